This is an optimization exercise on Yosys and OpenROAD, whose aim is small area, not a production implementation.
The RTL was checked by simulation tests, not by an equivalence proof against the original design.
The runs stand in the order in which they began. Some may have run side by side, so a run need not build on the results above it, and the first need not be the original design.
Not every run is shown, and edits may drop behaviour that the tests do not exercise.
No activity file was given, so power comes from the tool's default toggle rates.

==> flow/design.v <==
package wb_register_file_pkg;
  localparam int DEF_DATA_W = 32;
  localparam int DEF_ADDR_W = 5;
  localparam int DEF_PEND_W = 2;
  localparam logic [4:0] REG_ZERO = 5'd0;
endpackage
module wb_pending_scoreboard
#(
  parameter int ADDR_W = wb_register_file_pkg::DEF_ADDR_W,
  parameter int PEND_W = wb_register_file_pkg::DEF_PEND_W
) (
  input  logic              clk,
  input  logic              rst_n,
  input  logic              issue_vld,
  input  logic              issue_writes_reg,
  input  logic [ADDR_W-1:0] issue_dest,
  input  logic              ret_vld,
  input  logic [ADDR_W-1:0] ret_addr,
  input  logic [ADDR_W-1:0] rd_addr_a,
  input  logic [ADDR_W-1:0] rd_addr_b,
  input  logic              use_a,
  input  logic              use_b,
  output logic              stall,
  output logic              underflow
);
  localparam int NREG = 2 ** ADDR_W;
  localparam logic [PEND_W-1:0] PEND_MAX = '1;
  localparam logic [PEND_W-1:0] PEND_ONE = PEND_W'(1);
  localparam logic [ADDR_W-1:0] ZERO = ADDR_W'(wb_register_file_pkg::REG_ZERO);
  logic [NREG-1:0][PEND_W-1:0] pend_q;
  logic [NREG-1:0][PEND_W-1:0] pend_d;
  logic              underflow_q;
  logic              underflow_d;
  logic              ret_live;
  logic              issue_live;
  logic              hazard_a;
  logic              hazard_b;
  logic              saturate;
  logic              accept;
  logic [NREG-1:0]   inc_vec;
  logic [NREG-1:0]   dec_vec;
  always_comb begin
    ret_live   = ret_vld && (ret_addr != ZERO);
    issue_live = issue_writes_reg && (issue_dest != ZERO);
    hazard_a   = use_a && (rd_addr_a != ZERO) && (pend_q[rd_addr_a] != '0)
                 && !(ret_live && (ret_addr == rd_addr_a) && (pend_q[rd_addr_a] == PEND_ONE));
    hazard_b   = use_b && (rd_addr_b != ZERO) && (pend_q[rd_addr_b] != '0)
                 && !(ret_live && (ret_addr == rd_addr_b) && (pend_q[rd_addr_b] == PEND_ONE));
    saturate   = issue_live && (pend_q[issue_dest] == PEND_MAX)
                 && !(ret_live && (ret_addr == issue_dest));
    stall      = issue_vld && (hazard_a || hazard_b || saturate);
    accept     = issue_vld && !stall && issue_live;
    inc_vec    = '0;
    dec_vec    = '0;
    if (accept)   inc_vec[issue_dest] = 1'b1;
    if (ret_live) dec_vec[ret_addr]   = 1'b1;
  end
  always_comb begin
    pend_d      = pend_q;
    underflow_d = underflow_q;
    for (int r = 1; r < NREG; r++) begin
      if (dec_vec[r] && (pend_q[r] == '0)) underflow_d = 1'b1;
      case ({inc_vec[r], dec_vec[r]})
        2'b10:   pend_d[r] = pend_q[r] + PEND_ONE;
        2'b01:   if (pend_q[r] != '0) pend_d[r] = pend_q[r] - PEND_ONE;
        default: pend_d[r] = pend_q[r];
      endcase
    end
    pend_d[0] = '0;
  end
  always_ff @(posedge clk or negedge rst_n) begin
    if (!rst_n) begin
      for (int r = 0; r < NREG; r++) pend_q[r] <= '0;
      underflow_q <= 1'b0;
    end else begin
      pend_q      <= pend_d;
      underflow_q <= underflow_d;
    end
  end
  assign underflow = underflow_q;
endmodule
module wb_register_file
#(
  parameter int DATA_W = wb_register_file_pkg::DEF_DATA_W,
  parameter int ADDR_W = wb_register_file_pkg::DEF_ADDR_W,
  parameter int PEND_W = wb_register_file_pkg::DEF_PEND_W
) (
  input  logic              ClockInput,
  input  logic              ResetInputN,
  input  logic [ADDR_W-1:0] WriteAddr,
  input  logic [DATA_W-1:0] WriteData,
  input  logic              RegWriteSignal,
  input  logic [ADDR_W-1:0] ReadAddrA,
  input  logic [ADDR_W-1:0] ReadAddrB,
  input  logic              UseA,
  input  logic              UseB,
  input  logic              IssueValid,
  input  logic              IssueWritesReg,
  input  logic [ADDR_W-1:0] IssueDest,
  output logic [DATA_W-1:0] ReadDataA,
  output logic [DATA_W-1:0] ReadDataB,
  output logic              Stall,
  output logic              RetireUnderflow
);
  localparam int NREG = 2 ** ADDR_W;
  localparam logic [ADDR_W-1:0] ZERO = ADDR_W'(wb_register_file_pkg::REG_ZERO);
  logic [NREG-1:0][DATA_W-1:0] mem_q;
  logic [NREG-1:0][DATA_W-1:0] mem_d;
  logic              wr_live;
  assign wr_live = RegWriteSignal && (WriteAddr != ZERO);
  always_comb begin
    mem_d = mem_q;
    if (wr_live) mem_d[WriteAddr] = WriteData;
  end
  always_ff @(posedge ClockInput or negedge ResetInputN) begin
    if (!ResetInputN) begin
      for (int r = 0; r < NREG; r++) mem_q[r] <= '0;
    end else begin
      mem_q <= mem_d;
    end
  end
  assign ReadDataA = (wr_live && (WriteAddr == ReadAddrA)) ? WriteData
                                                           : mem_q[ReadAddrA];
  assign ReadDataB = (wr_live && (WriteAddr == ReadAddrB)) ? WriteData
                                                           : mem_q[ReadAddrB];
  wb_pending_scoreboard #(
    .ADDR_W (ADDR_W),
    .PEND_W (PEND_W)
  ) u_scoreboard (
    .clk              (ClockInput),
    .rst_n            (ResetInputN),
    .issue_vld        (IssueValid),
    .issue_writes_reg (IssueWritesReg),
    .issue_dest       (IssueDest),
    .ret_vld          (RegWriteSignal),
    .ret_addr         (WriteAddr),
    .rd_addr_a        (ReadAddrA),
    .rd_addr_b        (ReadAddrB),
    .use_a            (UseA),
    .use_b            (UseB),
    .stall            (Stall),
    .underflow        (RetireUnderflow)
  );
endmodule
==> flow/run.sh <==
#!/bin/bash
# synth_recipe.tcl (not shown) runs the flow's synth.tcl, then flattens the netlist and writes it again
# the make line also repeats each setting of config.mk as NAME=value (left out here)
make -C /OpenROAD-flow-scripts/flow DESIGN_CONFIG=/design/flow/config.mk WORK_HOME=/design/flow/orfs CLKGATE_MAP_FILE= SYNTH_SCRIPT=/design/flow/synth_recipe.tcl finish
==> flow/config.mk <==
export PLATFORM = sky130hd
export DESIGN_NAME = wb_register_file
export DESIGN_NICKNAME = wb_register_file
export VERILOG_FILES = /design/flow/design.v
export SDC_FILE = /design/flow/constraint.sdc
export NUM_CORES = 4
export LEC_CHECK = 0
export CAP_MARGIN = 20
export CORE_MARGIN = 2
export CORE_UTILIZATION = 40
export SLEW_MARGIN = 20
==> flow/constraint.sdc <==
create_clock -name core_clock -period 6.0 [get_ports {ClockInput}]
set_input_delay 1.2000 -clock core_clock [delete_from_list [all_inputs] [get_ports {ClockInput}]]
set_output_delay 1.2000 -clock core_clock [all_outputs]
set_load 0.01 [all_outputs]
==> notes.md, run 1 <==
status finished clean; most common cell in the netlist nand2_1; gr usage total 26.86%; Core Footprint about 0.15 mm^2; worst skew pair latency between 700 and 800 ps; CTS Buf Count 116; gpl congestion 0.9263; Setup Skew between 15 and 20 ps; Area contributors post-synth dfrtp_1 44%, mux4_2 25%, mux2_2 12%, nand2_1 8.1%, clkbuf_1 2.2%; WL per Instance just under 30 um; Post-route DRC 0; Post-synth top cells 1313 x nand2_1, 1087 x dfrtp_1, 667 x mux4_2, 628 x mux2_2, 366 x clkbuf_1; Post-Syn Instances slightly below 5000; area of the multi-input gates 0.03222 mm^2; die width 395.1 um; #FFs+latches synth between 1000 and 1500; Top FF cell, synth dfrtp_1; largest net degree at the start of global routing between 100 and 150; busiest grt layer met2; Max Fanout on Critical Path 6; Initial Utilization roughly 40%; CTS root buf clkbuf_16; fmax between 0.15 and 0.2 GHz; max-cap violations 0; Syn Area/Cell around 12 um^2; DP Area ~0.066 mm^2; first-pass GRT wire length 308.5 mm; hold_ws 393.3 ps; Mapped Area 0.06118 mm^2; Hold Crit Class flop to flop; Psw 0.006827 W; Switching Share roughly 29%; Final Cycle Share 96.59%; grt met1 use between 30% and 40%; die area between 0.15 and 0.2 mm^2; synth warn 2; Tmin final roughly 5800 ps; initial drt markers 5117; design area 0.06979 mm^2; Yosys top cell by area dfrtp_1; Final setup viols 0; met3 Resource Use GR about 4.7%; ys async rst share between 90% and 100%; DP Wirelength approximately 120 mm; PD cells approximately 340 mW/mm^2; crit path DAT around 4600 ps; post-synth cell types 66; Storage cell area 0.02720 mm^2; antenna violations before repair 5; slew margin rel. 18.07%; setup slack, reg-to-reg around 2100 ps; total number of vias roughly 44000; filler instances around 13000; Hold Buf Count CTS 0; Worst setup SP type primary input; met2 GRT Util ~42%; Clock transition at path regs ~60 ps; Worst VDD drop roughly 240 uV; H-tree Lvls 3; Post-synth EDFFs 0; Synth top area share between 40% and 50%; Die Span Y 395.1 um; Flop pwr share 43.4%; Rows 143; CP Class primary input to output pin; Power Internal around 0.017 W; Worst Setup End Kind output pin; DR pass1 iterations 5; Routed Antenna Nets 0; Final Hold Fails 0; Sink Count approximately 1100; sequential-to-total area share from yosys stat between 40% and 50%; Lkg Pwr 30.37 nW; worst slew pin tran ~1200 ps; total wire length 209.3 mm; Ports 125; Critical Path RT 4800 ps; layout cell share with drive strength beyond 1 around 36%; TritonCTS clock tree done; vias per std cell just over 6; port bufs around 120; Nets 4970; Max Slew Vio Count 0; Layout area overhead 14.07%; grt total ovfl 0; clock power share between 30% and 40%; CTS max path bufs 3; vias in the first global route 43550; part of the power in combinational logic about 24%; RSZ-0062 raised after global routing false
## final timing paths
path | from | endpoint | depth (start not counted)
setup / recovery | WriteAddr[0] | Stall | 13
hold / removal | mem_q[3] | mem_q[3] | 0
setup reg to reg | u_scoreboard.pend_q[62] | u_scoreboard.pend_q[47] | 9
hold reg to reg | mem_q[3] | mem_q[3] | 0
max in group asynchronous | ResetInputN | mem_q[397] | 2
min in group asynchronous | ResetInputN | mem_q[136] | 1
## sequential cells by signal, summed over array words and instances (netlist names)
| name | flops |
|---|---|
| u_scoreboard.underflow_q | 1 |
| mem_q | 1024 |
| u_scoreboard.pend_q | 62 |
## placed cells by master (no fill, tap or decap), drive strengths merged, types with 16 or more instances in the layout
cell type and n:
buf 227, mux4 667, o31ai 16, clkinv 26
mux2 629, nor3 46, bufinv 16, nor4 42
a21oi 36, a211oi 29, and2 22, inv 40
dfrtp 1087, nor2 96, clkdlybuf4s50 113, xnor2 30
a31oi 26, nand2 1313, clkbuf 161, o21ai 97
mux2i 93
## layout make-up
type,instances,area share [%]
Clock inverter,49,1.078
Tap cell,2030,3.639
Timing Repair Buffer,340,5.205
Antenna cell,2,0.007171
Inverter,36,0.1954
Sequential cell,1087,38.98
Clock buffer,161,4.731
Multi-Input combinational cell,3324,46.17
## through the flow
stage	power, W	instances	util, %	TNS [ps]	worst slack (ps)
after floorplan	0.01415	4940	-	0	571.0
final	0.02380	7029	45.94	0	204.7
after CTS	0.02389	7022	45.90	0	122.6
after detailed placement	0.01616	6812	43.23	-513.3	-50.51
after global placement	0.01591	6812	43.23	-4.044	-4.044
after global routing	0.02485	7027	45.94	0	16.11
## worst max-delay path, stage by stage
cell and delay [ps]:
clkdlybuf4s50_1 500, inv_1 80, ha_1 240, nor2b_1 150, nor2b_1 130, ha_1 230, nand2b_1 310, nor2_2 310
a211oi_1 130, a2111oi_2 460, nor2_4 70, o31a_1 290, clkdlybuf4s50_1 490
## routing by layer
layer  share of wire (%)  routed length [um]
met1                  41               85950
met2                  47               97670
met3                 8.3               17350
met4                 4.0                8349
met5              0.0053                  11
## what timing repair did
item	in CTS	in global routing
endpoints found under the setup margin	30	29
pin swaps	0	1
gates cloned	0	0
resized for setup	1	1
setup buffers	0	4
## cells by family after synthesis
kind of cell,synth area share [%]
AO/OA/AOI/OAI,2.947
XOR/XNOR,0.5440
adder cells (fa/ha/maj),0.1227
buffers and inverters,3.374
flip-flops,44.46
multiplexers,37.65
AND/OR/NAND/NOR,10.90
## power groups by stage
stage               logic (W)  registers [W]  clock network [W]
global route          0.00614         0.0106            0.00813
CTS                   0.00575         0.0103            0.00783
global placement      0.00560         0.0103                  0
finish                0.00573         0.0103            0.00774
floorplan             0.00416        0.00999                  0
detailed placement    0.00573         0.0104                  0
==> run 2, diff against run 1 <==
==> flow/design.v (replaced) <==
package wb_register_file_pkg;
  localparam int DEF_DATA_W = 32;
  localparam int DEF_ADDR_W = 5;
  localparam int DEF_PEND_W = 2;
  localparam logic [4:0] REG_ZERO = 5'd0;
endpackage
module wb_pending_scoreboard
#(
  parameter int NREG = 32
) (
  input  logic                  issue_vld,
  input  logic                  issue_writes_reg,
  input  logic [NREG-1:1]       issue_dec,   
  input  logic [NREG-1:1]       ret_dec,     
  input  logic [NREG-1:1]       ret_keep,    
  input  logic                  same_dest,   
  input  logic                  ret_live,    
  input  logic [NREG-1:1]       rd_dec_a,    
  input  logic [NREG-1:1]       rd_dec_b,    
  input  logic                  use_a,
  input  logic                  use_b,
  input  logic [NREG-1:1][1:0]  pend_q,
  input  logic                  underflow_q,
  output logic [NREG-1:1][1:0]  pend_d,
  output logic                  underflow_d,
  output logic                  stall
);
  logic [NREG-1:1]      haz_r;     
  logic [1:0][NREG-1:1] pend_t;    
  logic [NREG-1:1]      hold_r;    
  logic [NREG-1:1]      iss_r;     
  logic                 hazard_a;
  logic                 hazard_b;
  logic [1:0]           pend_ret;  
  logic [1:0]           pend_iss;  
  logic [1:0]           next_ret;
  logic [1:0]           next_iss;
  logic                 saturate;
  logic                 accept;
  always_comb begin
    for (int r = 1; r < NREG; r++) begin
      haz_r[r]     = pend_q[r][1] || (pend_q[r][0] && ret_keep[r]);
      pend_t[0][r] = pend_q[r][0];
      pend_t[1][r] = pend_q[r][1];
    end
  end
  wb_rf_select #(.N(NREG-1), .W(1)) u_haz_a (.sel(rd_dec_a),  .din(haz_r),     .dout(hazard_a));
  wb_rf_select #(.N(NREG-1), .W(1)) u_haz_b (.sel(rd_dec_b),  .din(haz_r),     .dout(hazard_b));
  wb_rf_select #(.N(NREG-1), .W(1)) u_ret0  (.sel(ret_dec),   .din(pend_t[0]), .dout(pend_ret[0]));
  wb_rf_select #(.N(NREG-1), .W(1)) u_ret1  (.sel(ret_dec),   .din(pend_t[1]), .dout(pend_ret[1]));
  wb_rf_select #(.N(NREG-1), .W(1)) u_iss0  (.sel(issue_dec), .din(pend_t[0]), .dout(pend_iss[0]));
  wb_rf_select #(.N(NREG-1), .W(1)) u_iss1  (.sel(issue_dec), .din(pend_t[1]), .dout(pend_iss[1]));
  always_comb begin
    saturate    = (pend_iss == 2'd3) && !(ret_live && same_dest);
    stall       = issue_vld && ((use_a && hazard_a) || (use_b && hazard_b)
                                || (issue_writes_reg && saturate));
    accept      = issue_vld && !stall && issue_writes_reg;
    underflow_d = underflow_q || (ret_live && (pend_ret == 2'd0));
    if (accept && same_dest)   next_ret = pend_ret;
    else if (pend_ret != 2'd0) next_ret = pend_ret - 2'd1;
    else                       next_ret = 2'd0;
    next_iss = pend_iss + 2'd1;
    for (int r = 1; r < NREG; r++) begin
      iss_r[r]  = accept && issue_dec[r] && ret_keep[r];
      hold_r[r] = !(ret_dec[r] || (accept && issue_dec[r]));
    end
  end
  for (genvar r = 1; r < NREG; r++) begin : g_slot
    for (genvar b = 0; b < 2; b++) begin : g_bit
      logic nxt_n;
      wb_rf_aoi222 u_nxt (
        .a0 (next_ret[b]),   .s0 (ret_dec[r]),
        .a1 (next_iss[b]),   .s1 (iss_r[r]),
        .a2 (pend_q[r][b]),  .s2 (hold_r[r]),
        .y_n(nxt_n)
      );
      assign pend_d[r][b] = !nxt_n;
    end
  end
endmodule
module wb_rf_select
#(
  parameter int N = 32,
  parameter int W = 32
) (
  input  logic [N-1:0]        sel,
  input  logic [N-1:0][W-1:0] din,
  output logic [W-1:0]        dout
);
  localparam int G = (N + 2) / 3;
  logic [3*G-1:0]        s;
  logic [3*G-1:0][W-1:0] d;
  logic [G-1:0][W-1:0]   grp_n;
  always_comb begin
    s = '0;
    d = '0;
    s[N-1:0] = sel;
    for (int i = 0; i < N; i++) d[i] = din[i];
  end
  for (genvar g = 0; g < G; g++) begin : g_grp
    for (genvar b = 0; b < W; b++) begin : g_bit
      wb_rf_aoi222 u_aoi (
        .a0 (d[3*g][b]),   .s0 (s[3*g]),
        .a1 (d[3*g+1][b]), .s1 (s[3*g+1]),
        .a2 (d[3*g+2][b]), .s2 (s[3*g+2]),
        .y_n(grp_n[g][b])
      );
    end
  end
  always_comb begin
    dout = '0;
    for (int g = 0; g < G; g++) dout = dout | ~grp_n[g];
  end
endmodule
module wb_rf_aoi222 (
  input  logic a0, s0, a1, s1, a2, s2,
  output logic y_n
);
  assign y_n = ~((a0 & s0) | (a1 & s1) | (a2 & s2));
endmodule
module wb_register_file
#(
  parameter int DATA_W = wb_register_file_pkg::DEF_DATA_W,
  parameter int ADDR_W = wb_register_file_pkg::DEF_ADDR_W,
  parameter int PEND_W = wb_register_file_pkg::DEF_PEND_W
) (
  input  logic              ClockInput,
  input  logic              ResetInputN,
  input  logic [ADDR_W-1:0] WriteAddr,
  input  logic [DATA_W-1:0] WriteData,
  input  logic              RegWriteSignal,
  input  logic [ADDR_W-1:0] ReadAddrA,
  input  logic [ADDR_W-1:0] ReadAddrB,
  input  logic              UseA,
  input  logic              UseB,
  input  logic              IssueValid,
  input  logic              IssueWritesReg,
  input  logic [ADDR_W-1:0] IssueDest,
  output logic [DATA_W-1:0] ReadDataA,
  output logic [DATA_W-1:0] ReadDataB,
  output logic              Stall,
  output logic              RetireUnderflow
);
  localparam int NREG = 2 ** ADDR_W;
  logic [NREG-1:1]             we_dec;    
  logic [NREG-1:1]             keep;      
  logic [NREG-1:1]             a_dec;
  logic [NREG-1:1]             b_dec;
  logic [NREG-1:1]             i_dec;
  logic                        wr_live;
  logic                        hit_a;
  logic                        hit_b;
  logic [NREG-1:1]             valid_q;
  logic [NREG-1:1][DATA_W-1:0] mem_q;
  logic [NREG-1:1][DATA_W-1:0] mem_d;
  logic [NREG-1:1][1:0]        pend_q;
  logic [NREG-1:1][1:0]        pend_d;
  logic                        underflow_q;
  logic                        underflow_d;
  always_comb begin
    for (int r = 1; r < NREG; r++) begin
      we_dec[r] = RegWriteSignal && (WriteAddr == ADDR_W'(r));
      keep[r]   = !we_dec[r];
      a_dec[r]  = (ReadAddrA == ADDR_W'(r));
      b_dec[r]  = (ReadAddrB == ADDR_W'(r));
      i_dec[r]  = (IssueDest == ADDR_W'(r));
    end
  end
  assign wr_live = RegWriteSignal && (WriteAddr != '0);
  assign hit_a   = wr_live && (WriteAddr == ReadAddrA);
  assign hit_b   = wr_live && (WriteAddr == ReadAddrB);
  for (genvar r = 1; r < NREG; r++) begin : g_row
    for (genvar b = 0; b < DATA_W; b++) begin : g_bit
      wb_rf_load u_load (
        .load (we_dec[r]),
        .d    (WriteData[b]),
        .keep (keep[r]),
        .q    (mem_q[r][b]),
        .nxt  (mem_d[r][b])
      );
    end
  end
  always_ff @(posedge ClockInput) begin
    mem_q <= mem_d;
  end
  always_ff @(posedge ClockInput or negedge ResetInputN) begin
    if (!ResetInputN) begin
      valid_q     <= '0;
      pend_q      <= '0;
      underflow_q <= 1'b0;
    end else begin
      valid_q     <= valid_q | we_dec;
      pend_q      <= pend_d;
      underflow_q <= underflow_d;
    end
  end
  logic [NREG-1:0]             sel_a;
  logic [NREG-1:0]             sel_b;
  logic [NREG-1:0][DATA_W-1:0] src;
  always_comb begin
    src[0]   = WriteData;
    sel_a[0] = hit_a;
    sel_b[0] = hit_b;
    for (int r = 1; r < NREG; r++) begin
      src[r]   = mem_q[r];
      sel_a[r] = a_dec[r] && valid_q[r] && !hit_a;
      sel_b[r] = b_dec[r] && valid_q[r] && !hit_b;
    end
  end
  wb_rf_select #(.N(NREG), .W(DATA_W)) u_read_a (.sel(sel_a), .din(src), .dout(ReadDataA));
  wb_rf_select #(.N(NREG), .W(DATA_W)) u_read_b (.sel(sel_b), .din(src), .dout(ReadDataB));
  wb_pending_scoreboard #(
    .NREG (NREG)
  ) u_scoreboard (
    .issue_vld        (IssueValid),
    .issue_writes_reg (IssueWritesReg),
    .issue_dec        (i_dec),
    .ret_dec          (we_dec),
    .ret_keep         (keep),
    .same_dest        (IssueDest == WriteAddr),
    .ret_live         (wr_live),
    .rd_dec_a         (a_dec),
    .rd_dec_b         (b_dec),
    .use_a            (UseA),
    .use_b            (UseB),
    .pend_q           (pend_q),
    .underflow_q      (underflow_q),
    .pend_d           (pend_d),
    .underflow_d      (underflow_d),
    .stall            (Stall)
  );
  assign RetireUnderflow = underflow_q;
endmodule
module wb_rf_load (
  input  logic load,
  input  logic d,
  input  logic keep,
  input  logic q,
  output logic nxt
);
  assign nxt = (load & d) | (keep & q);
endmodule
==> flow/flow/run.sh (new file) <==
#!/bin/bash
# Layout flow: the standard ORFS flow (standard.sh, unchanged synthesis), with
#  - clock tree synthesis without dummy loads and with larger sink clusters (the clock
#    tree is still built by CTS from the clock port through buffers, with its usual
#    balancing),
#  - the port buffers made with a small buffer cell instead of the default pick (a
#    clock delay buffer).
# make's whole output goes to flow_make.log; ORFS keeps each step's log under orfs/logs.
set -euo pipefail
CTS="-sink_clustering_enable -repair_clock_nets -dont_use_dummy_load"
CTS="$CTS -sink_clustering_size 20 -sink_clustering_max_diameter 80"
CTS="$CTS -buf_list {sky130_fd_sc_hd__clkbuf_8 sky130_fd_sc_hd__clkbuf_16}"
bash standard.sh \
  "CTS_ARGS=$CTS" \
  "BUFFER_PORTS_ARGS=-buffer_cell sky130_fd_sc_hd__buf_2" \
  finish > flow_make.log 2>&1
==> flow/standard.sh (new file) <==
#!/bin/bash
# synth_recipe.tcl (not shown) runs the flow's synth.tcl, then flattens the netlist and writes it again
# the make line also repeats each setting of config.mk as NAME=value (left out here)
make -C /OpenROAD-flow-scripts/flow DESIGN_CONFIG=/design/flow/config.mk WORK_HOME=/design/flow/orfs CLKGATE_MAP_FILE= SYNTH_SCRIPT=/design/flow/synth_recipe.tcl "${@:-finish}"
--- a/flow/config.mk
+++ b/flow/config.mk
@@ -8,4 +8,7 @@
 export CAP_MARGIN = 20
 export CORE_MARGIN = 2
 export CORE_UTILIZATION = 40
+export PLACE_DENSITY = 0.5
 export SLEW_MARGIN = 20
+export SYNTH_HIERARCHICAL = 1
+export SYNTH_MINIMUM_KEEP_SIZE = 0
removed: flow/run.sh
==> run 2 against run 1 <==
  * Now fails the layout checks on setup timing
  * First-iteration DRC count grew 110%
  * Cell count is 17% lower
  * Fmax shrank 3.7%
  * Register-to-register slack better by 460 ps
  * Hold slack gained 63 ps
  * Global-route usage up 14 points
  * Combinational power shrank 55%
  * Synthesized cell count shrank 23%
  * Wire length rose by 15%
  * Power fell by 28%
  * Clock skew is 40 ps higher
  * Non-clock buffer count rose by 33
  * Critical endpoint is now ReadDataA[14]
==> notes.md, run 2 <==
post-route insts no fill around 5800; ys async rst share between 8 and 9%; Post-route DRC 0; Mapped Area around 0.044 mm^2; Post-synth EDFFs 0; Critical Path RT approximately 4800 ps; CTS max path bufs 3; Post-synth top cells 993 x a22o_1, 992 x dfxtp_1, 832 x a222oi_1, 140 x nand4_1, 96 x inv_1; largest net degree at the start of global routing 63; Lkg Pwr 21.45 nW; initial drt markers around 11000; Switching Share 30.14%; gr usage total between 40% and 50%; violated checks setup timing; PD cells ~330 mW/mm^2; Final Cycle Share 100.3%; Final setup viols 1; die area between 0.1 and 0.15 mm^2; Final WS setup -18.46 ps; Nets between 4000 and 5000; Post-Syn Instances approximately 3800; CTS Buf Count 68; Max Fanout on Critical Path 32; fmax approximately 0.17 GHz; first-pass GRT wire length approximately 330 mm; max FFs per register ~990; dpl ws 147.3 ps; most common cell after layout, fill and taps aside a22o_1; Worst setup SP type primary input; Area contributors post-synth dfxtp_1 45%, a22o_1 20%, a222oi_1 19%, dfrtp_1 5.3%, nand4_1 2.0%; Core Footprint 0.1102 mm^2; total number of vias 45850; DP Wirelength between 100 and 150 mm; die width roughly 340 um; antenna violations before repair 12; TritonCTS clock tree done; Rows between 100 and 150; WL per Instance 41.41 um; Power Internal ~0.012 W; Routed Antenna Nets 0; Synth top area share 44.82%; Top FF cell, synth dfxtp_1; Psw 0.005157 W; Initial Utilization 40.20%; #FFs+latches synth roughly 1100; Setup Skew ~60 ps; synth warn 10; RSZ-0062 raised after global routing false; most common cell in the netlist a22o_1; Hold Crit Class flop to flop; Worst VDD drop about 190 uV; CTS root buf clkbuf_16; Max Slew Vio Count 0; sequential-to-total area share from yosys stat about half; DR pass1 iterations 17; Tmin final around 6000 ps; Layout area overhead 16.59%; filler instances between 10000 and 15000; post-synth cell types between 40 and 50; status complete, but fails checks; Final Hold Fails 0; Sink Count approximately 1100; grt total ovfl 0; Syn Area/Cell 11.67 um^2; Most flops, register mem_q; vias in the first global route between 40000 and 50000; highest-count cells in the layout ignoring fill and taps 993 x a22o_1, 992 x dfxtp_1, 832 x a222oi_1, 207 x buf_4, 152 x conb_1; Yosys top cell by area dfxtp_1; hold_ws 456.2 ps; vias per std cell approximately 7.9; Worst Setup End Kind output pin; total wire length ~240 mm; CP Class primary input to output pin; worst skew pair latency between 600 and 700 ps; total power about 0.017 W; gpl congestion ~0.93; part of the power in combinational logic 15.1%; worst slew pin tran between 1000 and 1500 ps; port bufs about 120; Ports 125; Flop pwr share 57.9%; layout cell share with drive strength beyond 1 a little over an eighth; Largest regs mem_q: 992 flops, pend_q: 62 flops, valid_q: 31 flops; Die Span Y about 340 um; max-cap violations 0; H-tree Lvls 3; crit path DAT about 4800 ps; Clock transition at path regs about 50 ps; slew margin rel. 18.74%; DP Cell Count roughly 5700; clock power share between 20% and 30%
run 2: cell count changes in the layout (fill, tap and decap cells not counted), moves of 93 or more:
cell / previous run / this run
nand2_1: 1293 / 55
dfrtp_1: 1087 / 94
a22o_1: 1 / 993
dfxtp_1: 0 / 992
a222oi_1: 0 / 832
mux4_2: 667 / 0
mux2_2: 628 / 0
conb_1: 0 / 152
nand4_1: 5 / 140
buf_2: 1 / 123
clkdlybuf4s50_1: 113 / 0
o21ai_0: 96 / 0
mux2i_1: 93 / 0
run 2: logic make-up after synthesis:
| logic type | Yosys count | synth area share [%] |
|---|---|---|
| compound gates | 1893 | 39.49 |
| flops | 1086 | 50.13 |
| simple gates | 644 | 8.523 |
| buf+inv | 149 | 1.440 |
| xor+xnor | 15 | 0.2965 |
| other cells | 8 | 0.06778 |
| fa+ha+maj | 1 | 0.02823 |
| mux | 1 | 0.02259 |
run 2: area by class of cell:
| cell class | instances | area, um^2 | share of cell area, % |
|---|---|---|---|
| antenna | 6 | 15.01 | 0.02907 |
| clock buffer | 68 | 1702 | 3.294 |
| inverter | 96 | 360.3 | 0.6976 |
| multi-input combinational | 2706 | 22560 | 43.68 |
| sequential | 1086 | 22210 | 43.00 |
| tap | 1488 | 1862 | 3.604 |
| timing repair buffer | 373 | 2943 | 5.697 |
run 2: worst paths after layout:
| kind | startpoint | endpoint | slack [ps] | cells after the start |
|---|---|---|---|---|
| setup / recovery | WriteAddr[3] | ReadDataA[14] | -20 | 12 |
| hold / removal | underflow_q | underflow_q | 460 | 1 |
| setup reg to reg | pend_q[31] | pend_q[4] | 2590 | 10 |
| hold reg to reg | underflow_q | underflow_q | 460 | 1 |
| max in group asynchronous | ResetInputN | pend_q[47] | 4260 | 2 |
| min in group asynchronous | ResetInputN | pend_q[15] | 660 | 1 |
run 2: worst max-delay path, stage by stage:
cell and delay [ps]:
buf_2 190, or2_1 170, o41ai_4 100, nor4_4 520, buf_12 220, buf_4 270, nor3_2 70, buf_4 350
a222oi_1 520, nand4_1 460, or3_1 540, buf_2 170
run 2: what timing repair did:
action,4_1_cts,5_1_grt
resized for setup,0,1
setup buffers,0,0
hold buffers,0,0
setup endpoints to repair,0,2
run 2: stage by stage:
step	util [%]	cell area, um^2	setup TNS [ps]
global route	46.86	51650	0
detailed placement	45.27	49890	0
finish	46.87	51660	-18.46
floorplan	-	44870	0
global placement	45.22	49840	0
CTS	46.81	51590	0
run 2: power by group through the flow:
stage	Clock, W	Combinational [W]	Sequential [W]
after floorplan	0	0.00163	0.00964
after global placement	0	0.00248	0.0100
after detailed placement	0	0.00253	0.00997
after CTS	0.00465	0.00253	0.00984
after global routing	0.00489	0.00274	0.0101
final	0.00462	0.00259	0.00990
run 2: metal layers:
layer / GRT usage, % / wire length, um
met1: 53.70 / 92860
met2: 56.90 / 96600
met3: 12.03 / 31860
met4: 29.37 / 19800
met5: 0.2553 / 36
run 2: modules after synthesis, one instance, submodules excluded, a selection:
module | times used | flip-flops and latches | area, um^2 | cells
wb_rf_aoi222 | 832 | 0 | 10.01 | 1
wb_rf_load | 992 | 0 | 8.758 | 1
wb_register_file | 1 | 1086 | 24600 | 1508
==> run 3, diff against run 2 <==
--- a/flow/config.mk
+++ b/flow/config.mk
@@ -6,9 +6,10 @@
 export NUM_CORES = 4
 export LEC_CHECK = 0
 export CAP_MARGIN = 20
+export CELL_PAD_IN_SITES_GLOBAL_PLACEMENT = 1
 export CORE_MARGIN = 2
-export CORE_UTILIZATION = 40
-export PLACE_DENSITY = 0.5
+export CORE_UTILIZATION = 45
+export GPL_TIMING_DRIVEN = 0
 export SLEW_MARGIN = 20
 export SYNTH_HIERARCHICAL = 1
 export SYNTH_MINIMUM_KEEP_SIZE = 0
==> run 3 against run 2 <==
  * The layout still fails its checks (setup timing)
  * Fmax decreased by 2.4%
  * Cell count decreased by 1.9%
  * Setup slack worse by 150 ps
  * Final area rose by 2.3%
  * Die area shrank 11%
  * Synthesized area unchanged
  * Utilization is 7.0 points higher
  * Combinational power about the same
  * Hold slack worse by 41 ps
  * Critical path depth grew 2
  * Synthesized cell count stayed put
  * Critical path type unchanged
==> notes.md, run 3 <==
H-tree Lvls 3; Storage cell area 0.02221 mm^2; Routed Antenna Nets 0; worst skew pair latency between 600 and 700 ps; sequential-to-total area share from yosys stat about 50%; Most flops, register mem_q; setup slack, reg-to-reg 2210 ps; Initial Utilization 45.22%; Final setup viols 11; synth warn 10; Nets 4473; PD cells around 320 mW/mm^2; reg2reg path depth 10; Rows roughly 120; TritonCTS clock tree done; Layout area overhead 19.24%; critical path startpoint WriteAddr[2]; worst slew pin tran roughly 1200 ps; Critical Path RT around 4800 ps; Sink Count 1086; Post-synth EDFFs 0; Setup Skew 36.62 ps; area of the multi-input gates 0.02281 mm^2; highest-count cells in the layout ignoring fill and taps 993 x a22o_1, 992 x dfxtp_1, 832 x a222oi_1, 152 x conb_1, 142 x buf_4; Mapped Area about 0.044 mm^2; total number of vias ~47000; CTS max path bufs 3; Ports ~130; CTS root buf clkbuf_16; die width between 300 and 400 um; most common cell in the netlist a22o_1; dpl ws -865.7 ps; Tmin final slightly above 6000 ps; DP Wirelength 151.4 mm; most common cell after layout, fill and taps aside a22o_1; Critical R2R Capture pend_q[49]; Hold Crit Class primary input to async pin; ys async rst share between 8 and 9%; vias in the first global route 43580; violated checks setup timing; Worst Setup End Kind output pin; Yosys top cell by area dfxtp_1; Synth top area share between 40 and 50%; max FFs per register 992; filler instances 8487; vias per std cell around 8.2; Post-synth top cells 993 x a22o_1, 992 x dfxtp_1, 832 x a222oi_1, 140 x nand4_1, 96 x inv_1; gpl congestion a little over 0.9; Worst setup SP type primary input; Critical Path Sink ReadDataB[18]; post-synth cell types 42; Core Footprint between 0.09 and 0.1 mm^2; Hold Buf Count CTS 0; #FFs+latches synth around 1100; Final Util 53.92%; Max Slew Vio Count 0; Post-Syn Instances roughly 3800; port bufs roughly 110; Final WS setup -168.1 ps; Final Hold Fails 0; WL per Instance approximately 41 um; Clock transition at path regs 90 ps; die area 0.1010 mm^2; Largest regs mem_q: 992 flops, pend_q: 62 flops, valid_q: 31 flops; hold_ws around 410 ps; Lkg Pwr 22.37 nW; Area contributors post-synth dfxtp_1 45%, a22o_1 20%, a222oi_1 19%, dfrtp_1 5.3%, nand4_1 2.0%; worst reg2reg path startpoint pend_q[24]; slew margin rel. a little under a quarter; Top FF cell, synth dfxtp_1; Max Fanout on Critical Path 41; CTS Buf Count 67; grt total ovfl 0; gr usage total about 44%; DR pass1 iterations 15; fmax ~0.16 GHz; Die Span Y 317.8 um; max-cap violations 0; Worst VDD drop ~200 uV; total wire length 235.8 mm; antenna violations before repair 18; CP Class primary input to output pin; RSZ-0062 raised after global routing true; status complete, but fails checks; layout cell share with drive strength beyond 1 about 15%; initial drt markers 11370; Syn Area/Cell approximately 12 um^2; crit path DAT 4970 ps; largest net degree at the start of global routing 68; first-pass GRT wire length roughly 330 mm; Post-route DRC 0; Final Cycle Share 102.8%
## run 3: cell counts after synthesis
Identical to the previous run, type by type.
## run 3: how the worst min path moves through the flow
stage	cells past startpoint	from	slack (ps)	end
global placement	1	valid_q[31]	460	valid_q[31]
detailed placement	1	mem_q[359]	480	mem_q[359]
CTS	1	ResetInputN	410	valid_q[18]
global route	1	ResetInputN	410	valid_q[18]
floorplan	1	valid_q[31]	450	valid_q[31]
finish	1	ResetInputN	410	valid_q[25]
## run 3: worst max-delay path: stages
cell,delay (ps)
buf_2,190
or2_1,280
o41ai_4,430
nor4_4,80
buf_4,160
buf_12,200
nor3_2,970
buf_4,370
buf_4,250
buf_4,230
a222oi_1,130
nand3_1,110
or3_1,160
buf_2,150
## run 3: modules after synthesis, one instance, submodules excluded, excerpt
module            flip-flops and latches  cell area (um^2)  cells  times used
wb_register_file                    1086             24600   1508           1
wb_rf_load                             0             8.758      1         992
wb_rf_aoi222                           0             10.01      1         832
## run 3: power by group
part           switching (W)  total, W  internal, W
Clock                0.00257   0.00457      0.00200
Sequential           0.00119   0.00986      0.00867
Combinational        0.00131   0.00258      0.00128
Total                0.00507    0.0170       0.0119
## run 3: layout make-up
class                           count  share of cell area, %
Inverter                           96                 0.8241
Timing Repair Buffer              406                  7.109
Buffer                             50                 0.5707
Antenna cell                       12                0.05684
Clock buffer                       67                  3.173
Multi-Input combinational cell   2706                  43.18
Sequential cell                  1086                  42.04
Tap cell                         1287                  3.048
## run 3: layer usage
metal,vias to the layer above,part of all wire (%),track usage (%)
met4,6,6.5,24.53
met5,-,0.018,0
met2,4546,40,61.58
li1,18470,-,-
met1,22840,37,58.14
met3,925,16,17.60
## run 3: logic make-up (layout without fill, tap and decap cells)
kind of cell | after synthesis | after routing | synth area share [%]
other | 8 | 164 | 0.06778
DFF | 1086 | 1086 | 50.13
muxes | 1 | 1 | 0.02259
buffers and inverters | 149 | 619 | 1.440
xor gates and xnor gates | 15 | 15 | 0.2965
and+or+nand+nor | 644 | 644 | 8.523
adders and majority gates | 1 | 1 | 0.02823
AOI/OAI and AO/OA | 1893 | 1893 | 39.49
## run 3: metrics by stage
step                TNS, ps  std cells  cell area [um^2]  power (W)
finish                -1030       5710             52830    0.01701
global route         -68.80       5698             52800    0.01757
CTS                  -92.04       5697             52720    0.01687
detailed placement   -39560       5628             50980    0.01243
global placement    -836940       5339             47030    0.01223
floorplan                 0       3941             44870    0.01127
## run 3: repair_timing
item	in CTS	in global routing
gates resized for setup	10	18
endpoints found under the hold margin	0	0
endpoints found under the setup margin	49	14
setup buffers	3	2
pin swaps	2	3
gates cloned	0	1
==> run 4, diff against run 3 <==
--- a/flow/design.v
+++ b/flow/design.v
@@ -87,25 +87,31 @@
   input  logic [N-1:0][W-1:0] din,
   output logic [W-1:0]        dout
 );
-  localparam int G = (N + 2) / 3;
-  logic [3*G-1:0]        s;
-  logic [3*G-1:0][W-1:0] d;
-  logic [G-1:0][W-1:0]   grp_n;
-  always_comb begin
-    s = '0;
-    d = '0;
-    s[N-1:0] = sel;
-    for (int i = 0; i < N; i++) d[i] = din[i];
-  end
-  for (genvar g = 0; g < G; g++) begin : g_grp
+  localparam int G3 = N / 3;         
+  localparam int R  = N - 3 * G3;    
+  localparam int G  = G3 + (R > 0 ? 1 : 0);
+  logic [G-1:0][W-1:0] grp_n;
+  for (genvar g = 0; g < G3; g++) begin : g_grp
     for (genvar b = 0; b < W; b++) begin : g_bit
       wb_rf_aoi222 u_aoi (
-        .a0 (d[3*g][b]),   .s0 (s[3*g]),
-        .a1 (d[3*g+1][b]), .s1 (s[3*g+1]),
-        .a2 (d[3*g+2][b]), .s2 (s[3*g+2]),
+        .a0 (din[3*g][b]),   .s0 (sel[3*g]),
+        .a1 (din[3*g+1][b]), .s1 (sel[3*g+1]),
+        .a2 (din[3*g+2][b]), .s2 (sel[3*g+2]),
         .y_n(grp_n[g][b])
       );
     end
+  end
+  if (R == 2) begin : g_rest2
+    for (genvar b = 0; b < W; b++) begin : g_bit
+      wb_rf_aoi222 u_aoi (
+        .a0 (din[3*G3][b]),   .s0 (sel[3*G3]),
+        .a1 (din[3*G3+1][b]), .s1 (sel[3*G3+1]),
+        .a2 (din[3*G3+1][b]), .s2 (sel[3*G3+1]),
+        .y_n(grp_n[G3][b])
+      );
+    end
+  end else if (R == 1) begin : g_rest1
+    assign grp_n[G3] = ~(din[3*G3] & {W{sel[3*G3]}});
   end
   always_comb begin
     dout = '0;
@@ -203,8 +209,8 @@
     sel_b[0] = hit_b;
     for (int r = 1; r < NREG; r++) begin
       src[r]   = mem_q[r];
-      sel_a[r] = a_dec[r] && valid_q[r] && !hit_a;
-      sel_b[r] = b_dec[r] && valid_q[r] && !hit_b;
+      sel_a[r] = a_dec[r] && valid_q[r] && keep[r];
+      sel_b[r] = b_dec[r] && valid_q[r] && keep[r];
     end
   end
   wb_rf_select #(.N(NREG), .W(DATA_W)) u_read_a (.sel(sel_a), .din(src), .dout(ReadDataA));
--- a/flow/flow/run.sh
+++ b/flow/flow/run.sh
@@ -8,8 +8,8 @@
 # make's whole output goes to flow_make.log; ORFS keeps each step's log under orfs/logs.
 set -euo pipefail
 CTS="-sink_clustering_enable -repair_clock_nets -dont_use_dummy_load"
-CTS="$CTS -sink_clustering_size 20 -sink_clustering_max_diameter 80"
-CTS="$CTS -buf_list {sky130_fd_sc_hd__clkbuf_8 sky130_fd_sc_hd__clkbuf_16}"
+CTS="$CTS -sink_clustering_size 24 -sink_clustering_max_diameter 70"
+CTS="$CTS -buf_list {sky130_fd_sc_hd__clkbuf_16}"
 bash standard.sh \
   "CTS_ARGS=$CTS" \
   "BUFFER_PORTS_ARGS=-buffer_cell sky130_fd_sc_hd__buf_2" \
--- a/flow/config.mk
+++ b/flow/config.mk
@@ -6,10 +6,10 @@
 export NUM_CORES = 4
 export LEC_CHECK = 0
 export CAP_MARGIN = 20
-export CELL_PAD_IN_SITES_GLOBAL_PLACEMENT = 1
 export CORE_MARGIN = 2
-export CORE_UTILIZATION = 45
-export GPL_TIMING_DRIVEN = 0
+export CORE_UTILIZATION = 40
+export PLACE_DENSITY = 0.5
+export SETUP_SLACK_MARGIN = 0.25
 export SLEW_MARGIN = 20
 export SYNTH_HIERARCHICAL = 1
 export SYNTH_MINIMUM_KEEP_SIZE = 0
==> run 4 against run 3 <==
  * Now clean on timing, DRC and antenna
  * Clock-buffer cell count grew 8
  * Utilization fell by 7.9 points
  * Sequential share of layout area is 2.3 points higher
  * Setup slack better by 340 ps
  * Synthesized area is 0.89% lower
  * Die area is 11% higher
  * Power is 1.2% higher
  * Via count shrank 0.25%
  * Flip-flop and latch count unchanged
  * Hold slack gained 50 ps
  * Non-clock buffer count is 130 lower
  * Critical endpoint is now ReadDataA[12]
==> notes.md, run 4 <==
status finished clean; Final Cycle Share between 90% and 100%; Nets ~4200; WHS Path Cells 1; first-pass GRT wire length about 340 mm; Area contributors post-synth dfxtp_1 45%, a22o_1 20%, a222oi_1 19%, dfrtp_1 5.4%, nand4_1 2.0%; sequential-to-total area share from yosys stat between 50% and 60%; gr usage total between 40 and 50%; Yosys top cell by area dfxtp_1; highest-count cells in the layout ignoring fill and taps 993 x a22o_1, 992 x dfxtp_1, 826 x a222oi_1, 190 x buf_4, 141 x nand4_1; Post-synth EDFFs 0; H-tree Lvls 3; worst slew pin tran 1180 ps; grt total ovfl 0; crit path DAT ~4600 ps; RSZ-0062 raised after global routing false; Hold Buf Count CTS 0; Worst VDD drop approximately 190 uV; total wire length roughly 250 mm; total number of vias about 47000; worst reg2reg path startpoint pend_q[24]; Sink Count approximately 1100; worst skew pair latency about 680 ps; #FFs+latches synth 1086; Hold Crit Class flop to flop; Max Slew Vio Count 0; fmax around 0.17 GHz; Buf/Inv on CP 2; Max Fanout on Critical Path 26; CP Class primary input to output pin; Largest regs mem_q: 992 flops, pend_q: 62 flops, valid_q: 31 flops; WL per Instance ~45 um; worst path cell trace buf_2 -> nor2b_1 -> nand2_2 -> and3_2 -> a222oi_1 -> nand4_1 -> or3_1 -> buf_2; most common cell after layout, fill and taps aside a22o_1; max incr delay on CP ~670 ps; most common cell in the netlist a22o_1; largest net degree at the start of global routing 65; DP Wirelength roughly 140 mm; setup slack, reg-to-reg ~2600 ps; max-cap violations 0; post-synth cell types 45; Worst Setup End Kind output pin; port bufs between 100 and 150; ys async rst share between 8 and 9%; gpl congestion between 0.9 and 1; Routed Antenna Nets 0; Worst setup SP type primary input; delay-heaviest family, CP simple AND/OR/NAND/NOR gates; antenna violations before repair 19; Final Hold Fails 0; Clock transition at path regs 60 ps; Mapped Area 0.04391 mm^2; initial drt markers between 10000 and 15000; Rows ~120; Setup Skew between 70 and 80 ps; most frequent CP cell buf_2; Syn Area/Cell about 12 um^2; Switching Share 29.98%; clock power share between 20% and 30%; DP Cell Count ~5500; synth warn 10; Post-CTS Setup Bufs 0; Initial Utilization 40.34%; Resized Gates After CTS 0; Tmin final 5826 ps; Post-synth top cells 993 x a22o_1, 992 x dfxtp_1, 826 x a222oi_1, 141 x nand4_1, 100 x nor2_1; vias in the first global route about 45000; Hold Path Sink valid_q[2]; Lkg Pwr around 21 nW; max FFs per register 992; reg2reg path depth 10; vias per std cell between 8 and 9; Die Span Y 335.3 um; Final setup viols 0; Post-Syn Instances about 3800; layout cell share with drive strength beyond 1 around an eighth; Post-route DRC 0; CTS Buf Count 75; Most flops, register mem_q; CTS root buf clkbuf_16; part of the power in combinational logic approximately 15%; TNS Setup 0 ps; Layout area overhead 14.02%; post-route insts no fill ~5500; Critical Path RT approximately 4800 ps; Top FF cell, synth dfxtp_1; die area 0.1125 mm^2; DR pass1 iterations 13; PD cells about 340 mW/mm^2; Power Internal between 0.01 and 0.015 W; die width 335.3 um; TritonCTS clock tree done; Psw around 0.0052 W; Critical R2R Capture pend_q[58]; Ports about 130; min-delay src valid_q[2]; slew margin rel. a little over a fifth; CTS max path bufs 3; CP max-delay cell and3_2; Flop pwr share approximately 57%; Core Footprint 0.1089 mm^2; Synth top area share 45.22%
## run 4: per-layer routing
layer	track usage, %	vias up	share of wire, %
li1	-	17970	-
met1	52.01	23240	36
met2	62.64	4382	42
met3	12.80	1056	13
met4	29.71	8	8.1
met5	0.3908	-	0.021
## run 4: cell type report
cell class              instances  area [um^2]
well taps                    1414         1769
repair buffers                326         2302
flip-flops and latches       1086        22210
diodes                         13        32.53
multi-input cells            2533        21520
fillers                      9948        58780
inverters                      96        360.3
clock buffers                  75         1877
## run 4: how the worst max path moves through the flow
| stage | startpoint | cells after the start | slack, ps | endpoint |
|---|---|---|---|---|
| after floorplan | WriteAddr[3] | 7 | -710 | ReadDataA[0] |
| after global routing | WriteAddr[4] | 9 | 280 | ReadDataB[16] |
| final | WriteAddr[2] | 8 | 170 | ReadDataA[12] |
| after detailed placement | WriteAddr[0] | 10 | 450 | ReadDataA[2] |
| after CTS | WriteAddr[2] | 9 | 440 | ReadDataA[16] |
| after global placement | WriteAddr[2] | 8 | 470 | ReadDataB[11] |
## run 4: power by group through the flow
stage          combinational (W)  clock [W]  sequential (W)
2_1_floorplan            0.00156          0         0.00959
3_3_place_gp             0.00238          0         0.00981
3_5_place_dp             0.00246          0         0.00992
4_1_cts                  0.00247    0.00484         0.00978
5_1_grt                  0.00268    0.00507          0.0100
6_report                 0.00254    0.00482         0.00985
## run 4: through the flow
stage | setup slack [ps] | total power [W] | hold WS, ps | util (%) | instance area (um^2)
after floorplan | -713.1 | 0.01115 | 427.5 | - | 43970
after global placement | 474.9 | 0.01219 | 445.7 | 44.24 | 48160
after detailed placement | 453.3 | 0.01238 | 446.4 | 44.24 | 48160
after CTS | 438.6 | 0.01709 | 464.0 | 45.97 | 50040
after global routing | 278.9 | 0.01774 | 476.3 | 45.97 | 50040
final | 174.0 | 0.01721 | 464.6 | 46.00 | 50070
## run 4: cell families after synthesis
kind of cell	count (synthesis)	share of synthesized area, %
AOI/OAI and AO/OA	1919	40.13
DFF	1086	50.58
muxes	1	0.02279
and+or+nand+nor	597	7.590
adders and majority gates	1	0.02849
buffers and inverters	136	1.348
xor gates and xnor gates	15	0.2992
## run 4: Yosys stat by module, one instance, submodules excluded, a selection
| module | times used | cells | area, um^2 | flip-flops and latches |
|---|---|---|---|---|
| wb_rf_aoi222 | 826 | 1 | 10.01 | 0 |
| wb_rf_load | 992 | 1 | 8.758 | 0 |
| wb_register_file | 1 | 1480 | 24280 | 1086 |
==> run 5, diff against run 4 <==
--- a/flow/config.mk
+++ b/flow/config.mk
@@ -5,11 +5,11 @@
 export SDC_FILE = /design/flow/constraint.sdc
 export NUM_CORES = 4
 export LEC_CHECK = 0
-export CAP_MARGIN = 20
+export CAP_MARGIN = 10
 export CORE_MARGIN = 2
 export CORE_UTILIZATION = 40
 export PLACE_DENSITY = 0.5
 export SETUP_SLACK_MARGIN = 0.25
-export SLEW_MARGIN = 20
+export SLEW_MARGIN = 10
 export SYNTH_HIERARCHICAL = 1
 export SYNTH_MINIMUM_KEEP_SIZE = 0
==> run 5 against run 4 <==
  * Register-to-register slack about the same
  * Sequential share of layout area unchanged
  * Power unchanged
  * Flip-flop and latch count unchanged
  * Cell count unchanged
  * Global-route usage unchanged
  * Utilization unchanged
  * Setup slack unchanged
  * Critical endpoint unchanged
  * Largest power group unchanged
==> notes.md, run 5 <==
status finished clean; Post-route DRC 0; vias per std cell roughly 8.4; Yosys top cell by area dfxtp_1; met1 WL about 90 mm; Area contributors post-synth dfxtp_1 45%, a22o_1 20%, a222oi_1 19%, dfrtp_1 5.4%, nand4_1 2.0%; CP Class primary input to output pin; Max Slew Vio Count 0; sequential-to-total area share from yosys stat 50.58%; DP Cell Count approximately 5500; clock power share between 20% and 30%; Final Util between 40% and 50%; Lkg Pwr approximately 21 nW; highest-count cells in the layout ignoring fill and taps 993 x a22o_1, 992 x dfxtp_1, 826 x a222oi_1, 190 x buf_4, 141 x nand4_1; #FFs+latches synth 1086; slew margin rel. 21.32%; filler instances just under 10000; Hold Crit Class flop to flop; initial drt markers 10500; synth warn 10; Routed Antenna Nets 0; Flop pwr share 57.2%; Worst VDD drop about 190 uV; Setup Skew approximately 79 ps; most common cell in the netlist a22o_1; total power 0.01721 W; Rows approximately 120; total wire length ~250 mm; Psw ~0.0052 W; max FFs per register just under 1000; RSZ-0062 raised after global routing false; post-synth cell types 45; Most flops, register mem_q; Post-synth top cells 993 x a22o_1, 992 x dfxtp_1, 826 x a222oi_1, 141 x nand4_1, 100 x nor2_1; Switching Share 29.98%; first-pass GRT wire length 341.3 mm; port bufs 124; total number of vias between 40000 and 50000; Post-Syn Instances around 3800; fmax approximately 0.17 GHz; Tmin final approximately 5800 ps; Die Span Y 335.3 um; Post-CTS Setup Bufs 0; Mapped Area 0.04391 mm^2; Post-synth EDFFs 0; Syn Area/Cell between 10 and 15 um^2; Hold Buf Count CTS 0; layout cell share with drive strength beyond 1 12.59%; DP Wirelength roughly 140 mm; Largest regs mem_q: 992 flops, pend_q: 62 flops, valid_q: 31 flops; Initial Utilization ~40%; Core Footprint 0.1089 mm^2; Nets ~4200; Top FF cell, synth dfxtp_1; Synth top area share between 40% and 50%; antenna violations before repair 19; TritonCTS clock tree done; Final WS setup roughly 170 ps; Critical Path RT around 4800 ps; Worst Setup End Kind output pin; crit path DAT around 4600 ps; WL per Instance around 45 um; part of the power in combinational logic about 15%; top routing layer in use met5; met3 wire length between 30 and 40 mm; PD cells 343.8 mW/mm^2; worst slew pin tran 1180 ps; Resized Gates After CTS 0; worst skew pair latency just under 700 ps; post-route insts no fill roughly 5500; die width approximately 340 um; Clock transition at path regs roughly 60 ps; Sink Count about 1100; largest net degree at the start of global routing 65; gr usage total between 40 and 50%; Ports roughly 130; Final Cycle Share a little over nine tenths; max-cap violations 0; gpl congestion 0.9632; vias in the first global route approximately 45000; ys async rst share about 8.7%; DR pass1 iterations 13; Power Internal 0.01205 W; most common cell after layout, fill and taps aside a22o_1; Final setup viols 0; dpl ws about 450 ps; routed wl met2 approximately 100 mm; Worst setup SP type primary input; H-tree Lvls 3; Max Fanout on Critical Path 26; CTS root buf clkbuf_16; Final Hold Fails 0; grt total ovfl 0; Layout area overhead 14.02%; CTS max path bufs 3; CTS Buf Count 75; hold_ws roughly 460 ps; die area roughly 0.11 mm^2
run 5: worst max-delay path, cell delays in order:
cell	delay, ps
buf_2	210
nor2b_1	550
nand2_2	230
and3_2	670
a222oi_1	630
nand4_1	470
or3_1	490
buf_2	150
run 5: per-layer routing:
layer,up-vias,global-route usage (%)
li1,17970,-
met1,23240,52.01
met2,4382,62.64
met3,1056,12.80
met4,8,29.71
met5,-,0.3908
run 5: stage by stage:
stage,TNS [ps],area (um^2)
after floorplan,-45580,43970
after global placement,0,48160
after detailed placement,0,48160
after CTS,0,50040
after global routing,0,50040
final,0,50070
run 5: logic make-up (layout without fill, tap and decap cells):
group	Yosys count	count (layout)	share of synthesized area [%]
AO/OA/AOI/OAI	1919	1919	40.13
buffers and inverters	136	497	1.348
adder cells (fa/ha/maj)	1	1	0.02849
flip-flops	1086	1086	50.58
XOR/XNOR	15	15	0.2992
AND/OR/NAND/NOR	597	597	7.590
other	0	13	0
multiplexers	1	1	0.02279
run 5: cell type report:
class                   count  area (um^2)  share of cell area, %
repair buffers            326         2302                  4.598
flip-flops and latches   1086        22210                  44.36
well taps                1414         1769                  3.534
multi-input cells        2533        21520                  42.97
inverters                  96        360.3                 0.7197
diodes                     13        32.53                0.06497
clock buffers              75         1877                  3.748
run 5: Yosys stat by module (local to each module, per instance), excerpt:
module / flip-flops and latches / times used / area, um^2
wb_register_file: 1086 / 1 / 24280
wb_rf_load: 0 / 992 / 8.758
wb_rf_aoi222: 0 / 826 / 10.01
run 5: path summary, 6_finish.rpt:
path | from | end | slack (ps) | cells past startpoint
setup reg to reg | pend_q[24] | pend_q[58] | 2620 | 10
hold reg to reg | valid_q[2] | valid_q[2] | 460 | 1
min in group asynchronous | ResetInputN | pend_q[59] | 590 | 1
hold / removal | valid_q[2] | valid_q[2] | 460 | 1
setup / recovery | WriteAddr[2] | ReadDataA[12] | 170 | 8
max in group asynchronous | ResetInputN | valid_q[1] | 4210 | 2
run 5: power by group through the flow:
stage | combinational (W) | clock, W | sequential (W)
after floorplan | 0.00156 | 0 | 0.00959
after global placement | 0.00238 | 0 | 0.00981
after detailed placement | 0.00246 | 0 | 0.00992
after CTS | 0.00247 | 0.00484 | 0.00978
after global routing | 0.00268 | 0.00507 | 0.0100
final | 0.00254 | 0.00482 | 0.00985
==> run 6, diff against run 5 <==
--- a/flow/flow/run.sh
+++ b/flow/flow/run.sh
@@ -8,7 +8,7 @@
 # make's whole output goes to flow_make.log; ORFS keeps each step's log under orfs/logs.
 set -euo pipefail
 CTS="-sink_clustering_enable -repair_clock_nets -dont_use_dummy_load"
-CTS="$CTS -sink_clustering_size 24 -sink_clustering_max_diameter 70"
+CTS="$CTS -sink_clustering_size 30 -sink_clustering_max_diameter 80"
 CTS="$CTS -buf_list {sky130_fd_sc_hd__clkbuf_16}"
 bash standard.sh \
   "CTS_ARGS=$CTS" \
==> flow/config.mk (replaced) <==
export PLATFORM = sky130hd
export DESIGN_NAME = wb_register_file
export DESIGN_NICKNAME = wb_register_file
export VERILOG_FILES = /design/flow/design.v
export SDC_FILE = /design/flow/constraint.sdc
export NUM_CORES = 4
export LEC_CHECK = 0
export CAP_MARGIN = 20
export CORE_MARGIN = 2
export CORE_UTILIZATION = 40
export PLACE_DENSITY = 0.5
export SETUP_SLACK_MARGIN = 0.18
export SLEW_MARGIN = 20
export SYNTH_HIERARCHICAL = 1
export SYNTH_MINIMUM_KEEP_SIZE = 0
==> run 6 against run 5 <==
  * Global-route usage is 0.20 points lower
  * Power is 4.3% lower
  * Wire length is 0.21% lower
  * Critical path type unchanged
  * Largest cell class unchanged
==> notes.md, run 6 <==
sequential-to-total area share from yosys stat between 50% and 60%; grt total ovfl 0; DR pass1 iterations 13; Top FF cell, synth dfxtp_1; clock power share about a quarter; most common cell in the netlist a22o_1; Final Cycle Share a little over nine tenths; Max Slew Vio Count 0; xor and xnor area share after synthesis less than 1%; WL per Instance between 40 and 50 um; Syn Area/Cell around 12 um^2; min-delay src underflow_q; vias in the first global route around 45000; total number of vias roughly 46000; hold_ws around 460 ps; Core Footprint approximately 0.11 mm^2; Die Span Y roughly 340 um; first-pass GRT wire length around 340 mm; Lkg Pwr 20.52 nW; H-tree Lvls 2; Post-Syn Instances 3755; most common cell after layout, fill and taps aside a22o_1; Max Fanout on Critical Path 26; Power Internal about 0.011 W; post-synth cell types 45; synth warn 10; Flop pwr share between 50% and 60%; Post-CTS Setup Bufs 0; Rows between 100 and 150; CP Class primary input to output pin; Final WS setup roughly 190 ps; CTS root buf clkbuf_16; Initial Utilization 40.34%; RSZ-0062 raised after global routing false; Mapped Area between 0.04 and 0.05 mm^2; CTS Buf Count 54; Most flops, register mem_q; antenna violations before repair 16; Area contributors post-synth dfxtp_1 45%, a22o_1 20%, a222oi_1 19%, dfrtp_1 5.4%, nand4_1 2.0%; max FFs per register a little under 1000; Ports about 130; part of the power in combinational logic around 15%; crit path DAT about 4600 ps; Hold Buf Count CTS 0; Final setup viols 0; PD cells 332.6 mW/mm^2; Worst setup SP type primary input; status finished clean; Post-synth top cells 993 x a22o_1, 992 x dfxtp_1, 826 x a222oi_1, 141 x nand4_1, 100 x nor2_1; ys async rst share 8.656%; Psw ~0.0050 W; die area 0.1125 mm^2; Critical Path RT 4800 ps; Largest regs mem_q: 992 flops, pend_q: 62 flops, valid_q: 31 flops; slew margin rel. just over 20%; highest-count cells in the layout ignoring fill and taps 993 x a22o_1, 992 x dfxtp_1, 826 x a222oi_1, 190 x buf_4, 141 x nand4_1; Routed Antenna Nets 0; Clock transition at path regs roughly 60 ps; port bufs roughly 120; Sink Count 1086; Post-synth EDFFs 0; DP Wirelength between 100 and 150 mm; Nets between 4000 and 5000; Tmin final about 5800 ps; Yosys top cell by area dfxtp_1; Synth top area share a little under half; Resized Gates After CTS 0; post-synthesis compound-gate area fraction 40.13%; worst skew pair latency 710 ps; gr usage total between 40% and 50%; layout cell share with drive strength beyond 1 about an eighth; multiplexer share of the synthesized area 0.02279%; initial drt markers between 10000 and 15000; dpl ws between 400 and 500 ps; worst reg2reg path startpoint pend_q[24]; fmax approximately 0.17 GHz; TritonCTS clock tree done; Worst VDD drop about 250 uV; Switching Share 30.58%; largest net degree at the start of global routing 65; vias per std cell roughly 8.4; area share of and/or/nand/nor cells after synthesis approximately 7.6%; gpl congestion 0.9632; CTS max path bufs 3; Final Hold Fails 0; #FFs+latches synth 1086; largest family of logic cells by synthesized area compound AO/OA/AOI/OAI gates; Worst Setup End Kind output pin; Layout area overhead 12.77%; die width roughly 340 um; Post-route DRC 0; post-synthesis adder-cell area fraction less than 1%; worst slew pin tran 1191 ps; max-cap violations 0; Setup Skew between 30 and 40 ps; critical path startpoint WriteAddr[2]; Hold Crit Class flop to flop; total wire length 247.1 mm
[run 6: critical path: stages]
cell,delay (ps)
buf_2,210
nor2b_1,530
nand2_2,230
and3_2,680
a222oi_1,630
nand4_1,460
or3_1,480
buf_2,150
[run 6: path summary, 6_finish.rpt]
check                                     end  slack, ps  cells after the start
worst min-delay path              underflow_q        460                      1
worst min register to register    underflow_q        460                      1
min in group asynchronous         valid_q[19]        540                      1
worst max register to register     pend_q[10]       2590                     10
max in group asynchronous         valid_q[26]       4250                      2
worst max-delay path            ReadDataA[12]        190                      8
[run 6: modules after synthesis (local to each module, per instance), excerpt]
module | flip-flops and latches | cells inside | cell area (um^2) | copies in the design
wb_rf_load | 0 | 1 | 8.758 | 992
wb_register_file | 1086 | 1480 | 24280 | 1
wb_rf_aoi222 | 0 | 1 | 10.01 | 826
[run 6: logic make-up after synthesis]
| group | after synthesis |
|---|---|
| AOI/OAI and AO/OA | 1919 |
| DFF | 1086 |
| and+or+nand+nor | 597 |
| buffers and inverters | 136 |
| xor gates and xnor gates | 15 |
| muxes | 1 |
| adders and majority gates | 1 |
[run 6: area by class of cell]
cell class              instances  area [um^2]
diodes                          5        12.51
clock buffers                  54         1351
fillers                      9997        59330
inverters                      96        360.3
multi-input cells            2533        21520
flip-flops and latches       1086        22210
well taps                    1414         1769
repair buffers                326         2302
[run 6: layer usage]
| layer | track usage [%] | vias up | wire length, um |
|---|---|---|---|
| met4 | 29.77 | 16 | 19690 |
| met2 | 62.70 | 4374 | 105300 |
| li1 | - | 17900 | - |
| met3 | 12.61 | 991 | 32950 |
| met1 | 51.47 | 22990 | 89040 |
| met5 | 0.3908 | - | 89 |
[run 6: metrics by stage]
stage | total power [W] | cells | instance area [um^2] | util [%] | setup TNS [ps]
after detailed placement | 0.01238 | 5455 | 48160 | 44.24 | 0
after floorplan | 0.01115 | 3755 | 43970 | - | -45580
after global placement | 0.01219 | 5455 | 48160 | 44.24 | 0
final | 0.01647 | 5514 | 49520 | 45.50 | 0
after CTS | 0.01636 | 5509 | 49510 | 45.48 | 0
after global routing | 0.01700 | 5511 | 49520 | 45.49 | 0
[run 6: power by group through the flow]
| stage | Sequential (W) | Clock (W) | Combinational [W] |
|---|---|---|---|
| after floorplan | 0.00959 | 0 | 0.00156 |
| after global placement | 0.00981 | 0 | 0.00238 |
| after detailed placement | 0.00992 | 0 | 0.00246 |
| after CTS | 0.00978 | 0.00411 | 0.00247 |
| after global routing | 0.00999 | 0.00433 | 0.00268 |
| final | 0.00984 | 0.00409 | 0.00254 |
==> run 7, diff against run 6 <==
--- a/flow/flow/run.sh
+++ b/flow/flow/run.sh
@@ -8,7 +8,7 @@
 # make's whole output goes to flow_make.log; ORFS keeps each step's log under orfs/logs.
 set -euo pipefail
 CTS="-sink_clustering_enable -repair_clock_nets -dont_use_dummy_load"
-CTS="$CTS -sink_clustering_size 30 -sink_clustering_max_diameter 80"
+CTS="$CTS -sink_clustering_size 28 -sink_clustering_max_diameter 75"
 CTS="$CTS -buf_list {sky130_fd_sc_hd__clkbuf_16}"
 bash standard.sh \
   "CTS_ARGS=$CTS" \
--- a/flow/config.mk
+++ b/flow/config.mk
@@ -9,7 +9,7 @@
 export CORE_MARGIN = 2
 export CORE_UTILIZATION = 40
 export PLACE_DENSITY = 0.5
-export SETUP_SLACK_MARGIN = 0.18
+export SETUP_SLACK_MARGIN = 0.22
 export SLEW_MARGIN = 20
 export SYNTH_HIERARCHICAL = 1
 export SYNTH_MINIMUM_KEEP_SIZE = 0
==> run 7 against run 6 <==
  * Critical path depth did not move
  * Combinational power barely moved
  * Clock-buffer cell count rose by 13
  * Global-route usage barely moved
  * Wire length fell by 0.22%
==> notes.md, run 7 <==
largest net degree at the start of global routing 65; Synth top area share approximately 45%; Resized Gates After CTS 0; initial drt markers ~11000; gr usage total a little over two fifths; #FFs+latches synth between 1000 and 1500; post-synth cell types 45; CTS max path bufs 3; area share of and/or/nand/nor cells after synthesis under 10%; Largest regs mem_q: 992 flops, pend_q: 62 flops, valid_q: 31 flops; Die Span Y approximately 340 um; post-synthesis adder-cell area fraction less than 1%; CTS root buf clkbuf_16; synth warn 10; DR pass1 iterations 12; Syn Area/Cell approximately 12 um^2; vias per std cell between 8 and 9; Core Footprint approximately 0.11 mm^2; CP max-delay cell and3_2; Top FF cell, synth dfxtp_1; Ports about 130; post-route insts no fill approximately 5500; DP Cell Count approximately 5500; Final setup viols 0; antenna violations before repair 18; Tmin final around 5700 ps; Area contributors post-synth dfxtp_1 45%, a22o_1 20%, a222oi_1 19%, dfrtp_1 5.4%, nand4_1 2.0%; grt total ovfl 0; layout cell share with drive strength beyond 1 around an eighth; post-synthesis compound-gate area fraction approximately 40%; first-pass GRT wire length roughly 340 mm; PD cells about 340 mW/mm^2; DP Wirelength approximately 140 mm; Max Fanout on Critical Path 26; most common cell in the netlist a22o_1; die area 0.1125 mm^2; dpl ws roughly 450 ps; sequential-to-total area share from yosys stat between 50% and 60%; Most flops, register mem_q; max-cap violations 0; Post-synth top cells 993 x a22o_1, 992 x dfxtp_1, 826 x a222oi_1, 141 x nand4_1, 100 x nor2_1; Final Hold Fails 0; Initial Utilization between 40 and 50%; Yosys top cell by area dfxtp_1; Post-Syn Instances roughly 3800; H-tree Lvls 3; Final Cycle Share between 90% and 100%; Lkg Pwr around 21 nW; ys async rst share 8.656%; CTS Buf Count between 60 and 70; worst slew pin tran ~1200 ps; total wire length approximately 250 mm; most frequent CP cell buf_2; Final WS setup 257.1 ps; max FFs per register between 900 and 1000; Mapped Area between 0.04 and 0.05 mm^2; Max Slew Vio Count 0; Post-route DRC 0; Hold Buf Count CTS 0; WL per Instance between 40 and 50 um; TNS Setup 0 ps; die width roughly 340 um; Hold Crit Class flop to flop; slew margin rel. a little over a fifth; TritonCTS clock tree done; Setup Skew about 82 ps; Rows between 100 and 150; total number of vias between 40000 and 50000; Post-CTS Setup Bufs 0; xor and xnor area share after synthesis less than 1%; filler instances between 9000 and 10000; largest family of logic cells by synthesized area compound AO/OA/AOI/OAI gates; highest-count cells in the layout ignoring fill and taps 993 x a22o_1, 992 x dfxtp_1, 826 x a222oi_1, 190 x buf_4, 141 x nand4_1; CP Class primary input to output pin; crit path DAT 4540 ps; Critical Path RT between 4000 and 5000 ps; Routed Antenna Nets 0; total power 0.01693 W; fmax roughly 0.17 GHz; Worst setup SP type primary input; most common cell after layout, fill and taps aside a22o_1; Worst Setup End Kind output pin; status finished clean; Clock transition at path regs ~60 ps; Layout area overhead 13.56%; port bufs ~120; worst path cell trace buf_2 -> nor2b_1 -> nand2_2 -> and3_2 -> a222oi_1 -> nand4_1 -> or3_1 -> buf_2; RSZ-0062 raised after global routing false; worst skew pair latency about 700 ps; vias in the first global route 44820; Worst VDD drop ~200 uV; Nets between 4000 and 5000; Post-synth EDFFs 0; max incr delay on CP a little under 700 ps; Sink Count ~1100; multiplexer share of the synthesized area 0.02279%; gpl congestion 0.9632
[run 7: Yosys stat by module (local to each module, per instance), a selection]
| module | flip-flops and latches | cells inside |
|---|---|---|
| wb_register_file | 1086 | 1480 |
| wb_rf_aoi222 | 0 | 1 |
| wb_rf_load | 0 | 1 |
[run 7: critical path: cells and delay by family]
family / cells / cell delay [ps]
AOI/OAI and AO/OA: 1 / 570
and+or+nand+nor: 5 / 2380
buffers and inverters: 2 / 360
[run 7: final cells by class]
type                            count  area (um^2)  area share [%]
Antenna cell                       14        35.03         0.07025
Tap cell                         1414         1769           3.548
Multi-Input combinational cell   2533        21520           43.14
Clock buffer                       67         1677           3.362
Timing Repair Buffer              326         2302           4.616
Sequential cell                  1086        22210           44.54
Inverter                           96        360.3          0.7225
[run 7: final timing paths]
| check | from | endpoint | slack (ps) | depth (start not counted) |
|---|---|---|---|---|
| hold reg to reg | valid_q[25] | valid_q[25] | 470 | 1 |
| max in group asynchronous | ResetInputN | valid_q[14] | 4190 | 2 |
| min in group asynchronous | ResetInputN | pend_q[59] | 590 | 1 |
| hold / removal | valid_q[25] | valid_q[25] | 470 | 1 |
| setup reg to reg | pend_q[24] | pend_q[58] | 2550 | 9 |
| setup / recovery | WriteAddr[2] | ReadDataA[12] | 260 | 8 |
[run 7: metal layers]
metal	share of wire, %	GRT usage (%)	vias up	wire length, um
met4	8.1	29.48	10	20090
met5	0.024	0.6079	-	59
li1	-	-	17970	-
met1	36	51.36	23020	88470
met3	13	13.24	1043	32970
met2	43	62.58	4356	105000
[run 7: cell families (layout without fill, tap and decap cells)]
group / count (synthesis) / count (layout)
flip-flops: 1086 / 1086
buffers and inverters: 136 / 489
AND/OR/NAND/NOR: 597 / 597
multiplexers: 1 / 1
adder cells (fa/ha/maj): 1 / 1
AO/OA/AOI/OAI: 1919 / 1919
XOR/XNOR: 15 / 15
other: 0 / 14
[run 7: per-stage QoR]
| step | cell area, um^2 | util [%] | hold slack, ps |
|---|---|---|---|
| 2_1_floorplan | 43970 | - | 427.5 |
| 3_3_place_gp | 48160 | 44.24 | 445.7 |
| 3_5_place_dp | 48160 | 44.24 | 446.4 |
| 4_1_cts | 49840 | 45.78 | 463.3 |
| 5_1_grt | 49850 | 45.80 | 475.3 |
| 6_report | 49870 | 45.82 | 468.3 |
[run 7: report_power, final]
part           total [W]  switching, W  internal [W]
combinational    0.00254       0.00134       0.00120
clock            0.00455       0.00255       0.00199
sequential       0.00984       0.00121       0.00864
==> run 8, diff against run 7 <==
--- a/flow/flow/run.sh
+++ b/flow/flow/run.sh
@@ -8,7 +8,7 @@
 # make's whole output goes to flow_make.log; ORFS keeps each step's log under orfs/logs.
 set -euo pipefail
 CTS="-sink_clustering_enable -repair_clock_nets -dont_use_dummy_load"
-CTS="$CTS -sink_clustering_size 28 -sink_clustering_max_diameter 75"
+CTS="$CTS -sink_clustering_size 26 -sink_clustering_max_diameter 72"
 CTS="$CTS -buf_list {sky130_fd_sc_hd__clkbuf_16}"
 bash standard.sh \
   "CTS_ARGS=$CTS" \
--- a/flow/config.mk
+++ b/flow/config.mk
@@ -9,7 +9,7 @@
 export CORE_MARGIN = 2
 export CORE_UTILIZATION = 40
 export PLACE_DENSITY = 0.5
-export SETUP_SLACK_MARGIN = 0.22
+export SETUP_SLACK_MARGIN = 0.13
 export SLEW_MARGIN = 20
 export SYNTH_HIERARCHICAL = 1
 export SYNTH_MINIMUM_KEEP_SIZE = 0
==> run 8 against run 7 <==
  * Final area is 0.31% higher
  * Critical path depth unchanged
  * Clock power is 4% higher
  * Largest cell class unchanged
  * Wire length about the same
  * Combinational power hardly changed
  * Synthesized area unchanged
  * First-iteration DRC count decreased by 0.65%
  * Still clean on timing, DRC and antenna
  * Register-to-register slack gained 80 ps
==> notes.md, run 8 <==
slew margin rel. a little under a quarter; Setup Skew around 75 ps; met2 GRT Util a little over three fifths; Hold Crit Class flop to flop; Max Fanout on Critical Path 26; Final setup viols 0; Tmin final 5760 ps; Worst Setup End Kind output pin; met3 Resource Use GR a little over an eighth; Critical R2R Capture pend_q[26]; DP Wirelength between 100 and 150 mm; Core Footprint ~0.11 mm^2; Resized Gates After CTS 0; Post-synth EDFFs 0; post-synth cell types 45; Layout area overhead 13.91%; Yosys top cell by area dfxtp_1; most common cell in the netlist a22o_1; Most flops, register mem_q; Die Span Y ~340 um; CTS Buf Count 73; gpl congestion between 0.9 and 1; largest net degree at the start of global routing between 60 and 70; Initial Utilization approximately two fifths; worst reg2reg path startpoint pend_q[24]; max-cap violations 0; Post-synth top cells 993 x a22o_1, 992 x dfxtp_1, 826 x a222oi_1, 141 x nand4_1, 100 x nor2_1; part of the power in combinational logic between 10% and 20%; CP Class primary input to output pin; first-pass GRT wire length roughly 340 mm; gr usage total ~42%; Synth top area share between 40 and 50%; Psw 0.005139 W; Hold Buf Count CTS 0; synth warn 10; layout cell share with drive strength beyond 1 12.54%; post-route insts no fill 5543; Rows 121; Lkg Pwr between 20 and 25 nW; Worst VDD drop ~220 uV; min-delay src valid_q[25]; clock power share ~28%; antenna violations before repair 20; Final Cycle Share between 90% and 100%; #FFs+latches synth around 1100; ys async rst share under 10%; fmax between 0.15 and 0.2 GHz; Post-route DRC 0; Mapped Area ~0.044 mm^2; total wire length about 250 mm; Sink Count about 1100; Critical Path RT roughly 4800 ps; WL per Instance 44.51 um; Power Internal about 0.012 W; DR pass1 iterations 14; max FFs per register ~990; Clock transition at path regs ~60 ps; total number of vias approximately 46000; CTS max path bufs 3; Final WS setup 240.0 ps; CTS root buf clkbuf_16; Top FF cell, synth dfxtp_1; DP Area slightly below 0.05 mm^2; Syn Area/Cell approximately 12 um^2; dpl ws approximately 450 ps; grt met1 use 51.69%; PD cells approximately 340 mW/mm^2; port bufs around 120; Post-CTS Setup Bufs 0; highest-count cells in the layout ignoring fill and taps 993 x a22o_1, 992 x dfxtp_1, 826 x a222oi_1, 190 x buf_4, 141 x nand4_1; most common cell after layout, fill and taps aside a22o_1; Final Hold Fails 0; Hold Path Sink valid_q[25]; Nets 4176; grt total ovfl 0; Area contributors post-synth dfxtp_1 45%, a22o_1 20%, a222oi_1 19%, dfrtp_1 5.4%, nand4_1 2.0%; Switching Share 29.99%; Flop pwr share between 50% and 60%; H-tree Lvls 3; die area between 0.1 and 0.15 mm^2; Ports about 130; busiest grt layer met2; status finished clean; worst skew pair latency ~700 ps; RSZ-0062 raised after global routing false; sequential-to-total area share from yosys stat 50.58%; crit path DAT approximately 4600 ps; design area 0.05002 mm^2; setup slack, reg-to-reg around 2600 ps; WHS Path Cells 1; DP Cell Count between 5000 and 6000; worst slew pin tran between 1000 and 1500 ps; Worst setup SP type primary input; Routed Antenna Nets 0; vias in the first global route 44820; vias per std cell between 8 and 9; reg2reg path depth 10; die width 335.3 um; Post-Syn Instances approximately 3800; Largest regs mem_q: 992 flops, pend_q: 62 flops, valid_q: 31 flops; Max Slew Vio Count 0; initial drt markers between 10000 and 15000; TritonCTS clock tree done
-- run 8: cell counts after synthesis --
Identical to the previous run, type by type.
-- run 8: stage by stage --
| step | hold WS [ps] | power, W | TNS [ps] | util, % |
|---|---|---|---|---|
| CTS | 463.3 | 0.01703 | 0 | 45.92 |
| finish | 466.6 | 0.01714 | 0 | 45.96 |
| global route | 475.3 | 0.01767 | 0 | 45.94 |
| detailed placement | 446.4 | 0.01238 | 0 | 44.24 |
| floorplan | 427.5 | 0.01115 | -45580 | - |
| global placement | 445.7 | 0.01219 | 0 | 44.24 |
-- run 8: power by group through the flow --
stage	logic (W)	clock network [W]	registers, W
2_1_floorplan	0.00156	0	0.00959
3_3_place_gp	0.00238	0	0.00981
3_5_place_dp	0.00246	0	0.00992
4_1_cts	0.00247	0.00478	0.00978
5_1_grt	0.00268	0.00500	0.0100
6_report	0.00254	0.00475	0.00984
-- run 8: per-layer routing --
metal / vias up / share of wire [%]
met1: 23100 / 36
met2: 4390 / 43
li1: 17970 / -
met5: - / 0.034
met4: 14 / 7.7
met3: 1004 / 13
-- run 8: cell type report --
cell class	count	area, um^2
Sequential cell	1086	22210
Tap cell	1414	1769
Timing Repair Buffer	326	2302
Inverter	96	360.3
Antenna cell	15	37.54
Fill cell	9972	58830
Multi-Input combinational cell	2533	21520
Clock buffer	73	1827
-- run 8: worst max-delay path by stage --
stage,depth (start not counted),endpoint,startpoint
2_1_floorplan,7,ReadDataA[0],WriteAddr[3]
3_3_place_gp,8,ReadDataB[11],WriteAddr[2]
3_5_place_dp,10,ReadDataA[2],WriteAddr[0]
4_1_cts,9,ReadDataA[16],WriteAddr[2]
5_1_grt,10,ReadDataA[2],WriteAddr[0]
6_report,8,ReadDataA[12],WriteAddr[2]
-- run 8: logic make-up (layout without fill, tap and decap cells) --
kind of cell               count (synthesis)  in the layout  share of synthesized area (%)
AOI/OAI and AO/OA                       1919           1919                          40.13
DFF                                     1086           1086                          50.58
and+or+nand+nor                          597            597                          7.590
buffers and inverters                    136            495                          1.348
xor gates and xnor gates                  15             15                         0.2992
adders and majority gates                  1              1                        0.02849
muxes                                      1              1                        0.02279
other                                      0             15                              0
-- run 8: critical path, cell delays in order --
cell      delay (ps)
buf_2            220
nor2b_1          560
nand2_2          230
and3_2           670
a222oi_1         590
nand4_1          440
or3_1            480
buf_2            150
-- run 8: Yosys stat by module, one instance, submodules excluded, a selection --
module	flip-flops and latches	cell area (um^2)	cells inside
wb_rf_aoi222	0	10.01	1
wb_register_file	1086	24280	1480
wb_rf_load	0	8.758	1

==> static timing again, ports no longer ideal <==
In the flow no input, the clock included, has a driving cell. The finished layouts below were timed again as built, in two steps.
Step 1 assumes that a clkbuf_16 drives the clock port and a buf_2 every other input.
Step 2 times the ports against the registers' clock, not the clock port: input delays grow and output delays shrink by t, the midpoint of the rising clock arrivals with the driver on.
a / b / c = no drivers / after step 1 / after step 2; a / b = the first two.
run	t, ns	slack for setup (ns)	worst setup path at the end	worst slew at a driven data input, ns	pins driven straight from the clock port
run 1	0.824	0.205 / 0.179 / 0.179	input to output	0.13	1
run 2	0.734	-0.018 / -0.048 / -0.048	input to output	0.13	1
run 3	0.736	-0.168 / -0.188 / -0.188	input to output	0.12	1
run 4	0.738	0.174 / 0.146 / 0.146	input to output	0.14	1
run 5	0.738	0.174 / 0.146 / 0.146	input to output	0.14	1
run 6	0.784	0.186 / 0.158 / 0.158	input to output	0.15	1
run 7	0.725	0.257 / 0.229 / 0.229	input to output	0.13	1
run 8	0.730	0.240 / 0.212 / 0.212	input to output	0.14	1
The setup slack of run 2, which loses most, moves by -0.030 ns with the drivers and by -0.030 ns with both steps.
